This is an optimization exercise on Yosys and OpenROAD, whose aim is small area, a short achievable clock period and few clock cycles per item, not a production implementation.
The RTL was checked by simulation tests, not by an equivalence proof against the original design.
The runs stand in the order in which they began. Some may have run side by side, so a run need not build on the results above it, and the first need not be the original design.
Some runs may be left out. An edit can pass the tests and still lose a function that they never use.
Power and IR drop assume default switching activity.

==> design.v <==
package alg_pkg;
  localparam int DATA_WIDTH  = 11;
  localparam int CTR_WIDTH   = 16;
  localparam int N_SHORT     = 16;
  localparam int N_LONG      = 32;
  localparam int DATA_OFFSET = 1024;
  typedef enum logic [1:0] {
    FILL  = 2'd0,
    PRIME = 2'd1,
    RUN   = 2'd2
  } xdet_state_t;
  function automatic integer sum_width(input integer data_w, input integer n);
    sum_width = data_w + $clog2(n);
  endfunction
  localparam int SUM_S_W = sum_width(DATA_WIDTH, N_SHORT);
  localparam int SUM_L_W = sum_width(DATA_WIDTH, N_LONG);
  localparam int MA_W    = DATA_WIDTH;
endpackage
module ma_window #(
  parameter int N = 16,
  parameter int W = 11
) (
  input  logic         clk,
  input  logic         rst,
  input  logic         clr,
  input  logic         shift_en,
  input  logic [W-1:0] x,
  output logic [W-1:0] avg
);
  localparam int LOG2N = $clog2(N);
  localparam int SW    = alg_pkg::sum_width(W, N);
  logic [W-1:0]     win_q [N];
  logic [LOG2N-1:0] ptr_q;
  logic [SW-1:0]    sum_q;
  logic [SW-1:0]    sum_d;
  always_comb begin
    sum_d = sum_q + SW'(x) - SW'(win_q[ptr_q]);
  end
  always_ff @(posedge clk or posedge rst) begin
    if (rst) begin
      ptr_q <= '0;
      sum_q <= '0;
      for (int i = 0; i < N; i++) win_q[i] <= '0;
    end else if (clr) begin
      ptr_q <= '0;
      sum_q <= '0;
      for (int i = 0; i < N; i++) win_q[i] <= '0;
    end else if (shift_en) begin
      win_q[ptr_q] <= x;
      ptr_q        <= ptr_q + LOG2N'(1);
      sum_q        <= sum_d;
    end
  end
  assign avg = W'(sum_q >> LOG2N);
endmodule
module ma_crossover_detector #(
  parameter int DATA_W = alg_pkg::DATA_WIDTH,
  parameter int CTR_W  = alg_pkg::CTR_WIDTH,
  parameter int N_S    = alg_pkg::N_SHORT,
  parameter int N_L    = alg_pkg::N_LONG,
  parameter int OFFSET = alg_pkg::DATA_OFFSET
) (
  input  logic              clk,
  input  logic              rst,
  input  logic              clr,
  input  logic              in_valid,
  output logic              in_ready,
  input  logic [DATA_W-1:0] in_data,
  output logic              ma_valid,
  output logic [DATA_W-1:0] ma_short,
  output logic [DATA_W-1:0] ma_long,
  output logic              ev_valid,
  input  logic              ev_ready,
  output logic              ev_rise,
  output logic [CTR_W-1:0]  ev_index
);
  localparam int FILL_W = $clog2(N_L);
  function automatic logic [DATA_W-1:0] rectify(input logic [DATA_W-1:0] s);
    logic signed [DATA_W:0] d;
    d = $signed({1'b0, s}) - $signed((DATA_W + 1)'(OFFSET));
    rectify = d[DATA_W] ? DATA_W'(-d) : d[DATA_W-1:0];
  endfunction
  alg_pkg::xdet_state_t       state_q, state_d;
  logic [FILL_W-1:0] fill_q, fill_d;
  logic [CTR_W-1:0]  idx_q, idx_d;
  logic [CTR_W-1:0]  tag_q, tag_d;
  logic              prev_gt_q, prev_gt_d;
  logic              ma_valid_q, ma_valid_d;
  logic              ev_valid_q, ev_valid_d;
  logic              ev_rise_q, ev_rise_d;
  logic [CTR_W-1:0]  ev_index_q, ev_index_d;
  logic              accept;
  logic              gt;
  logic [DATA_W-1:0] x_rect;
  assign in_ready = !rst && !clr && !ev_valid_q && !ma_valid_q;
  assign accept   = in_valid && in_ready;
  assign x_rect   = rectify(in_data);
  ma_window #(.N(N_S), .W(DATA_W)) u_win_short (
    .clk      (clk),
    .rst      (rst),
    .clr      (clr),
    .shift_en (accept),
    .x        (x_rect),
    .avg      (ma_short)
  );
  ma_window #(.N(N_L), .W(DATA_W)) u_win_long (
    .clk      (clk),
    .rst      (rst),
    .clr      (clr),
    .shift_en (accept),
    .x        (x_rect),
    .avg      (ma_long)
  );
  assign gt = (ma_short > ma_long);
  always_comb begin
    state_d    = state_q;
    fill_d     = fill_q;
    idx_d      = idx_q;
    tag_d      = tag_q;
    prev_gt_d  = prev_gt_q;
    ma_valid_d = 1'b0;
    ev_valid_d = ev_valid_q;
    ev_rise_d  = ev_rise_q;
    ev_index_d = ev_index_q;
    if (clr) begin
      state_d    = alg_pkg::FILL;
      fill_d     = '0;
      idx_d      = '0;
      tag_d      = '0;
      prev_gt_d  = 1'b0;
      ev_valid_d = 1'b0;
      ev_rise_d  = 1'b0;
      ev_index_d = '0;
    end else begin
      if (accept) begin
        ma_valid_d = 1'b1;
        tag_d      = idx_q;
        idx_d      = idx_q + CTR_W'(1);
        if (state_q == alg_pkg::FILL) begin
          fill_d = fill_q + FILL_W'(1);
          if (fill_q == FILL_W'(N_L - 1)) state_d = alg_pkg::PRIME;
        end
      end
      if (ma_valid_q) begin
        case (state_q)
          alg_pkg::PRIME: begin
            prev_gt_d = gt;
            state_d   = alg_pkg::RUN;
          end
          alg_pkg::RUN: begin
            if (gt != prev_gt_q) begin
              ev_valid_d = 1'b1;
              ev_rise_d  = gt;
              ev_index_d = tag_q;
              prev_gt_d  = gt;
            end
          end
          default: ;
        endcase
      end
      if (ev_valid_q && ev_ready) ev_valid_d = 1'b0;
    end
  end
  always_ff @(posedge clk or posedge rst) begin
    if (rst) begin
      state_q    <= alg_pkg::FILL;
      fill_q     <= '0;
      idx_q      <= '0;
      tag_q      <= '0;
      prev_gt_q  <= 1'b0;
      ma_valid_q <= 1'b0;
      ev_valid_q <= 1'b0;
      ev_rise_q  <= 1'b0;
      ev_index_q <= '0;
    end else begin
      state_q    <= state_d;
      fill_q     <= fill_d;
      idx_q      <= idx_d;
      tag_q      <= tag_d;
      prev_gt_q  <= prev_gt_d;
      ma_valid_q <= ma_valid_d;
      ev_valid_q <= ev_valid_d;
      ev_rise_q  <= ev_rise_d;
      ev_index_q <= ev_index_d;
    end
  end
  assign ma_valid = ma_valid_q;
  assign ev_valid = ev_valid_q;
  assign ev_rise  = ev_rise_q;
  assign ev_index = ev_index_q;
endmodule
==> run.sh <==
#!/bin/bash
# synth_recipe.tcl (not shown) runs the flow's synth.tcl, then flattens the netlist and writes it again
# the make line also repeats each setting of config.mk as NAME=value (left out here)
make -C /OpenROAD-flow-scripts/flow DESIGN_CONFIG=/design/flow/config.mk WORK_HOME=/design/flow/orfs CLKGATE_MAP_FILE= SYNTH_SCRIPT=/design/flow/synth_recipe.tcl finish
==> config.mk <==
export PLATFORM = sky130hd
export DESIGN_NAME = ma_crossover_detector
export DESIGN_NICKNAME = ma_crossover_detector
export VERILOG_FILES = /design/flow/design.v
export SDC_FILE = /design/flow/constraint.sdc
export NUM_CORES = 4
export LEC_CHECK = 0
export CAP_MARGIN = 20
export CORE_MARGIN = 2
export CORE_UTILIZATION = 40
export SLEW_MARGIN = 20
==> constraint.sdc <==
create_clock -name core_clock -period 7.0 [get_ports {clk}]
set_input_delay 1.4000 -clock core_clock [delete_from_list [all_inputs] [get_ports {clk}]]
set_output_delay 1.4000 -clock core_clock [all_outputs]
set_load 0.01 [all_outputs]
==> impl.org, run 1 <==
** Place
- Port buffer count :: 57
- Prior to clock tree synthesis, the placed netlist has a worst setup slack of about 1.4 ns.
- Final estimated routing congestion in global placement :: ~1.0
- HPWL after DPL :: about 72 mm
- Placed Cells incl. Taps :: roughly 4,200

** Critical path
- Max Fanout on Critical Path :: 37
- The slowest stage of the critical path belongs to the cell sky130_fd_sc_hd__dfrtp_2.
- Ordered list of cells on the worst path :: buf_4 > and2_1 > buf_4 > a22oi_1 > o32ai_1 > nor3_1 > a31oi_1 > fa_1 > inv_1 > ha_1 > a21oi_1 > a2bb2oi_1 > o211ai_1 > a21oi_1 > o21ai_1 > mux2i_1 > mux2_1
- The critical path is of the reg2reg type.
- Startpoint kind of the worst setup timing path :: flip-flop
- Worst Path Buf+Inv :: 3
- STA classifies the critical path endpoint as a flip-flop.
- The largest single stage delay on the critical path is roughly 0.95 ns.
- Data arrival time of the critical path :: ~6.4 ns
- On the critical path the largest part of the delay comes from compound AO/OA/AOI/OAI gates.
- Required time at the endpoint of the critical path :: ~7.5 ns

** Synth
- Number of different library cells in the post-synthesis netlist :: 81
- Most common library cells after synthesis :: sky130_fd_sc_hd__nor2_1 (707), sky130_fd_sc_hd__dfrtp_1 (627), sky130_fd_sc_hd__a211oi_1 (426)
- During synthesis, Yosys emitted a total of 5 warnings.
- The synthesized design contains 0 enable-type register cells.
- Mapped Nets :: approximately 3,400
- Of the post-synthesis cell area, the dominant cell type holds 0.488.
- Synth area leader :: sky130_fd_sc_hd__dfrtp_1
- Number of synthesized register bits :: between 600 and 700
- For this run, asynchronously set or reset flops after synthesis account for 1.00.
- In the synthesized netlist the dominant register cell turns out to be sky130_fd_sc_hd__dfrtp_1.
- Mapped Area :: around 32,000 um^2
- Main area contributors after synthesis :: sky130_fd_sc_hd__dfrtp_1 (49%), sky130_fd_sc_hd__a211oi_1 (10%), sky130_fd_sc_hd__nor2_1 (8.3%)
- Cell count after synthesis :: between 3,000 and 4,000
- Yosys instantiated no cell more often than sky130_fd_sc_hd__nor2_1.
- Portion of the post-synthesis area used by sequential elements :: 0.488
- Mean instance size in the synthesized netlist :: 9.59 um^2

** Route
- Router iterations before antenna repair :: 8
- Per-cell routed wire length :: about 25 um
- The detail route stage leaves a number of antenna-violating nets equal to 0.
- Summing over every cut layer, the via total after detailed routing is 26,053.
- Remaining routing DRC violations :: 0
- Wires add up to around 110 mm.
- Dividing the detail-routed via count by the number of cells gives 5.99.
- DR iter-0 viols :: around 3,400

** STA
- Across all setup checks in the final design, the least slack found is 1.11 ns.
- Max-slew violations :: 0
- In this run the tightest slew margin relative to its limit is 0.199.
- Worst Max-Slew Pin Slew :: 1.20 ns
- Unrepaired setup endpoints after global routing :: no
- Dividing the final minimum period by the clock period gives 0.841.
- For this run, the top clock speed supported by timing is between 150 and 200 MHz.
- The final count of hold timing violations is 0.
- Clock tree skew after final layout :: between 0.04 and 0.05 ns
- Adding up every negative setup slack in the final design gives 0 ns.
- Setup violations remaining at the end of the flow were counted as 0.
- For the finished layout, the period the worst path requires is roughly 5.9 ns.

** Clock tree
- In this run the deepest clock path goes through 3 buffers.
- After clock tree synthesis, the repair step resized 0 gates.
- Clock latency on the worst-skew pair, taken at its later pin, is 0.64 ns.
- Post-cts hold buffer count :: 0
- Master cell of the clock root buffer :: sky130_fd_sc_hd__clkbuf_16
- Clock buffers created by TritonCTS :: 72
- Buffers added to address setup during post-CTS repair amount to 0.
- In this run the number of H-tree levels came out at 3.
- Clock-pin slew was measured on the worst setup and hold paths at around 0.060 ns.
- TritonCTS built the clock tree.
- Clock tree synthesis found a total of 627 sinks.

** Final layout
- Syn-to-layout area delta :: 11.6%
- The layout has about 7,600 filler cells.
- Filler-free cell count of the finished design :: about 4,400
- Fraction of final layout cells with drive strength greater than 1 :: 0.0954
- After the last flow step, the layout net total stands at between 3,000 and 4,000.
- Diodes inserted :: 0

** GRT
- GR Overflow Total :: 0
- Entering global routing, the biggest net connects 191 pins.
- GRT Total Usage :: 0.267
- The first global-routing pass estimated 167 mm of wire.
- The initial antenna violation count was 1.
- Via count of the first global-routing pass :: 24,736

** Hold path
- The worst hold path belongs to the class reg2reg.

** Floorplanning
- For this design the top-level I/O count stands at 58.
- The floorplan has around 100 rows.
- Die height :: approximately 290 um
- The initial utilization of the core area, before any placement, comes to 0.405.
- Core outline area :: 79,300 um^2
- The die is roughly 290 um wide.
- Floorplan die area :: around 83,000 um^2

** Run
- Max-cap violations in this run came to 0.

** Power and ir drop
- In this run the static leakage power is between 10 and 15 nW.
- VDD sags by at most 182 uV.
- PwrDens :: 265 nW/um^2

** Status
- The run finished with no timing, DRC or antenna violations.
==> per-layer routing <==
metal,part of all wire,GRT usage
met4,0.033,0.0904
met2,0.43,0.378
met1,0.45,0.405
met3,0.087,0.0498
met5,0.00011,0
==> power by group <==
| group | switching [W] | leakage (nW) | internal (W) |
|---|---|---|---|
| logic | 0.00116 | 4.42 | 0.000697 |
| registers | 0.0000754 | 8.73 | 0.00368 |
| clock network | 0.00159 | 1.18 | 0.00228 |
| total | 0.00283 | 14.3 | 0.00666 |
==> stage by stage <==
step / hold slack (ns) / total power [W] / cell area, um^2 / utilization
finish: 0.518 / 0.00948 / 35800 / 0.452
detailed placement: 0.508 / 0.00566 / 33400 / 0.421
floorplan: 0.476 / 0.00517 / 32100 / -
global route: 0.541 / 0.00990 / 35800 / 0.452
CTS: 0.522 / 0.00953 / 35800 / 0.451
global placement: 0.497 / 0.00565 / 33400 / 0.421
==> cells in the final DEF (no fill, tap or decap), types with 59 or more instances in the layout <==
cell type,synthesis,routed
sky130_fd_sc_hd__nor2_1,707,706
sky130_fd_sc_hd__inv_1,91,90
sky130_fd_sc_hd__mux2i_1,142,141
sky130_fd_sc_hd__o21ai_0,62,62
sky130_fd_sc_hd__a21oi_1,136,136
sky130_fd_sc_hd__buf_4,64,100
sky130_fd_sc_hd__a211oi_1,426,426
sky130_fd_sc_hd__dfrtp_1,627,622
sky130_fd_sc_hd__nand2_1,176,175
sky130_fd_sc_hd__clkbuf_16,0,74
sky130_fd_sc_hd__a22oi_1,59,59
==> path summary, 6_finish.rpt <==
path | from | endpoint | slack, ns | depth (start not counted)
worst max-delay path | u_win_long.ptr_q[4] | u_win_long.sum_q[15] | 1.11 | 17
worst min-delay path | u_win_long.win_q[9][10] | u_win_long.win_q[9][10] | 0.52 | 2
worst max register to register | u_win_long.ptr_q[4] | u_win_long.sum_q[15] | 1.11 | 17
worst min register to register | u_win_long.win_q[9][10] | u_win_long.win_q[9][10] | 0.52 | 2
max in group asynchronous | rst | u_win_long.win_q[12][6] | 4.41 | 3
min in group asynchronous | rst | ev_rise_q | 1.30 | 2
==> kinds of logic after synthesis <==
logic type                 count (synthesis)  synth area share
adders and majority gates                 78            0.0355
DFF                                      627             0.488
muxes                                    174            0.0579
buffers and inverters                    435            0.0625
AOI/OAI and AO/OA                        904             0.201
and+or+nand+nor                         1091             0.143
xor gates and xnor gates                  42            0.0119
==> state kept, by name, indices dropped and copies added, names as in the netlist <==
register,cells
tag_q,16
ev_valid_q,1
ev_rise_q,1
u_win_long.win_q,352
u_win_long.ptr_q,5
fill_q,5
state_q,2
u_win_short.win_q,176
ev_index_q,16
u_win_long.sum_q,16
prev_gt_q,1
idx_q,16
ma_valid_q,1
u_win_short.sum_q,15
u_win_short.ptr_q,4
==> worst min-delay path: stages, from the launching register on <==
cell and delay (ns):
sky130_fd_sc_hd__dfrtp_1 0.34, sky130_fd_sc_hd__mux2i_1 0.07, sky130_fd_sc_hd__nor2_1 0.07
==> cell type report <==
type,instances,area (um^2),area share
multi-input combinational,2289,14600,0.407
sequential,627,15700,0.438
clock inverter,20,274,0.00764
clock buffer,105,2140,0.0597
inverter,95,360,0.0101
timing repair buffer,165,1470,0.0410
tap,1050,1310,0.0367
Testbench counts, summed over its fixed seeds: cycles 49,834, samples 24,000.
==> run 2, diff against run 1 <==
==> design.v (replaced) <==
package alg_pkg;
  localparam int DATA_WIDTH  = 11;
  localparam int CTR_WIDTH   = 16;
  localparam int N_SHORT     = 16;
  localparam int N_LONG      = 32;
  localparam int DATA_OFFSET = 1024;
  function automatic integer sum_width(input integer data_w, input integer n);
    sum_width = data_w + $clog2(n);
  endfunction
  localparam int SUM_S_W = sum_width(DATA_WIDTH, N_SHORT);
  localparam int SUM_L_W = sum_width(DATA_WIDTH, N_LONG);
  localparam int MA_W    = DATA_WIDTH;
endpackage
module ma_window #(
  parameter int N = 32,
  parameter int M = 16,
  parameter int W = 11
) (
  input  logic         clk,
  input  logic         shift_en,
  input  logic [W-1:0] x,
  output logic [W-1:0] tap_m,
  output logic [W-1:0] tap_n
);
  logic [N-1:0][W-1:0] win_q;
  always_ff @(posedge clk) begin
    if (shift_en) win_q <= {win_q[N-2:0], x};
  end
  assign tap_m = win_q[M-1];
  assign tap_n = win_q[N-1];
endmodule
module ma_crossover_detector #(
  parameter int DATA_W = alg_pkg::DATA_WIDTH,
  parameter int CTR_W  = alg_pkg::CTR_WIDTH,
  parameter int N_S    = alg_pkg::N_SHORT,
  parameter int N_L    = alg_pkg::N_LONG,
  parameter int OFFSET = alg_pkg::DATA_OFFSET
) (
  input  logic              clk,
  input  logic              rst,
  input  logic              clr,
  input  logic              in_valid,
  output logic              in_ready,
  input  logic [DATA_W-1:0] in_data,
  output logic              ma_valid,
  output logic [DATA_W-1:0] ma_short,
  output logic [DATA_W-1:0] ma_long,
  output logic              ev_valid,
  input  logic              ev_ready,
  output logic              ev_rise,
  output logic [CTR_W-1:0]  ev_index
);
  localparam int SSW = alg_pkg::sum_width(DATA_W, N_S);   
  localparam int SLW = alg_pkg::sum_width(DATA_W, N_L);   
  localparam int LS  = $clog2(N_S);
  localparam int LL  = $clog2(N_L);
  localparam int FQ  = 3;                                  
  function automatic logic [DATA_W-1:0] rectify(input logic [DATA_W-1:0] s);
    logic signed [DATA_W:0] d;
    d = $signed({1'b0, s}) - $signed((DATA_W + 1)'(OFFSET));
    rectify = d[DATA_W] ? DATA_W'(-d) : d[DATA_W-1:0];
  endfunction
  logic              ok_q;           
  logic              accept;
  logic [DATA_W-1:0] x0_q;
  logic              v1_q;
  assign in_ready = !rst && !clr && ok_q;
  assign accept   = in_valid && in_ready;
  always_ff @(posedge clk) x0_q <= rectify(in_data);
  logic [DATA_W-1:0] tap_s, tap_l;
  logic [5:0]        fill_q;         
  logic [SSW-1:0]    s16_q;
  logic [SLW-1:0]    s32_q;
  logic              v2_q;
  logic [DATA_W-1:0] old_s, old_l;
  logic [SSW-1:0]    base_s;
  logic [SLW-1:0]    base_l;
  ma_window #(.N(N_L), .M(N_S), .W(DATA_W)) u_hist (
    .clk      (clk),
    .shift_en (v1_q),
    .x        (x0_q),
    .tap_m    (tap_s),
    .tap_n    (tap_l)
  );
  assign old_s  = (fill_q < 6'(N_S)) ? '0 : tap_s;
  assign old_l  = (fill_q < 6'(N_L)) ? '0 : tap_l;
  assign base_s = (fill_q == '0) ? '0 : s16_q;
  assign base_l = (fill_q == '0) ? '0 : s32_q;
  always_ff @(posedge clk) begin
    if (v1_q) begin
      s16_q <= base_s + SSW'(x0_q) - SSW'(old_s);
      s32_q <= base_l + SLW'(x0_q) - SLW'(old_l);
    end
  end
  assign ma_valid = v2_q;
  assign ma_short = DATA_W'(s16_q >> LS);
  assign ma_long  = DATA_W'(s32_q >> LL);
  logic gt, prev_q, item_evt;
  assign gt       = (ma_short > ma_long);
  assign item_evt = (fill_q == 6'(N_L + 1)) && (gt != prev_q);
  logic [FQ-1:0][1:0] fq_evt_q;    
  logic [1:0]       fq_cnt_q;
  logic             ev_valid_q, ev_rise_q;
  logic [CTR_W-1:0] eidx_q;           
  logic             er_free, has_head, pop;
  logic [1:0]       head;
  logic [1:0]       fq_cnt_d;
  logic [FQ-1:0][1:0] fq_evt_d;
  logic             ev_valid_d;
  logic [2:0]       out_d;
  logic             ok_d;
  assign er_free  = !ev_valid_q || ev_ready;
  assign has_head = (fq_cnt_q != '0) || v2_q;
  assign head     = (fq_cnt_q != '0) ? fq_evt_q[0] : {item_evt, gt};
  assign pop      = er_free && has_head;
  always_comb begin
    fq_evt_d = fq_evt_q;
    fq_cnt_d = fq_cnt_q;
    if (pop && fq_cnt_q != '0) begin
      for (int i = 0; i < FQ - 1; i++) fq_evt_d[i] = fq_evt_q[i+1];
      fq_cnt_d = fq_cnt_q - 2'd1;
    end
    if (v2_q && !(pop && fq_cnt_q == '0)) begin
      fq_evt_d[fq_cnt_d] = {item_evt, gt};
      fq_cnt_d = fq_cnt_d + 2'd1;
    end
    ev_valid_d = pop ? head[1] : (ev_valid_q && !ev_ready);
    out_d = 3'(fq_cnt_d) + 3'(accept) + 3'(v1_q);
    ok_d = (out_d + 3'd1 - 3'(!ev_valid_d && (fq_cnt_d != '0 || v1_q))) <= 3'(FQ);
  end
  always_ff @(posedge clk or posedge rst) begin
    if (rst) begin
      ok_q       <= 1'b1;
      v1_q       <= 1'b0;
      v2_q       <= 1'b0;
      fill_q     <= '0;
      prev_q     <= 1'b0;
      fq_cnt_q   <= '0;
      ev_valid_q <= 1'b0;
      eidx_q     <= '1;
    end else if (clr) begin
      ok_q       <= 1'b1;
      v1_q       <= 1'b0;
      v2_q       <= 1'b0;
      fill_q     <= '0;
      prev_q     <= 1'b0;
      fq_cnt_q   <= '0;
      ev_valid_q <= 1'b0;
      eidx_q     <= '1;
    end else begin
      ok_q       <= ok_d;
      v1_q       <= accept;
      v2_q       <= v1_q;
      if (v1_q && fill_q != 6'(N_L + 1)) fill_q <= fill_q + 6'd1;
      if (v2_q && fill_q == 6'(N_L)) prev_q <= gt;
      else if (v2_q && item_evt) prev_q <= gt;
      fq_cnt_q   <= fq_cnt_d;
      ev_valid_q <= ev_valid_d;
      if (pop) eidx_q <= eidx_q + CTR_W'(1);
    end
  end
  always_ff @(posedge clk) begin
    fq_evt_q <= fq_evt_d;
    if (pop) ev_rise_q <= head[0];
  end
  assign ev_valid = ev_valid_q;
  assign ev_rise  = ev_rise_q;
  assign ev_index = eidx_q;
endmodule
==> run 2 against run 1 <==
  * Core utilization up 1.4 points
  * Routed wire length fell by 78%
  * Worst hold slack got worse by 0.11 ns
  * Die area is 48% lower
  * Via count shrank 70%
  * Sequential share of layout area is 22 points higher
  * First-iteration DRC count down 84%
  * Critical path depth fell by 14
  * Worst setup slack improved by 1.2 ns
  * Global-route usage is 15 points lower
  * Sequential power decreased by 15%
  * Clock power shrank 43%
  * Critical endpoint is now in_ready
  * Highest routed layer is now met4
==> impl.org, run 2 <==
** STA
- The worst setup skew after layout is 0.0186 ns (-0.0218 ns).
- The final setup slack of the worst path came to 2.30 ns (+1.19 ns).
- The relative max-transition margin came to 0.277 (+0.0788).
- The final count of hold timing violations is 0 (unchanged).
- Final worst-path cycle share :: 0.671 (-0.170)
- The setup violation total in the final timing report was 0 (unchanged).
- The pin slew with the least headroom to its limit is 1.08 ns (-0.119 ns).
- Setup repair after global routing left no endpoint under its margin.
- Final min period :: 4.70 ns (-1.19 ns)
- Min Hold Slack :: 0.410 ns (-0.107 ns)
- Max Clk Rate :: 213 MHz (+25%)
- The total negative slack for setup checks is 0 ns (unchanged).
- Max-slew violations :: 0 (unchanged)

** Synth
- The number of flops mapped to enable cells by yosys was 386 (+386).
- The count of distinct cell types in the synthesized netlist came to 62 (-23%).
- Portion of the post-synthesis area used by sequential elements :: 0.760 (+0.271)
- Main area contributors after synthesis :: sky130_fd_sc_hd__edfxtp_1 (70%), sky130_fd_sc_hd__ha_1 (4.0%), sky130_fd_sc_hd__fa_1 (2.9%)
- Mapped Nets :: 1,089 (-68%)
- By area, the combinational part of the netlist is dominated by adder cells.
- Synth area leader :: sky130_fd_sc_hd__edfxtp_1
- The post-synthesis mux area share came to 0.00617 (-0.0517).
- Leading register cell type out of synthesis :: sky130_fd_sc_hd__edfxtp_1
- Number of synthesized register bits :: 430 (-31%)
- Post-synthesis adder-cell area fraction :: 0.0687 (+0.0332)
- The area fraction in and, or, nand and nor cells after synthesis was 0.0634 (-0.0799).
- Fraction of synthesized cell area taken by the top area cell type :: 0.697 (+0.208)
- By instance count, the leading cell after synthesis is sky130_fd_sc_hd__edfxtp_1.
- Synth warn :: 2 (-3)
- Cell count after synthesis :: 996 (-70%)
- Post-synthesis compound-gate area fraction :: 0.0428 (-0.158)
- Ys async rst share :: 0.0674 (-0.933)
- Mapped Area :: 16,600 um^2 (-48%)
- By count the netlist is led by sky130_fd_sc_hd__edfxtp_1 (386), sky130_fd_sc_hd__inv_1 (90), sky130_fd_sc_hd__ha_1 (53).
- Xor/xnor cell area share of the yosys netlist :: 0.0258 (+0.0139)
- Mean instance size in the synthesized netlist :: 16.7 um^2 (+74%)

** Critical path
- Most prevalent standard cell on the critical path :: sky130_fd_sc_hd__clkdlybuf4s50_1
- Category of the worst setup path capture point :: output pin
- Ordered list of cells on the worst path :: clkdlybuf4s50_1 > nor3b_1 > clkdlybuf4s50_1
- Among all stages on the critical path, the largest delay is contributed by sky130_fd_sc_hd__clkdlybuf4s50_1.
- Critical path start-end classification :: in2out
- The worst reg-to-reg setup slack came to 2.44 ns (+1.33 ns).
- Required time at the endpoint of the critical path :: 5.60 ns (-1.91 ns)
- Max incr delay on CP :: 0.89 ns (-0.06 ns)
- In this run the critical register-to-register path is launched from fill_q[5].
- The highest net fanout along the worst path came to 29 (-22%).
- Startpoint kind of the worst setup timing path :: input port
- The endpoint identified for the worst register-to-register timing path is s16_q[14].
- The arrival time reported for the critical path endpoint came to 3.30 ns (-3.10 ns).
- The worst reg2reg path depth is 13 (-4).

** Clock tree
- Clock buffers created by TritonCTS :: 42 (-42%)
- Master cell of the clock root buffer :: sky130_fd_sc_hd__clkbuf_16
- The number of hold-repair buffers added at the cts stage came to 0 (unchanged).
- Count of clock tree sinks :: 430 (-31%)
- The count of H-tree levels built during CTS came to 2 (-1).
- Clk slew on worst S/H paths :: 0.07 ns (about the same)
- Cells resized by post-CTS repair :: 0 (unchanged)
- Clock tree from TritonCTS :: built
- Insertion delay to the later sink of the worst-skew pair :: 0.54 ns (-0.10 ns)
- Max clock buf depth :: 3 (unchanged)
- # Post-CTS Setup Buffers :: 0 (unchanged)

** Final layout
- Finished Cell Area :: 19,100 um^2 (-47%)
- The area growth from synthesis to layout is 14.6%.
- Total number of nets in the final design :: 1,160 (-65%)
- Fraction of final layout cells with drive strength greater than 1 :: 0.0918 (-0.00361)
- Most common cell after layout, fill and taps aside :: sky130_fd_sc_hd__edfxtp_1
- Commonest non-fill, non-tap cells in the layout :: sky130_fd_sc_hd__edfxtp_1 (386), sky130_fd_sc_hd__inv_1 (90), sky130_fd_sc_hd__clkdlybuf4s50_1 (57)
- The antenna cell count came to 0 (unchanged).
- The largest registers in the layout are u_hist.win_q (352), eidx_q (16), s32_q (16).
- The register with the most flip-flops in the final layout is u_hist.win_q.
- The number of inserted filler cells in the final layout came to 3,504 (-54%).
- Number of flip-flops under the largest register name :: 352 (unchanged)

** GRT
- Maximum number of pins on one net before global-route repair :: 175 (-8.4%)
- The overall global routing resource usage is 0.113 (-0.154).
- The wire length of the first global-routing pass came to 39.3 mm (-76%).
- GR Overflow Total :: 0 (unchanged)
- The via count of the first global-routing pass came to 7,526 (-70%).
- Number of antenna violations at the first check in global routing :: 0 (-1)

** Floorplanning
- Die height :: 208 um (-28%)
- Number of placement rows :: 74 (-28%)
- Core outline area :: 40,900 um^2 (-48%)
- Floorplan die area :: 43,200 um^2 (-48%)
- The top-level port count is 58 (unchanged).
- The die width is 208 um (-28%).
- The initial core utilization came to 0.407 (+0.00120).

** Power and ir drop
- The relative contribution of combinational cells to total power came to 0.175 (-0.021).
- Static leakage power :: 6.78 nW (-53%)
- Proportion of total power due to net switching :: 0.254 (-0.0442)
- Internal power component :: 0.00489 W (-26%)
- The total net switching power is 0.00166 W (-41%).
- Sequential Power Share :: 0.490 (+0.094)
- Fraction of power consumed by the clock network :: 0.335 (-0.073)
- PwrDens :: 344 nW/um^2 (+30%)
- Worst IR Drop VDD :: 175 uV (-4.1%)

** Route
- The wire length after detailed routing came to 24.6 mm (-78%).
- Per-cell routed wire length :: 15.1 um (-40%)
- The met1 routed wirelength after detailed routing came to 12.2 mm (-75%).
- The number of remaining DRC errors is 0 (unchanged).
- Router iterations before antenna repair :: 5 (-3)
- The highest layer touched by signal routing is met4.
- The count of nets left with antenna violations after detail routing is 0 (unchanged).
- Wire length on met2 :: 10.7 mm (-77%)
- Via density per instance :: 4.74 (-21%)
- Total number of vias :: 7,728 (-70%)
- The violation count after the first detailed-route iteration is 564 (-84%).
- The routed length on met3 is 1.08 mm (-89%).

** Place
- The routability congestion estimate is 0.796 (-23%).
- The worst slack at placement was 2.02 ns (+0.653 ns).
- Area post-placement :: 17,700 um^2 (-47%)
- The count of input and output buffers is 57 (unchanged).
- The estimated wirelength of the detail-placed design came to 15.2 mm (-79%).

** Run
- The max-capacitance violation count was 0 (unchanged).

** Hold path
- End point of the worst hold path :: u_hist.win_q[285]
- In this run the most critical hold path is launched from u_hist.win_q[274].
- Hold-critical path depth :: 0 (-2)
- Kind of path behind the tightest hold check :: reg2reg

** Status
- Run status :: no timing/DRC/antenna violations
[run 2: cell types whose count changed after synthesis, moves of 51 or more]
cell and delta:
sky130_fd_sc_hd__buf_2 -89, sky130_fd_sc_hd__clkbuf_1 -157, sky130_fd_sc_hd__a21oi_1 -103, sky130_fd_sc_hd__a22oi_1 -59
sky130_fd_sc_hd__dfrtp_1 -615, sky130_fd_sc_hd__mux2i_1 -134, sky130_fd_sc_hd__nand2_1 -124, sky130_fd_sc_hd__o21ai_0 -51
sky130_fd_sc_hd__edfxtp_1 +386, sky130_fd_sc_hd__a211oi_1 -421, sky130_fd_sc_hd__nor2_1 -672
[run 2: final cells by class]
cell class / count / area (um^2) / area share
inverter: 93 / 349 / 0.0183
timing repair buffer: 61 / 626 / 0.0328
clock inverter: 29 / 256 / 0.0134
multi-input combinational: 439 / 3440 / 0.180
sequential: 430 / 12600 / 0.663
clock buffer: 48 / 1090 / 0.0574
tap: 532 / 666 / 0.0349
[run 2: worst max path at each step]
stage / slack, ns / startpoint / end
floorplan: 0.53 / v1_q / ok_q
global placement: 2.16 / ev_ready / ok_q
detailed placement: 2.02 / ev_ready / ok_q
CTS: 2.27 / clr / in_ready
global route: 2.05 / clr / in_ready
finish: 2.30 / clr / in_ready
[run 2: worst max-delay path: cells and delay by family]
| kind | cells | cell delay (ns) |
|---|---|---|
| simple gates | 1 | 0.42 |
| buf+inv | 2 | 1.48 |
[run 2: metrics by stage]
stage | util | instances | total power (W)
CTS | 0.466 | 1632 | 0.00666
detailed placement | 0.433 | 1555 | 0.00442
global placement | 0.433 | 1555 | 0.00439
finish | 0.466 | 1632 | 0.00656
global route | 0.466 | 1632 | 0.00691
floorplan | - | 996 | 0.00410
[run 2: power by group through the flow]
| stage | clock [W] | sequential [W] | combinational, W |
|---|---|---|---|
| final | 0.00220 | 0.00321 | 0.00115 |
| after floorplan | 0 | 0.00329 | 0.000812 |
| after global placement | 0 | 0.00326 | 0.00113 |
| after CTS | 0.00228 | 0.00322 | 0.00117 |
| after global routing | 0.00238 | 0.00324 | 0.00129 |
| after detailed placement | 0 | 0.00327 | 0.00116 |
[run 2: cell families after synthesis]
| logic type | after synthesis |
|---|---|
| mux | 10 |
| flops | 430 |
| simple gates | 201 |
| xor+xnor | 49 |
| compound gates | 102 |
| buf+inv | 127 |
| fa+ha+maj | 77 |
[run 2: per-layer routing]
layer	global-route usage	up-vias
met5	0	-
met4	0.0382	0
met3	0.0255	46
met2	0.168	133
met1	0.165	3807
li1	-	3742
Testbench counts for the RTL of run 2, summed over its fixed seeds: cycles 24,016, samples 24,000.
==> run 3, diff against run 2 <==
--- a/design.v
+++ b/design.v
@@ -54,6 +54,7 @@
   localparam int SLW = alg_pkg::sum_width(DATA_W, N_L);   
   localparam int LS  = $clog2(N_S);
   localparam int LL  = $clog2(N_L);
+  localparam int FW  = LL + 1;                             
   localparam int FQ  = 3;                                  
   function automatic logic [DATA_W-1:0] rectify(input logic [DATA_W-1:0] s);
     logic signed [DATA_W:0] d;
@@ -66,9 +67,12 @@
   logic              v1_q;
   assign in_ready = !rst && !clr && ok_q;
   assign accept   = in_valid && in_ready;
-  always_ff @(posedge clk) x0_q <= rectify(in_data);
+  always_ff @(posedge clk)
+    x0_q <= accept ? {!in_data[DATA_W-1],
+                      in_data[DATA_W-1] ? in_data[DATA_W-2:0] : ~in_data[DATA_W-2:0]} : '0;
   logic [DATA_W-1:0] tap_s, tap_l;
-  logic [5:0]        fill_q;         
+  logic [FW-1:0]     fill_q;         
+  logic              nz_q;           
   logic [SSW-1:0]    s16_q;
   logic [SLW-1:0]    s32_q;
   logic              v2_q;
@@ -82,33 +86,32 @@
     .tap_m    (tap_s),
     .tap_n    (tap_l)
   );
-  assign old_s  = (fill_q < 6'(N_S)) ? '0 : tap_s;
-  assign old_l  = (fill_q < 6'(N_L)) ? '0 : tap_l;
-  assign base_s = (fill_q == '0) ? '0 : s16_q;
-  assign base_l = (fill_q == '0) ? '0 : s32_q;
+  assign old_s  = (v1_q && (fill_q[FW-1] || fill_q[FW-2])) ? tap_s : '0;
+  assign old_l  = (v1_q && fill_q[FW-1]) ? tap_l : '0;
+  assign base_s = nz_q ? s16_q : '0;
+  assign base_l = nz_q ? s32_q : '0;
   always_ff @(posedge clk) begin
-    if (v1_q) begin
-      s16_q <= base_s + SSW'(x0_q) - SSW'(old_s);
-      s32_q <= base_l + SLW'(x0_q) - SLW'(old_l);
-    end
+    s16_q <= SSW'(base_s + SSW'(x0_q[DATA_W-2:0]) + {{(SSW-DATA_W+1){1'b1}}, ~old_s[DATA_W-2:0]}
+                  + SSW'(x0_q[DATA_W-1]) + SSW'(!old_s[DATA_W-1]));
+    s32_q <= SLW'(base_l + SLW'(x0_q[DATA_W-2:0]) + {{(SLW-DATA_W+1){1'b1}}, ~old_l[DATA_W-2:0]}
+                  + SLW'(x0_q[DATA_W-1]) + SLW'(!old_l[DATA_W-1]));
   end
   assign ma_valid = v2_q;
   assign ma_short = DATA_W'(s16_q >> LS);
   assign ma_long  = DATA_W'(s32_q >> LL);
-  logic gt, prev_q, item_evt;
+  logic gt, prev_q, run_q, item_evt;
   assign gt       = (ma_short > ma_long);
-  assign item_evt = (fill_q == 6'(N_L + 1)) && (gt != prev_q);
-  logic [FQ-1:0][1:0] fq_evt_q;    
-  logic [1:0]       fq_cnt_q;
-  logic             ev_valid_q, ev_rise_q;
-  logic [CTR_W-1:0] eidx_q;           
-  logic             er_free, has_head, pop;
-  logic [1:0]       head;
-  logic [1:0]       fq_cnt_d;
+  assign item_evt = run_q && (gt != prev_q);
+  logic [FQ-1:0][1:0] fq_evt_q;       
+  logic [1:0]         fq_cnt_q;
+  logic               ev_valid_q, ev_rise_q;
+  logic [CTR_W-1:0]   eidx_q;         
+  logic               er_free, has_head, pop;
+  logic [1:0]         head;
+  logic [1:0]         fq_cnt_d;
   logic [FQ-1:0][1:0] fq_evt_d;
-  logic             ev_valid_d;
-  logic [2:0]       out_d;
-  logic             ok_d;
+  logic               ev_valid_d;
+  logic               ok_d;
   assign er_free  = !ev_valid_q || ev_ready;
   assign has_head = (fq_cnt_q != '0) || v2_q;
   assign head     = (fq_cnt_q != '0) ? fq_evt_q[0] : {item_evt, gt};
@@ -125,8 +128,7 @@
       fq_cnt_d = fq_cnt_d + 2'd1;
     end
     ev_valid_d = pop ? head[1] : (ev_valid_q && !ev_ready);
-    out_d = 3'(fq_cnt_d) + 3'(accept) + 3'(v1_q);
-    ok_d = (out_d + 3'd1 - 3'(!ev_valid_d && (fq_cnt_d != '0 || v1_q))) <= 3'(FQ);
+    ok_d = (3'(fq_cnt_d) + 3'(accept) + 3'(v1_q)) < 3'(FQ);
   end
   always_ff @(posedge clk or posedge rst) begin
     if (rst) begin
@@ -134,6 +136,8 @@
       v1_q       <= 1'b0;
       v2_q       <= 1'b0;
       fill_q     <= '0;
+      nz_q       <= 1'b0;
+      run_q      <= 1'b0;
       prev_q     <= 1'b0;
       fq_cnt_q   <= '0;
       ev_valid_q <= 1'b0;
@@ -143,6 +147,8 @@
       v1_q       <= 1'b0;
       v2_q       <= 1'b0;
       fill_q     <= '0;
+      nz_q       <= 1'b0;
+      run_q      <= 1'b0;
       prev_q     <= 1'b0;
       fq_cnt_q   <= '0;
       ev_valid_q <= 1'b0;
@@ -151,9 +157,12 @@
       ok_q       <= ok_d;
       v1_q       <= accept;
       v2_q       <= v1_q;
-      if (v1_q && fill_q != 6'(N_L + 1)) fill_q <= fill_q + 6'd1;
-      if (v2_q && fill_q == 6'(N_L)) prev_q <= gt;
-      else if (v2_q && item_evt) prev_q <= gt;
+      if (v1_q && !fill_q[FW-1]) fill_q <= fill_q + FW'(1);
+      if (v1_q) nz_q <= 1'b1;
+      if (v2_q && fill_q[FW-1] && !run_q) begin
+        run_q  <= 1'b1;
+        prev_q <= gt;
+      end else if (v2_q && item_evt) prev_q <= gt;
       fq_cnt_q   <= fq_cnt_d;
       ev_valid_q <= ev_valid_d;
       if (pop) eidx_q <= eidx_q + CTR_W'(1);
--- a/config.mk
+++ b/config.mk
@@ -7,5 +7,8 @@
 export LEC_CHECK = 0
 export CAP_MARGIN = 20
 export CORE_MARGIN = 2
-export CORE_UTILIZATION = 40
+export CORE_UTILIZATION = 65
+export CTS_CLUSTER_DIAMETER = 100
+export CTS_CLUSTER_SIZE = 30
+export SETUP_SLACK_MARGIN = 3.8
 export SLEW_MARGIN = 20
==> run 3 against run 2 <==
  * Die area fell by 40%
  * Clock power down 42%
  * Largest power group unchanged
  * Sequential power about the same
  * Worst hold slack better by 0.0096 ns
  * Cell count down 16%
  * Synthesized area decreased by 3.2%
  * Critical endpoint unchanged
  * Largest cell class unchanged
  * Flip-flop and latch count rose by 2
  * Worst setup slack gained 1.4 ns
==> impl.org, run 3 <==
** Critical path
- The arrival time reported for the critical path endpoint is 1.85 ns (-1.45 ns).
- The worst setup path is of the in2out kind.
- Walking the worst path, the cells encountered are buf_6 > nor3b_4 > buf_2.
- Top delay family on crit path :: buffers and inverters
- Required time at the endpoint of the critical path :: 5.60 ns (about the same)
- Category of the worst setup path capture point :: output pin
- The largest individual stage delay along the critical path comes from the cell sky130_fd_sc_hd__nor3b_4.
- Max incr delay on CP :: 0.20 ns (-0.69 ns)
- Max Fanout on Critical Path :: 2 (-93%)
- STA classifies the critical path startpoint as an input port.
- The count of buffering cells on the critical path with inverters included was 2 (unchanged).

** Power and ir drop
- The static leakage power was 6.47 nW (-4.6%).
- The worst ir drop on vdd was 233 uV (+34%).
- PwrDens :: 337 nW/um^2 (-2.1%)
- The total design power came to 0.00606 W (-7.6%).

** Floorplanning
- The height of the chip came to 161 um (-22%).
- The area of the core came to 24,300 um^2 (-41%).
- The die width was 161 um (-22%).
- Number of placement rows :: 57 (-23%)
- The total die area is 26,000 um^2 (-40%).
- The initial core utilization came to 0.662 (+0.255).
- The top-level port count was 58 (unchanged).

** Clock tree
- Clk slew on worst S/H paths :: 0.11 ns (+0.04 ns)
- TritonCTS built the clock tree.
- Master cell of the clock root buffer :: sky130_fd_sc_hd__clkbuf_16
- The count of H-tree levels built during CTS came to 1 (-1).
- Max clock buf depth :: 3 (unchanged)
- The TritonCTS sink count came to 432 (+0.47%).
- The number of hold-repair buffers added at the cts stage came to 0 (unchanged).
- The number of clock buffers inserted by TritonCTS was 18 (-57%).
- The clock insertion delay at the later pin of the skew report was 0.53 ns (about the same).

** Synth
- Number of different library cells in the post-synthesis netlist :: 56 (-9.7%)
- The sequential area share after synthesis came to 0.769 (+0.00928).
- In the post-synthesis netlist, the cell with the most instances is sky130_fd_sc_hd__edfxtp_1.
- The number of flops mapped to enable cells by yosys is 355 (-8.0%).
- The post-synthesis cell count came to 964 (-3.2%).
- Main area contributors after synthesis :: sky130_fd_sc_hd__edfxtp_1 (66%), sky130_fd_sc_hd__dfxtp_1 (5.7%), sky130_fd_sc_hd__ha_1 (3.6%)
- The synthesized design spends more area on one cell type than any other, namely sky130_fd_sc_hd__edfxtp_1.
- The synthesized area per cell came to 16.7 um^2 (about the same).
- Ys async rst share :: 0.0718 (+0.00432)
- Synth warn :: 2 (unchanged)
- Most common library cells after synthesis :: sky130_fd_sc_hd__edfxtp_1 (355), sky130_fd_sc_hd__nand2_1 (63), sky130_fd_sc_hd__inv_1 (54)
- The post-synthesis cell area came to 16,100 um^2 (-3.2%).
- The synthesized netlist net count is 1,051 (-3.5%).
- The proportion of netlist area held by the largest area contributor came to 0.662 (-0.0345).
- Number of synthesized register bits :: 432 (+0.47%)
- Leading register cell type out of synthesis :: sky130_fd_sc_hd__edfxtp_1

** STA
- Setup repair after global routing could not meet its margin everywhere.
- Max-slew violations :: 0 (unchanged)
- Final worst-path cycle share :: 0.465 (-0.206)
- Worst Max-Slew Pin Slew :: 1.06 ns (-0.0216 ns)
- Final setup violation count :: 0 (unchanged)
- The maximum operating frequency is 307 MHz (+44%).
- The final count of hold timing violations is 0 (unchanged).
- The relative max-transition margin was 0.294 (+0.0170).
- Smallest setup slack after layout :: 3.75 ns (+1.44 ns)
- Final min period :: 3.25 ns (-1.44 ns)
- Clock tree skew after final layout :: 0.0175 ns (-0.00112 ns)
- Final TNS setup :: 0 ns (unchanged)

** Route
- The count of nets left with antenna violations after detail routing is 0 (unchanged).
- Total Wirelength :: 25.1 mm (+2.0%)
- Per-cell routed wire length :: 18.3 um (+22%)
- Via density per instance :: 5.61 (+18%)
- Router iterations before antenna repair :: 5 (unchanged)
- Total number of vias :: 7,685 (-0.56%)
- DR iter-0 viols :: 618 (+9.6%)
- The number of remaining DRC errors was 0 (unchanged).

** GRT
- The wire length of the first global-routing pass is 39.9 mm (+1.3%).
- The via count of the first global-routing pass was 7,644 (+1.6%).
- The overall global routing resource usage was 0.196 (+0.0825).
- The largest net degree at the start of global routing was 216 (+23%).
- The global route total overflow is 0 (unchanged).
- The initial antenna violation count is 0 (unchanged).

** Final layout
- Final core occ :: 0.740 (+0.274)
- Commonest non-fill, non-tap cells in the layout :: sky130_fd_sc_hd__edfxtp_1 (355), sky130_fd_sc_hd__nand2_1 (60), sky130_fd_sc_hd__clkdlybuf4s50_1 (54)
- Relative to the synthesized area, the layout overhead comes to 11.7%.
- The number of inserted filler cells in the final layout was 1,456 (-58%).
- Fraction of final layout cells with drive strength greater than 1 :: 0.115 (+0.0229)
- Registers with the highest flip-flop counts :: u_hist.win_q (352), eidx_q (16), s32_q (16)
- Most common cell after layout, fill and taps aside :: sky130_fd_sc_hd__edfxtp_1
- Ranked by flip-flop count, first place goes to u_hist.win_q.
- The flip-flop count of the largest register after layout was 352 (unchanged).
- The antenna cell count is 0 (unchanged).
- The final net count was 1,121 (-3.4%).

** Place
- HPWL after DPL :: 15.4 mm (+1.3%)
- The count of input and output buffers is 57 (unchanged).
- Final estimated routing congestion in global placement :: 0.843 (+5.8%)
- The worst slack at placement came to 2.16 ns (+0.144 ns).

** Hold path
- Kind of path behind the tightest hold check :: reg2reg

** Run
- The max-capacitance violation count was 0 (unchanged).

** Status
- The run finished with no timing, DRC or antenna violations.
==> run 3: changes by cell type in the layout (fill, tap and decap cells not counted), sizes merged, moves of 15 or more <==
cell,previous run,this run
clkinv,21,2
edfxtp,386,355
clkbuf,48,27
nor2b,24,9
dfxtp,15,46
inv,95,55
buf,4,29
==> run 3: path summary, 6_finish.rpt <==
kind	start	endpoint	slack (ns)	cells past startpoint
min in group asynchronous	rst	fill_q[3]	0.94	3
worst min register to register	u_hist.win_q[82]	u_hist.win_q[93]	0.42	0
worst max register to register	v1_q	s32_q[14]	3.78	14
worst max-delay path	rst	in_ready	3.75	3
worst min-delay path	u_hist.win_q[82]	u_hist.win_q[93]	0.42	0
max in group asynchronous	rst	ok_q	5.74	3
==> run 3: cells by family (layout without fill, tap and decap cells) <==
logic type / after synthesis / in the layout / synth area share
DFF: 432 / 432 / 0.769
and+or+nand+nor: 207 / 207 / 0.0655
AOI/OAI and AO/OA: 118 / 118 / 0.0464
buffers and inverters: 88 / 170 / 0.0259
xor gates and xnor gates: 42 / 42 / 0.0228
adders and majority gates: 71 / 71 / 0.0668
muxes: 6 / 6 / 0.00373
==> run 3: what timing repair did <==
item                                   in CTS  in global routing
pin swaps                                   5                 15
setup buffers                              10                 11
resized for setup                          34                 21
endpoints found under the hold margin       0                  0
setup endpoints to repair                 156                 11
gates cloned                                1                  0
==> run 3: layout make-up <==
type                       instances  area, um^2  area share
clock buffer                      27         484      0.0269
clock inverter                     5        90.1     0.00501
inverter                          54         205      0.0114
multi-input combinational        444        3540       0.197
sequential                       432       12400       0.688
tap                              324         405      0.0225
timing repair buffer              84         881      0.0490
==> run 3: where the power goes <==
part / internal (W) / leakage, nW / total [W] / switching (W)
clock: 0.000570 / 0.276 / 0.00128 / 0.000711
combinational: 0.000722 / 2.19 / 0.00153 / 0.000813
sequential: 0.00306 / 4.00 / 0.00324 / 0.000182
total: 0.00435 / 6.47 / 0.00606 / 0.00171
==> run 3: through the flow <==
stage                     hold slack [ns]  std cells  instance area [um^2]
after floorplan                     0.400        964                 16200
after global placement              0.401       1316                 17000
after detailed placement            0.405       1316                 17000
after CTS                           0.420       1359                 17800
after global routing                0.420       1370                 18000
final                               0.420       1370                 18000
==> run 3: per-layer routing <==
layer / up-vias / track usage / part of all wire
li1: 3614 / - / -
met2: 149 / 0.306 / 0.47
met1: 3887 / 0.304 / 0.48
met5: - / 0 / 0
met4: 0 / 0.0394 / 0.014
met3: 35 / 0.0259 / 0.039
Testbench counts for the RTL of run 3, summed over its fixed seeds: cycles 24,016, samples 24,000.
==> run 4, diff against run 3 <==
--- a/design.v
+++ b/design.v
@@ -56,11 +56,6 @@
   localparam int LL  = $clog2(N_L);
   localparam int FW  = LL + 1;                             
   localparam int FQ  = 3;                                  
-  function automatic logic [DATA_W-1:0] rectify(input logic [DATA_W-1:0] s);
-    logic signed [DATA_W:0] d;
-    d = $signed({1'b0, s}) - $signed((DATA_W + 1)'(OFFSET));
-    rectify = d[DATA_W] ? DATA_W'(-d) : d[DATA_W-1:0];
-  endfunction
   logic              ok_q;           
   logic              accept;
   logic [DATA_W-1:0] x0_q;
@@ -72,7 +67,9 @@
                       in_data[DATA_W-1] ? in_data[DATA_W-2:0] : ~in_data[DATA_W-2:0]} : '0;
   logic [DATA_W-1:0] tap_s, tap_l;
   logic [FW-1:0]     fill_q;         
+  logic [FW-1:0]     fill_d;
   logic              nz_q;           
+  logic              ms_q, ml_q;     
   logic [SSW-1:0]    s16_q;
   logic [SLW-1:0]    s32_q;
   logic              v2_q;
@@ -86,8 +83,9 @@
     .tap_m    (tap_s),
     .tap_n    (tap_l)
   );
-  assign old_s  = (v1_q && (fill_q[FW-1] || fill_q[FW-2])) ? tap_s : '0;
-  assign old_l  = (v1_q && fill_q[FW-1]) ? tap_l : '0;
+  assign fill_d = (v1_q && !fill_q[FW-1]) ? fill_q + FW'(1) : fill_q;
+  assign old_s  = ms_q ? tap_s : '0;
+  assign old_l  = ml_q ? tap_l : '0;
   assign base_s = nz_q ? s16_q : '0;
   assign base_l = nz_q ? s32_q : '0;
   always_ff @(posedge clk) begin
@@ -137,6 +135,8 @@
       v2_q       <= 1'b0;
       fill_q     <= '0;
       nz_q       <= 1'b0;
+      ms_q       <= 1'b0;
+      ml_q       <= 1'b0;
       run_q      <= 1'b0;
       prev_q     <= 1'b0;
       fq_cnt_q   <= '0;
@@ -148,6 +148,8 @@
       v2_q       <= 1'b0;
       fill_q     <= '0;
       nz_q       <= 1'b0;
+      ms_q       <= 1'b0;
+      ml_q       <= 1'b0;
       run_q      <= 1'b0;
       prev_q     <= 1'b0;
       fq_cnt_q   <= '0;
@@ -157,7 +159,9 @@
       ok_q       <= ok_d;
       v1_q       <= accept;
       v2_q       <= v1_q;
-      if (v1_q && !fill_q[FW-1]) fill_q <= fill_q + FW'(1);
+      fill_q     <= fill_d;
+      ms_q       <= accept && (fill_d[FW-1] || fill_d[FW-2]);
+      ml_q       <= accept && fill_d[FW-1];
       if (v1_q) nz_q <= 1'b1;
       if (v2_q && fill_q[FW-1] && !run_q) begin
         run_q  <= 1'b1;
==> run 4 against run 3 <==
  * Still clean on timing, DRC and antenna
  * Clock skew up 0.012 ns
  * Synthesized area about the same
  * Register-to-register slack better by 0.08 ns
  * Total power down 2.8%
  * Clock power down 5%
  * Cell count down 2.2%
  * Die area about the same
  * Via count down 1.6%
  * Synthesized cell count down 2.4%
  * Critical path type unchanged
  * Largest cell class unchanged
  * Largest power group unchanged
==> impl.org, run 4 <==
** STA
- The final count of hold timing violations is 0 (unchanged).
- Clock tree skew after final layout :: 0.0293 ns (+0.0118 ns)
- Worst rel slew slack :: 0.371 (+0.0769)
- Setup repair after global routing could not meet its margin everywhere.
- The share of the cycle needed by the critical path after routing is 0.463 (-0.00229).
- Final TNS setup :: 0 ns (unchanged)
- The maximum operating frequency is 309 MHz (+0.49%).
- Max-slew violations :: 0 (unchanged)
- The setup violation total in the final timing report came to 0 (unchanged).
- Final min period :: 3.24 ns (-0.0160 ns)
- Worst Max-Slew Pin Slew :: 0.943 ns (-0.115 ns)

** Critical path
- The worst register-to-register path begins at nz_q.
- The worst reg2reg path depth came to 11 (-3).
- Max Fanout on Critical Path :: 2 (unchanged)
- The worst reg-to-reg setup slack is 3.86 ns (+0.08 ns).
- STA classifies the critical path endpoint as an output pin.
- Worst reg2reg endpoint :: s32_q[14]
- The worst setup path is launched from an input port.
- Critical path start-end classification :: in2out
- The critical path required time came to 5.60 ns (about the same).
- The arrival time reported for the critical path endpoint was 1.84 ns (about the same).

** Final layout
- The count of non-filler cells in the finished layout was 1,340 (-2.2%).
- The top cell types in the final layout, fill and taps aside, are sky130_fd_sc_hd__edfxtp_1 (355), sky130_fd_sc_hd__nand2_1 (59), sky130_fd_sc_hd__clkdlybuf4s50_1 (54).
- From synthesis to final layout, the design area changed by 10.2%.
- The number of inserted filler cells in the final layout is 1,509 (+3.6%).
- Leaving out fill and tap cells, the most frequent cell in the layout is sky130_fd_sc_hd__edfxtp_1.
- Diodes inserted :: 0 (unchanged)
- Registers with the highest flip-flop counts :: u_hist.win_q (352), eidx_q (16), s32_q (16)
- The final net count is 1,091 (-2.7%).
- Fraction of final layout cells with drive strength greater than 1 :: 0.104 (-0.0104)
- The flip-flop count of the largest register after layout came to 352 (unchanged).
- Largest register by flop count :: u_hist.win_q
- Finished Cell Area :: 17,800 um^2 (-1.3%)

** Synth
- The area fraction in and, or, nand and nor cells after synthesis came to 0.0658 (+0.000285).
- Among all flip-flop cells after synthesis, the most frequent one is sky130_fd_sc_hd__edfxtp_1.
- The post-synthesis adder-cell area fraction is 0.0668 (about the same).
- Counting instances in the post-synthesis netlist gives the leading cell types as sky130_fd_sc_hd__edfxtp_1 (355), sky130_fd_sc_hd__nand2_1 (61), sky130_fd_sc_hd__dfxtp_1 (46), sky130_fd_sc_hd__ha_1 (46), sky130_fd_sc_hd__nor2_1 (45).
- Mapped Area :: 16,100 um^2 (about the same)
- By instance count, the leading cell after synthesis is sky130_fd_sc_hd__edfxtp_1.
- Synth area leader :: sky130_fd_sc_hd__edfxtp_1
- The post-synthesis mux area share was 0.00629 (+0.00256).
- Post-synthesis compound-gate area fraction :: 0.0395 (-0.00685)
- The synthesized area per cell was 17.1 um^2 (+2.5%).
- Portion of the post-synthesis area used by sequential elements :: 0.772 (+0.00281)
- Xor/xnor cell area share of the yosys netlist :: 0.0284 (+0.00551)
- The number of flops mapped to enable cells by yosys is 355 (unchanged).
- Fraction of synthesized cell area taken by the top area cell type :: 0.662 (about the same)
- The count of distinct cell types in the synthesized netlist came to 59 (+5.4%).
- Number of synthesized register bits :: 434 (+0.46%)
- The async set-or-reset flop fraction in the synthesized netlist is 0.0760 (+0.00428).
- By area, the combinational part of the netlist is dominated by adder cells.
- Mapped Nets :: 1,028 (-2.2%)
- The number of warning messages in the yosys log was 2 (unchanged).
- Main area contributors after synthesis :: sky130_fd_sc_hd__edfxtp_1 (66%), sky130_fd_sc_hd__dfxtp_1 (5.7%), sky130_fd_sc_hd__ha_1 (3.6%)
- The post-synthesis cell count is 941 (-2.4%).

** Power and ir drop
- The power per unit of standard cell area is 332 nW/um^2 (-1.5%).
- The portion of total power attributed to sequential cells came to 0.547 (+0.012).
- Proportion of total power due to net switching :: 0.278 (-0.00320)
- Fraction of power consumed by the clock network :: 0.205 (-0.007)
- The relative contribution of combinational cells to total power is 0.248 (-0.005).
- The internal power was 0.00425 W (-2.4%).
- The total net switching power is 0.00164 W (-3.9%).
- Static leakage power :: 6.23 nW (-3.7%)
- The worst ir drop on vdd is 252 uV (+7.8%).

** Route
- The wire length after detailed routing is 24.8 mm (-1.3%).
- DR iter-0 viols :: 599 (-3.1%)
- The count of nets left with antenna violations after detail routing is 0 (unchanged).
- The number of iterations in the first detailed-routing pass was 5 (unchanged).
- The number of remaining DRC errors is 0 (unchanged).
- Per-cell routed wire length :: 18.5 um (+0.88%)
- The average via count per standard cell is 5.64 (+0.58%).
- The total vias in the final route came to 7,560 (-1.6%).

** Hold path
- Startpoint of the tightest hold check path :: u_hist.win_q[330]
- Kind of path behind the tightest hold check :: reg2reg
- Hold-critical path depth :: 0 (unchanged)
- End point of the worst hold path :: u_hist.win_q[341]

** Clock tree
- Max clock buf depth :: 3 (unchanged)
- Clock buffers created by TritonCTS :: 18 (unchanged)
- The number of hold-repair buffers added at the cts stage came to 0 (unchanged).
- Count of clock tree sinks :: 434 (+0.46%)
- Clk slew on worst S/H paths :: 0.10 ns (about the same)
- Number of levels in the clock H-tree :: 1 (unchanged)
- Master cell of the clock root buffer :: sky130_fd_sc_hd__clkbuf_16
- TritonCTS built the clock tree.
- The clock insertion delay at the later pin of the skew report came to 0.53 ns (about the same).

** Floorplanning
- Number of placement rows :: 57 (unchanged)
- The die width was 161 um (about the same).
- Floorplan die area :: 26,100 um^2 (about the same)
- Starting density of the core :: 0.662 (about the same)
- Top Ports :: 58 (unchanged)
- Die height :: 161 um (about the same)
- The area of the core came to 24,300 um^2 (unchanged).

** Place
- Final estimated routing congestion in global placement :: 0.853 (+1.2%)
- The count of input and output buffers came to 57 (unchanged).
- The number of cells in the design after placement was 1,294 (-1.7%).
- The estimated wirelength of the detail-placed design came to 15.6 mm (+1.0%).
- Area post-placement :: 16,900 um^2 (-0.35%)

** Run
- The max-capacitance violation count came to 0 (unchanged).

** Status
- Run status :: no timing/DRC/antenna violations

** GRT
- Global-route wire length before repair :: 38.8 mm (-2.6%)
- The overall global routing resource usage is 0.190 (-0.00530).
- The largest net degree at the start of global routing was 100 (-54%).
- Via count of the first global-routing pass :: 7,361 (-3.7%)
- Number of antenna violations at the first check in global routing :: 0 (unchanged)
- GR Overflow Total :: 0 (unchanged)
-- run 4: cell count changes after synthesis, moves of 4 or more --
cell / before / now
sky130_fd_sc_hd__nand2b_1: 10 / 15
sky130_fd_sc_hd__o21bai_1: 10 / 5
sky130_fd_sc_hd__a31oi_1: 4 / 0
sky130_fd_sc_hd__or3b_2: 0 / 4
sky130_fd_sc_hd__o21a_1: 8 / 3
sky130_fd_sc_hd__o22ai_1: 8 / 0
sky130_fd_sc_hd__a211oi_1: 2 / 6
sky130_fd_sc_hd__xnor2_1: 16 / 20
sky130_fd_sc_hd__inv_1: 54 / 33
sky130_fd_sc_hd__a21oi_1: 41 / 33
-- run 4: logic make-up after synthesis --
logic type / Yosys count
compound gates: 98
xor+xnor: 50
fa+ha+maj: 71
buf+inv: 68
flops: 434
mux: 10
simple gates: 210
-- run 4: repair_timing --
item	CTS	global route
pin swaps	10	10
resized for setup	36	20
setup buffers	5	7
cloned	2	0
setup endpoints to repair	10	10
-- run 4: per-layer routing --
layer,vias up,part of all wire,GRT usage,routed length (um)
met5,-,0,0,0
met4,0,0.019,0.0414,480
met3,26,0.041,0.0249,1010
met2,162,0.48,0.301,11900
met1,3819,0.46,0.291,11400
li1,3553,-,-,-
-- run 4: per-stage QoR --
stage	hold WS, ns	utilization	power (W)	setup WS [ns]
after floorplan	0.400	-	0.00424	2.95
after global placement	0.401	0.696	0.00454	2.26
after detailed placement	0.405	0.696	0.00462	2.20
after CTS	0.415	0.725	0.00586	3.76
after global routing	0.421	0.730	0.00619	3.71
final	0.413	0.730	0.00589	3.76
-- run 4: worst max-delay path by stage --
| stage | startpoint | endpoint | slack [ns] | cells after the start |
|---|---|---|---|---|
| after floorplan | v1_q | ok_q | 2.95 | 6 |
| after global placement | clr | in_ready | 2.26 | 3 |
| after detailed placement | clr | in_ready | 2.20 | 3 |
| after CTS | rst | in_ready | 3.76 | 3 |
| after global routing | rst | in_ready | 3.71 | 3 |
| final | rst | in_ready | 3.76 | 3 |
-- run 4: cell type report --
class / instances / area, um^2 / area share
inverter: 34 / 130 / 0.00733
timing repair buffer: 77 / 805 / 0.0453
tap: 324 / 405 / 0.0228
multi-input combinational: 439 / 3460 / 0.195
clock buffer: 29 / 492 / 0.0277
sequential: 434 / 12400 / 0.700
clock inverter: 3 / 33.8 / 0.00190
-- run 4: worst max-delay path, cell delays in order --
cell,delay (ns)
sky130_fd_sc_hd__buf_8,0.10
sky130_fd_sc_hd__nor3b_4,0.18
sky130_fd_sc_hd__buf_2,0.16
-- run 4: power groups by stage --
| stage | Combinational [W] | Clock (W) | Sequential, W |
|---|---|---|---|
| 6_report | 0.00146 | 0.00121 | 0.00322 |
| 3_3_place_gp | 0.00127 | 0 | 0.00327 |
| 2_1_floorplan | 0.000975 | 0 | 0.00326 |
| 3_5_place_dp | 0.00134 | 0 | 0.00328 |
| 5_1_grt | 0.00160 | 0.00134 | 0.00325 |
| 4_1_cts | 0.00138 | 0.00125 | 0.00322 |
Testbench counts for the RTL of run 4, summed over its fixed seeds: cycles 24,016, samples 24,000.
==> run 5, diff against run 4 <==
==> flow/run.sh (new file) <==
#!/bin/bash
set -euo pipefail
export BUFFER_PORTS_ARGS="-buffer_cell sky130_fd_sc_hd__buf_1"
bash standard.sh > standard.log 2>&1
==> standard.sh (new file) <==
#!/bin/bash
# synth_recipe.tcl (not shown) runs the flow's synth.tcl, then flattens the netlist and writes it again
# the make line also repeats each setting of config.mk as NAME=value (left out here)
make -C /OpenROAD-flow-scripts/flow DESIGN_CONFIG=/design/flow/config.mk WORK_HOME=/design/flow/orfs CLKGATE_MAP_FILE= SYNTH_SCRIPT=/design/flow/synth_recipe.tcl "${@:-finish}"
removed: run.sh
==> run 5 against run 4 <==
  * Clock-buffer cell count is the same
  * Register-to-register slack lost 0.03 ns
  * Core utilization decreased by 1.8 points
  * Die area did not move
  * Clock power hardly changed
  * Critical path depth did not move
  * Via count decreased by 0.66%
  * Combinational power down 14%
  * Design area down 2.4%
  * Worst setup slack lost 0.0017 ns
  * Clock skew down 0.0083 ns
  * Sequential share of layout area rose by 1.8 points
  * Highest routed layer unchanged
==> impl.org, run 5 <==
** GRT
- The global route total overflow came to 0 (unchanged).
- The routing usage on met3 was 0.0252 (+0.000257).
- The fraction of met1 tracks used by global routing is 0.282 (-0.00834).
- Maximum number of pins on one net before global-route repair :: 217 (+120%)
- Global-route wire length before repair :: 37.7 mm (-2.9%)
- Via count of the first global-routing pass :: 7,257 (-1.4%)
- Peak-usage layer in the global routing report :: met2
- The overall global routing resource usage is 0.186 (-0.00430).
- Met2 Usage GRT :: 0.295 (-0.00602)
- Number of antenna violations at the first check in global routing :: 0 (unchanged)

** Floorplanning
- The number of placement rows is 57 (unchanged).
- Top Ports :: 58 (unchanged)
- Starting density of the core :: 0.662 (unchanged)
- X dimension of the die :: 161 um (unchanged)
- Floorplan die area :: 26,100 um^2 (unchanged)
- The area of the core came to 24,300 um^2 (unchanged).
- The height of the chip was 161 um (unchanged).

** STA
- Max-slew violations :: 0 (unchanged)
- Final setup violation count :: 0 (unchanged)
- Max Clk Rate :: 309 MHz (about the same)
- Final worst-path cycle share :: 0.463 (about the same)
- Final min period :: 3.24 ns (+0.00171 ns)
- Final TNS setup :: 0 ns (unchanged)
- The relative max-transition margin came to 0.272 (-0.0989).
- Setup repair after global routing could not meet its margin everywhere.
- Clock tree skew after final layout :: 0.0210 ns (-0.00829 ns)
- The pin slew with the least headroom to its limit was 1.09 ns (+0.148 ns).
- Hold Fails Final Rpt :: 0 (unchanged)

** Final layout
- Number of flip-flops under the largest register name :: 352 (unchanged)
- u_hist.win_q holds more flip-flops than any other register.
- The final net count is 1,088 (-0.27%).
- The antenna cell count was 0 (unchanged).
- The number of inserted filler cells in the final layout was 1,557 (+3.2%).
- Commonest non-fill, non-tap cells in the layout :: sky130_fd_sc_hd__edfxtp_1 (355), sky130_fd_sc_hd__nand2_1 (61), sky130_fd_sc_hd__buf_1 (54)
- Registers with the highest flip-flop counts :: u_hist.win_q (352), eidx_q (16), s32_q (16)
- Syn-to-layout area delta :: 7.55%
- Fraction of final layout cells with drive strength greater than 1 :: 0.0898 (-0.0145)
- Filler-free cell count of the finished design :: 1,337 (-0.22%)
- The library cell used most frequently in the layout, excluding fill and tap cells, is sky130_fd_sc_hd__edfxtp_1.

** Clock tree
- The clock slew at the register clock pins of the worst setup and hold paths came to 0.12 ns (+0.02 ns).
- Master cell of the clock root buffer :: sky130_fd_sc_hd__clkbuf_16
- The number of clock buffers inserted by TritonCTS was 18 (unchanged).
- Count of clock tree sinks :: 434 (unchanged)
- TritonCTS built the clock tree.
- The buffer levels on the longest clock path came to 3 (unchanged).
- The count of H-tree levels built during CTS came to 1 (unchanged).
- The clock insertion delay at the later pin of the skew report was 0.54 ns (about the same).

** Critical path
- Data arrival time of the critical path :: 1.84 ns (about the same)
- The critical path goes through buf_6 > nor3b_4 > buf_2.
- Cells on worst reg2reg path :: 10 (-1)
- Startpoint kind of the worst setup timing path :: input port
- The maximum single-stage delay on the critical path came to 0.18 ns (about the same).
- The highest net fanout along the worst path was 2 (unchanged).
- The worst setup path is of the in2out kind.
- Category of the worst setup path capture point :: output pin
- For this design, the slowest cell found on the critical path is sky130_fd_sc_hd__nor3b_4.
- The critical path required time is 5.60 ns (about the same).

** Synth
- Most numerous cell in the Yosys netlist :: sky130_fd_sc_hd__edfxtp_1
- Count of flip-flops with a built-in enable after synthesis :: 355 (unchanged)
- The number of register bits inferred by synthesis is 434 (unchanged).
- The most used flip-flop cell after synthesis is sky130_fd_sc_hd__edfxtp_1.
- Synth area leader :: sky130_fd_sc_hd__edfxtp_1
- The async set-or-reset flop fraction in the synthesized netlist came to 0.0760 (unchanged).
- Mean instance size in the synthesized netlist :: 17.1 um^2 (unchanged)
- The synthesized netlist net count is 1,028 (unchanged).
- Portion of the post-synthesis area used by sequential elements :: 0.772 (unchanged)
- Synth warn :: 2 (unchanged)
- The post-synthesis cell count was 941 (unchanged).
- Number of different library cells in the post-synthesis netlist :: 59 (unchanged)
- The commonest cells after synthesis are sky130_fd_sc_hd__edfxtp_1 (355), sky130_fd_sc_hd__nand2_1 (61), sky130_fd_sc_hd__dfxtp_1 (46), sky130_fd_sc_hd__ha_1 (46), sky130_fd_sc_hd__nor2_1 (45).
- After synthesis, the cell types taking the most area are sky130_fd_sc_hd__edfxtp_1 (66%), sky130_fd_sc_hd__dfxtp_1 (5.7%), sky130_fd_sc_hd__ha_1 (3.6%).
- The post-synthesis cell area was 16,100 um^2 (unchanged).
- The proportion of netlist area held by the largest area contributor was 0.662 (unchanged).

** Hold path
- In this run the worst hold path is classified as reg2reg.
- The depth of the worst hold-timing path is 0 (unchanged).

** Route
- Via density per instance :: 5.62 (-0.44%)
- The count of nets left with antenna violations after detail routing is 0 (unchanged).
- The routed wirelength normalized by instance count was 18.1 um (-1.9%).
- Total number of vias :: 7,510 (-0.66%)
- The wire length after detailed routing came to 24.3 mm (-2.1%).
- The number of iterations in the first detailed-routing pass came to 7 (+2).
- Remaining routing DRC violations :: 0 (unchanged)
- The violation count after the first detailed-route iteration came to 520 (-13%).

** Status
- Run status :: no timing/DRC/antenna violations

** Place
- The count of input and output buffers came to 57 (unchanged).
- The estimated wirelength of the detail-placed design is 15.2 mm (-2.0%).
- Final estimated routing congestion in global placement :: 0.789 (-7.5%)
- The number of cells in the design after placement is 1,291 (-0.23%).

** Power and ir drop
- PwrDens :: 329 nW/um^2 (-0.67%)
- The worst ir drop on vdd was 220 uV (-13%).
- Static leakage power :: 6.05 nW (-2.9%)

** Run
- The max-capacitance violation count was 0 (unchanged).
[run 5: cell counts after synthesis]
No cell type changed its count.
[run 5: final timing paths]
kind | to | slack, ns | startpoint
worst max-delay path | in_ready | 3.76 | rst
worst min-delay path | u_hist.win_q[52] | 0.42 | u_hist.win_q[41]
worst max register to register | s16_q[14] | 3.83 | nz_q
worst min register to register | u_hist.win_q[52] | 0.42 | u_hist.win_q[41]
max in group asynchronous | eidx_q[14] | 5.71 | rst
min in group asynchronous | ev_valid_q | 0.93 | rst
[run 5: through the flow]
| step | hold slack [ns] | power, W | area (um^2) | setup WS (ns) | util |
|---|---|---|---|---|---|
| 4_1_cts | 0.416 | 0.00574 | 17300 | 3.75 | 0.709 |
| 3_3_place_gp | 0.401 | 0.00442 | 16600 | 3.04 | 0.681 |
| 6_report | 0.415 | 0.00571 | 17300 | 3.76 | 0.712 |
| 5_1_grt | 0.427 | 0.00601 | 17300 | 3.73 | 0.712 |
| 2_1_floorplan | 0.400 | 0.00424 | 16100 | 2.95 | - |
| 3_5_place_dp | 0.405 | 0.00450 | 16600 | 2.97 | 0.681 |
[run 5: cell type report]
cell class | instances | area [um^2] | share of cell area
well taps | 324 | 405 | 0.0234
repair buffers | 74 | 415 | 0.0240
multi-input cells | 439 | 3400 | 0.196
clock buffers | 29 | 492 | 0.0284
inverters | 34 | 130 | 0.00751
flip-flops and latches | 434 | 12400 | 0.718
clock inverters | 3 | 38.8 | 0.00224
[run 5: critical path: cells and delay by family]
family                 cells  cell delay, ns
and+or+nand+nor            1            0.18
buffers and inverters      2            0.26
[run 5: routing by layer]
metal,up-vias,part of all wire
met5,-,0
met4,0,0.015
met3,31,0.043
met2,162,0.47
met1,3784,0.47
li1,3533,-
[run 5: report_power, final]
| part | switching [W] | internal [W] | total (W) |
|---|---|---|---|
| logic | 0.000733 | 0.000531 | 0.00126 |
| clock network | 0.000714 | 0.000501 | 0.00122 |
| registers | 0.000172 | 0.00306 | 0.00323 |
| total | 0.00162 | 0.00409 | 0.00571 |
[run 5: cell families (layout without fill, tap and decap cells)]
logic type / after synthesis / count (layout) / synth area share
DFF: 434 / 434 / 0.772
and+or+nand+nor: 210 / 210 / 0.0658
AOI/OAI and AO/OA: 98 / 98 / 0.0395
adders and majority gates: 71 / 71 / 0.0668
buffers and inverters: 68 / 140 / 0.0216
xor gates and xnor gates: 50 / 50 / 0.0284
muxes: 10 / 10 / 0.00629
[run 5: what timing repair did]
action	in CTS	in global routing
setup buffers	6	7
hold buffers	0	0
pin swaps	4	3
cloned	1	0
setup endpoints to repair	19	10
resized for setup	23	8
==> run 6, diff against run 5 <==
--- a/design.v
+++ b/design.v
@@ -100,19 +100,22 @@
   logic gt, prev_q, run_q, item_evt;
   assign gt       = (ma_short > ma_long);
   assign item_evt = run_q && (gt != prev_q);
-  logic [FQ-1:0][1:0] fq_evt_q;       
+  logic [FQ-1:0]      fq_evt_q;       
   logic [1:0]         fq_cnt_q;
   logic               ev_valid_q, ev_rise_q;
   logic [CTR_W-1:0]   eidx_q;         
+  logic               fresh_q;        
   logic               er_free, has_head, pop;
-  logic [1:0]         head;
+  logic               head;
   logic [1:0]         fq_cnt_d;
-  logic [FQ-1:0][1:0] fq_evt_d;
+  logic [FQ-1:0]      fq_evt_d;
+  logic               prime;
   logic               ev_valid_d;
   logic               ok_d;
   assign er_free  = !ev_valid_q || ev_ready;
   assign has_head = (fq_cnt_q != '0) || v2_q;
-  assign head     = (fq_cnt_q != '0) ? fq_evt_q[0] : {item_evt, gt};
+  assign head     = (fq_cnt_q != '0) ? fq_evt_q[0] : item_evt;
+  assign prime    = v2_q && fill_q[FW-1] && !run_q;
   assign pop      = er_free && has_head;
   always_comb begin
     fq_evt_d = fq_evt_q;
@@ -122,10 +125,10 @@
       fq_cnt_d = fq_cnt_q - 2'd1;
     end
     if (v2_q && !(pop && fq_cnt_q == '0)) begin
-      fq_evt_d[fq_cnt_d] = {item_evt, gt};
+      fq_evt_d[fq_cnt_d] = item_evt;
       fq_cnt_d = fq_cnt_d + 2'd1;
     end
-    ev_valid_d = pop ? head[1] : (ev_valid_q && !ev_ready);
+    ev_valid_d = pop ? head : (ev_valid_q && !ev_ready);
     ok_d = (3'(fq_cnt_d) + 3'(accept) + 3'(v1_q)) < 3'(FQ);
   end
   always_ff @(posedge clk or posedge rst) begin
@@ -141,7 +144,7 @@
       prev_q     <= 1'b0;
       fq_cnt_q   <= '0;
       ev_valid_q <= 1'b0;
-      eidx_q     <= '1;
+      fresh_q    <= 1'b1;
     end else if (clr) begin
       ok_q       <= 1'b1;
       v1_q       <= 1'b0;
@@ -154,7 +157,7 @@
       prev_q     <= 1'b0;
       fq_cnt_q   <= '0;
       ev_valid_q <= 1'b0;
-      eidx_q     <= '1;
+      fresh_q    <= 1'b1;
     end else begin
       ok_q       <= ok_d;
       v1_q       <= accept;
@@ -163,18 +166,20 @@
       ms_q       <= accept && (fill_d[FW-1] || fill_d[FW-2]);
       ml_q       <= accept && fill_d[FW-1];
       if (v1_q) nz_q <= 1'b1;
-      if (v2_q && fill_q[FW-1] && !run_q) begin
+      if (prime) begin
         run_q  <= 1'b1;
         prev_q <= gt;
       end else if (v2_q && item_evt) prev_q <= gt;
       fq_cnt_q   <= fq_cnt_d;
       ev_valid_q <= ev_valid_d;
-      if (pop) eidx_q <= eidx_q + CTR_W'(1);
+      if (pop) fresh_q <= 1'b0;
     end
   end
   always_ff @(posedge clk) begin
     fq_evt_q <= fq_evt_d;
-    if (pop) ev_rise_q <= head[0];
+    if (pop) eidx_q <= fresh_q ? '0 : eidx_q + CTR_W'(1);
+    if (prime) ev_rise_q <= gt;
+    else if (pop && head) ev_rise_q <= !ev_rise_q;
   end
   assign ev_valid = ev_valid_q;
   assign ev_rise  = ev_rise_q;
--- a/config.mk
+++ b/config.mk
@@ -5,6 +5,7 @@
 export SDC_FILE = /design/flow/constraint.sdc
 export NUM_CORES = 4
 export LEC_CHECK = 0
+export ABC_AREA = 1
 export CAP_MARGIN = 20
 export CORE_MARGIN = 2
 export CORE_UTILIZATION = 65
==> run 6 against run 5 <==
  * Still clean on timing, DRC and antenna
  * Combinational power shrank 12%
  * Clock skew is 0.0074 ns higher
  * First-iteration DRC count rose by 33%
  * Cell count increased by 4.8%
  * Non-clock buffer count down 12
  * Synthesized area is 0.68% lower
  * Clock power about the same
  * Clock-buffer cell count up 1
  * Worst setup slack better by 0.038 ns
  * Sequential power up 2%
  * Flip-flop and latch count is 2 lower
  * Critical endpoint unchanged
  * Largest power group unchanged
  * Highest routed layer unchanged
==> impl.org, run 6 <==
** Synth
- The share of the synthesized area in compound gates (AO/OA/AOI/OAI) came to 0.0307 (-0.00880).
- Synth area leader :: sky130_fd_sc_hd__edfxtp_1
- The share of the synthesized netlist area taken by xor and xnor gates is 0.0235 (-0.00489).
- Fraction of synthesized cell area taken by the top area cell type :: 0.695 (+0.0327)
- The count of distinct cell types in the synthesized netlist came to 36 (-39%).
- Cell count after synthesis :: 1,014 (+7.8%)
- Share of synthesized area spent on multiplexers :: 0.000704 (-0.00559)
- The async set-or-reset flop fraction in the synthesized netlist came to 0.0417 (-0.0344).
- Most common library cells after synthesis :: sky130_fd_sc_hd__edfxtp_1 (370), sky130_fd_sc_hd__nand2_1 (140), sky130_fd_sc_hd__inv_1 (107)
- The number of register bits inferred by synthesis was 432 (-0.46%).
- Post-synthesis adder-cell area fraction :: 0.0665 (-0.000328)
- The synthesized area per cell was 15.8 um^2 (-7.8%).
- The sequential area share after synthesis came to 0.778 (+0.00627).
- Simple-gate area share of the yosys netlist :: 0.0627 (-0.00307)
- Leading register cell type out of synthesis :: sky130_fd_sc_hd__edfxtp_1
- The number of flops mapped to enable cells by yosys is 370 (+4.2%).
- Synth warn :: 2 (unchanged)
- The synthesized netlist net count came to 1,100 (+7.0%).
- Main combinational cell family by area after synthesis :: adder cells
- Main area contributors after synthesis :: sky130_fd_sc_hd__edfxtp_1 (69%), sky130_fd_sc_hd__dfxtp_1 (5.5%), sky130_fd_sc_hd__ha_1 (3.5%)
- Mapped Area :: 16,000 um^2 (-0.68%)
- Most numerous cell in the Yosys netlist :: sky130_fd_sc_hd__edfxtp_1

** Critical path
- The worst setup path is captured at an output pin.
- The highest net fanout along the worst path was 2 (unchanged).
- Critical path start-end classification :: in2out
- Startpoint kind of the worst setup timing path :: input port
- Required time at the endpoint of the critical path :: 5.60 ns (about the same)
- Register-to-register setup slack :: 3.92 ns (+0.09 ns)
- Data arrival time of the critical path :: 1.80 ns (-0.04 ns)

** Final layout
- Fraction of final layout cells with drive strength greater than 1 :: 0.0474 (-0.0425)
- Leaving out fill and tap cells, the most frequent cell in the layout is sky130_fd_sc_hd__edfxtp_1.
- Commonest non-fill, non-tap cells in the layout :: sky130_fd_sc_hd__edfxtp_1 (370), sky130_fd_sc_hd__nand2_1 (139), sky130_fd_sc_hd__inv_1 (106)
- Registers with the highest flip-flop counts :: u_hist.win_q (352), eidx_q (16), s32_q (16)
- Largest register by flop count :: u_hist.win_q
- The antenna cell count is 0 (unchanged).
- The flip-flop count of the largest register after layout is 352 (unchanged).
- The final net count came to 1,151 (+5.8%).
- Syn-to-layout area delta :: 6.77%

** Route
- The violation count after the first detailed-route iteration is 693 (+33%).
- The total vias in the final route is 7,320 (-2.5%).
- The detailed-routed wire length on met2 came to 9.72 mm (-15%).
- Remaining routing DRC violations :: 0 (unchanged)
- The number of iterations in the first detailed-routing pass is 5 (-2).
- Via density per instance :: 5.22 (-7.0%)
- The wire length after detailed routing came to 22.7 mm (-6.3%).
- The detailed router used layers up to and including met4.
- The routed wirelength normalized by instance count came to 16.2 um (-11%).
- The routed length on met3 was 828 um (-20%).
- The count of nets left with antenna violations after detail routing was 0 (unchanged).
- Sum of routed wire segments on met1 :: 11.7 mm (+2.4%)

** STA
- Final min period :: 3.20 ns (-0.0384 ns)
- Clock tree skew after final layout :: 0.0284 ns (+0.00742 ns)
- The maximum operating frequency was 312 MHz (+1.2%).
- The smallest hold slack is 0.407 ns (-0.00831 ns).
- Final setup violation count :: 0 (unchanged)
- Worst rel slew slack :: 0.275 (+0.00281)
- Hold Fails Final Rpt :: 0 (unchanged)
- Final TNS setup :: 0 ns (unchanged)
- Max-slew violations :: 0 (unchanged)
- Setup repair after global routing could not meet its margin everywhere.
- The pin slew with the least headroom to its limit came to 1.09 ns (-0.00421 ns).
- Final worst-path cycle share :: 0.457 (-0.00548)

** GRT
- GR Overflow Total :: 0 (unchanged)
- GRT Total Usage :: 0.176 (-0.0102)
- Number of antenna violations at the first check in global routing :: 0 (unchanged)
- The wire length of the first global-routing pass came to 35.5 mm (-5.9%).
- The largest net degree at the start of global routing came to 213 (-1.8%).
- The via count of the first global-routing pass was 6,756 (-6.9%).

** Floorplanning
- The area of the core is 24,200 um^2 (-0.29%).
- X dimension of the die :: 161 um (-0.33%)
- The top-level port count was 58 (unchanged).
- Die height :: 161 um (-0.33%)
- The initial core utilization came to 0.660 (-0.00254).
- Floorplan die area :: 25,900 um^2 (-0.66%)
- Number of placement rows :: 57 (unchanged)

** Clock tree
- The clock slew at the register clock pins of the worst setup and hold paths was 0.10 ns (-0.02 ns).
- The number of hold-repair buffers added at the cts stage was 0 (unchanged).
- Clock tree from TritonCTS :: built
- Insertion delay to the later sink of the worst-skew pair :: 0.53 ns (about the same)
- Master cell of the clock root buffer :: sky130_fd_sc_hd__clkbuf_16
- Count of clock tree sinks :: 432 (-0.46%)
- Number of levels in the clock H-tree :: 1 (unchanged)
- The buffer levels on the longest clock path was 3 (unchanged).
- The number of clock buffers inserted by TritonCTS is 18 (unchanged).

** Hold path
- Kind of path behind the tightest hold check :: reg2reg

** Place
- The routability congestion estimate was 0.851 (+7.9%).
- HPWL after DPL :: 14.3 mm (-6.0%)
- Port buffer count :: 57 (unchanged)

** Run
- The max-capacitance violation count came to 0 (unchanged).

** Power and ir drop
- The power per unit of standard cell area is 328 nW/um^2 (-0.38%).
- The worst ir drop on vdd is 231 uV (+5.2%).
- Power Total :: 0.00561 W (-1.8%)
- The static leakage power is 6.32 nW (+4.5%).

** Status
- The run finished with no timing, DRC or antenna violations.
-- run 6: changes by cell type after synthesis, sizes merged, moves of 10 or more --
cell,before,now
inv,34,108
nand2,61,143
nand2b,16,0
xnor2,21,11
and2,25,0
edfxtp,355,370
a21oi,33,46
dfstp,17,2
-- run 6: cell type report --
cell class	instances	area, um^2
multi-input cells	443	2980
well taps	324	405
fillers	1591	7170
flip-flops and latches	432	12500
clock inverters	2	36.3
repair buffers	62	295
inverters	108	418
clock buffers	30	495
-- run 6: power by group --
part | switching (W) | internal (W)
combinational | 0.000705 | 0.000401
clock | 0.000715 | 0.000505
sequential | 0.000193 | 0.00309
-- run 6: metrics by stage --
stage	utilization	setup slack (ns)	instances	instance area (um^2)
2_1_floorplan	-	2.81	1014	16000
3_3_place_gp	0.679	3.45	1367	16500
3_5_place_dp	0.679	3.40	1367	16500
4_1_cts	0.703	3.79	1401	17000
5_1_grt	0.704	3.77	1401	17100
6_report	0.704	3.80	1401	17100
-- run 6: worst paths after layout --
kind,startpoint,end,cells past startpoint
max,clr,in_ready,5
min,u_hist.win_q[67],u_hist.win_q[78],0
max reg2reg,nz_q,s32_q[12],14
min reg2reg,u_hist.win_q[67],u_hist.win_q[78],0
max in group asynchronous,rst,v1_q,2
min in group asynchronous,rst,v2_q,2
-- run 6: cell families (layout without fill, tap and decap cells) --
kind of cell	Yosys count	count (layout)
adders and majority gates	70	70
AOI/OAI and AO/OA	90	90
muxes	1	1
DFF	432	432
and+or+nand+nor	240	240
xor gates and xnor gates	42	42
buffers and inverters	139	202
-- run 6: routing by layer --
layer  up-vias  GRT usage
met3        27     0.0214
met2       125      0.258
li1       3612          -
met4         0     0.0381
met5         -          0
met1      3556      0.290
-- run 6: repair_timing --
item | in CTS | in global routing
setup endpoints to repair | 2 | 3
gates resized for setup | 10 | 8
setup buffers | 2 | 0
pin swaps | 1 | 1
-- run 6: worst max-delay path, cell delays in order --
cell	delay, ns
sky130_fd_sc_hd__buf_12	0.11
sky130_fd_sc_hd__clkinv_8	0.04
sky130_fd_sc_hd__nand2_4	0.04
sky130_fd_sc_hd__nor2_4	0.11
sky130_fd_sc_hd__buf_6	0.10
Testbench counts for the RTL of run 6, summed over its fixed seeds: cycles 24,016, samples 24,000.

static timing again, ports no longer ideal:
Ports are ideal in the flow. The routed layouts listed here were re-timed in OpenROAD. Step 1, drivers: a clkbuf_16 drives clk and a buf_2 each remaining input, both assumed. Step 2 also shifts input and output timing later by t, the mid clock arrival at the registers, as if the neighbouring blocks saw the same clock. a / b / c = ideal / step 1 / step 2; a / b = the first two.
run | t (ns) | setup slack, ns | hold slack, ns | slew at the worst register clock pin (ns) | worst slew at a driven data input, ns
run 1 | 0.685 | 1.112 / 1.112 / 1.112 | 0.518 / 0.518 / 0.518 | 0.06 / 0.06 | 0.07
run 2 | 0.581 | 2.301 / 2.278 / 2.044 | 0.410 / 0.410 / 0.410 | 0.07 / 0.07 | 0.03
run 3 | 0.569 | 3.745 / 3.670 / 3.393 | 0.420 / 0.420 / 0.420 | 0.12 / 0.12 | 0.12
run 4 | 0.567 | 3.761 / 3.684 / 3.294 | 0.413 / 0.413 / 0.413 | 0.11 / 0.11 | 0.13
run 5 | 0.577 | 3.759 / 3.681 / 3.459 | 0.415 / 0.415 / 0.415 | 0.12 / 0.12 | 0.13
run 6 | 0.567 | 3.798 / 3.751 / 3.636 | 0.407 / 0.407 / 0.407 | 0.12 / 0.12 | 0.06
After both steps setup and hold are still met in every run listed. For run 4, which loses most, drivers alone change the setup slack by -0.077 ns; drivers and shift together by -0.467 ns.
